From an optimization exercise on the open Yosys and OpenROAD flow, aimed at small area; shortcuts taken in it are not production practice. Where RTL was checked, it was by simulation tests only, not by an equivalence proof against the original. The runs stand in the order in which they began. Some may have run side by side, so a run need not build on the results above it, and the first need not be the original design. Some runs may be left out. An edit can pass the tests and still lose a function that they never use. Only the layout flow was run in run 3; the RTL was not checked for function there. Power and IR drop assume default switching activity.

==> flow/design.v <==
module branch_target_predictor_entry #(
    parameter int ADDR_WIDTH   = 32,
    parameter int TAG_BITS     = 26,
    parameter int COUNTER_BITS = 2
) (
    input  logic                    clock,
    input  logic                    reset,
    input  logic                    flush,
    input  logic                    write,
    input  logic                    taken,
    input  logic [TAG_BITS-1:0]     write_tag,
    input  logic [ADDR_WIDTH-1:0]   write_target,
    output logic                    valid,
    output logic [TAG_BITS-1:0]     tag,
    output logic [ADDR_WIDTH-1:0]   target,
    output logic [COUNTER_BITS-1:0] ctr
);
    localparam logic [COUNTER_BITS-1:0] CTR_MAX  = '1;
    localparam logic [COUNTER_BITS-1:0] CTR_WEAK = COUNTER_BITS'(1) << (COUNTER_BITS - 1);
    logic hit;
    assign hit = valid && (tag == write_tag);
    always_ff @(posedge clock) begin
        if (reset || flush) begin
            valid <= 1'b0;
        end else if (write) begin
            if (hit) begin
                if (taken) begin
                    if (ctr != CTR_MAX) ctr <= ctr + COUNTER_BITS'(1);
                    target <= write_target;
                end else if (ctr != '0) begin
                    ctr <= ctr - COUNTER_BITS'(1);
                end
            end else if (taken) begin
                valid  <= 1'b1;
                tag    <= write_tag;
                target <= write_target;
                ctr    <= CTR_WEAK;
            end
        end
    end
endmodule
module branch_target_predictor #(
    parameter int ADDR_WIDTH   = 32,
    parameter int INDEX_BITS   = 4,
    parameter int COUNTER_BITS = 2,
    parameter int TAG_BITS     = ADDR_WIDTH - INDEX_BITS - 2
) (
    input  logic                  clock,
    input  logic                  reset,
    input  logic [ADDR_WIDTH-1:0] lookup_pc,
    output logic                  predict_hit,
    output logic                  predict_taken,
    output logic [ADDR_WIDTH-1:0] predict_next_pc,
    input  logic                  update_valid,
    input  logic [ADDR_WIDTH-1:0] update_pc,
    input  logic                  update_taken,
    input  logic [ADDR_WIDTH-1:0] update_target,
    input  logic                  update_pred_taken,
    input  logic [ADDR_WIDTH-1:0] update_pred_target,
    input  logic                  flush,
    output logic                  mispredict,
    output logic [31:0]           branch_count,
    output logic [31:0]           mispredict_count
);
    localparam int ENTRIES = 1 << INDEX_BITS;
    logic [ENTRIES-1:0]                   ent_valid;
    logic [ENTRIES-1:0]                   ent_write;
    logic [ENTRIES-1:0][TAG_BITS-1:0]     ent_tag;
    logic [ENTRIES-1:0][ADDR_WIDTH-1:0]   ent_target;
    logic [ENTRIES-1:0][COUNTER_BITS-1:0] ent_ctr;
    logic [INDEX_BITS-1:0] lookup_idx, update_idx;
    logic [TAG_BITS-1:0]   lookup_tag, update_tag;
    logic                  miss_event;
    logic [31:0]           branch_next, mispredict_next;
    logic                  unused_pc_bits;
    assign lookup_idx     = lookup_pc[INDEX_BITS+1:2];
    assign lookup_tag     = lookup_pc[ADDR_WIDTH-1:INDEX_BITS+2];
    assign update_idx     = update_pc[INDEX_BITS+1:2];
    assign update_tag     = update_pc[ADDR_WIDTH-1:INDEX_BITS+2];
    assign unused_pc_bits = &{1'b0, update_pc[1:0]};
    for (genvar i = 0; i < ENTRIES; i++) begin : g_entry
        assign ent_write[i] = update_valid && (update_idx == INDEX_BITS'(i));
        branch_target_predictor_entry #(
            .ADDR_WIDTH  (ADDR_WIDTH),
            .TAG_BITS    (TAG_BITS),
            .COUNTER_BITS(COUNTER_BITS)
        ) u_entry (
            .clock       (clock),
            .reset       (reset),
            .flush       (flush),
            .write       (ent_write[i]),
            .taken       (update_taken),
            .write_tag   (update_tag),
            .write_target(update_target),
            .valid       (ent_valid[i]),
            .tag         (ent_tag[i]),
            .target      (ent_target[i]),
            .ctr         (ent_ctr[i])
        );
    end
    assign predict_hit     = ent_valid[lookup_idx] && (ent_tag[lookup_idx] == lookup_tag);
    assign predict_taken   = predict_hit && ent_ctr[lookup_idx][COUNTER_BITS-1];
    assign predict_next_pc = predict_taken ? ent_target[lookup_idx]
                                           : lookup_pc + ADDR_WIDTH'(4);
    assign miss_event = update_valid &&
                        ((update_taken != update_pred_taken) ||
                         (update_taken && (update_target != update_pred_target)));
    always_comb begin
        branch_next     = branch_count;
        mispredict_next = mispredict_count;
        if (update_valid && (branch_count != '1)) branch_next = branch_count + 32'd1;
        if (miss_event && (mispredict_count != '1)) mispredict_next = mispredict_count + 32'd1;
    end
    always_ff @(posedge clock) begin
        if (reset) begin
            mispredict       <= 1'b0;
            branch_count     <= '0;
            mispredict_count <= '0;
        end else begin
            mispredict       <= miss_event;
            branch_count     <= branch_next;
            mispredict_count <= mispredict_next;
        end
    end
endmodule
==> flow/config.mk <==
export PLATFORM = sky130hd
export DESIGN_NAME = branch_target_predictor
export DESIGN_NICKNAME = branch_target_predictor
export VERILOG_FILES = /design/flow/design.v
export SDC_FILE = /design/flow/constraint.sdc
export NUM_CORES = 4
export LEC_CHECK = 0
export CAP_MARGIN = 20
export CORE_MARGIN = 2
export CORE_UTILIZATION = 40
export SLEW_MARGIN = 20
==> flow/constraint.sdc <==
create_clock -name core_clock -period 7.0 [get_ports {clock}]
set_input_delay 1.4000 -clock core_clock [delete_from_list [all_inputs] [get_ports {clock}]]
set_output_delay 1.4000 -clock core_clock [all_outputs]
set_load 0.01 [all_outputs]
==> flow/run.sh <==
#!/bin/bash
# synth_recipe.tcl (not shown) runs the flow's synth.tcl, then flattens the netlist and writes it again
# the make line also repeats each setting of config.mk as NAME=value (left out here)
make -C /OpenROAD-flow-scripts/flow DESIGN_CONFIG=/design/flow/config.mk WORK_HOME=/design/flow/orfs CLKGATE_MAP_FILE= SYNTH_SCRIPT=/design/flow/synth_recipe.tcl finish
==> run summary, run 1 <==
status = finished clean
yosys warns = 2
Initial Util = 0.403
Buffers on Ports = 230
routed length per instance = 30.1 µm
Layout Utilization = 0.473
vias per inst = 5.85
Clock Pin Slew Worst Setup and Hold Paths = 0.06 ns
final setup vio count = 0
global-route wire length before repair = 212000 µm
Worst Hold Class = register to register
Main synth FF type = edfxtp_1
setup ws final = 0.175 ns
RR Startpoint = g_entry[12].u_entry.tag[2]$_DFFE_PP_
synthesized cell area = 0.0477 mm²
routed vias = 29000
drt first pass iters = 5
clock insertion delay at the later pin of the skew report = 0.74 ns
hold path start = g_entry[6].u_entry.valid$_SDFFE_PP0P_
Worst VDD drop = 0.000220 V
Die ar. = 0.122 mm²
FFs w/ async S/R, synth = 0
CTS tree = done
critical path launch point = lookup_pc[3]
Rows = 126
initial antenna violation count = 13
Die X = 349 µm
unrepaired setup endpoints after global routing = false
GRT overflow = 0
Clock Sinks = 1041
GPL Wtd Cong = 0.957
CTS root buffer = clkbuf_16
post-synthesis cell count = 3000
largest net degree at the start of global routing = 129
fin. max-slew vios = 0
CP Max Fanout = 32
I/O pins = 233
Total Routing Usage GR = 0.243
initial drt markers = 3494
WP data required = 5.60 ns
final period utilization = 0.975
# DRC = 0
top post-synthesis cells by area = edfxtp_1 60%, mux4_2 11%, xnor2_1 9.3%
Yosys cell types = 66
DRT Wirelength = 149000 µm
leakage power = 17.6 nW
CP Capture Type = output port
minimum clock period = 6.82 ns
top cell type by total area after synthesis = edfxtp_1
Setup crit start kind = input pin
area grow syn2layout = 17.2%
DIE HEIGHT = 349 µm
Worst Tran Pin Value = 1.05 ns
number of synthesized register bits = 1041
nets@finish = 3457
cts hold-fix bufs = 0
TritonCTS Buffers = 110
hpwl dp = 104000 µm
vias in the first global route = 28200
Synth top area share = 0.604
top-count cell post-synth = edfxtp_1
H-tree depth = 3
# Max-Cap Violations = 0
Setup TNS = 0 ns
commonest cells in the synthesized netlist = 960 x edfxtp_1, 508 x xnor2_1, 227 x mux4_2
critical path class = input pin to output port
P per Cell Area = 241 mW/mm²
Tot Pwr = 13.5 mW
DP Worst Slack = 0.0521 ns
syn_area_per_cell = 15.9 µm²
share of cells above drive strength 1 = 0.186
Hold Fails Final Rpt = 0
hold_ws = 0.492 ns
Final ANT Viol Nets = 0
Worst slew margin = 0.295
Post-synth EDFFs = 960
sequential cell area fraction in the yosys report = 0.638
Worst Skew = 0.0773 ns
CTS Buffer Depth = 3
Core Region = 0.118 mm²
Max Fclk = 0.147 GHz
crit path DAT = 5.42 ns
## per-stage QoR
stage / instance area, µm² / instances
5_1_grt: 55900 / 4951
3_3_place_gp: 52400 / 4743
2_1_floorplan: 47700 / 3000
3_5_place_dp: 52400 / 4743
4_1_cts: 55900 / 4948
6_report: 55900 / 4953
## state kept, by name, indices dropped and copies added, names as in the netlist
register                count
mispredict                  1
g_entry.u_entry.tag       416
branch_count               32
g_entry.u_entry.ctr        32
g_entry.u_entry.valid      16
mispredict_count           32
g_entry.u_entry.target    512
## what timing repair did
item | 4_1_cts | 5_1_grt
setup buffers | 0 | 0
setup endpoints to repair | 0 | 31
gates resized for setup | 0 | 2
## cells by family (layout without fill, tap and decap cells)
group / after synthesis / count (layout) / synth area share
DFF: 1041 / 1041 / 0.638
and+or+nand+nor: 633 / 633 / 0.0724
xor gates and xnor gates: 567 / 567 / 0.104
muxes: 372 / 372 / 0.139
AOI/OAI and AO/OA: 195 / 195 / 0.0276
buffers and inverters: 189 / 602 / 0.0181
adders and majority gates: 3 / 3 / 0.000787
other: 0 / 4 / 0
## layer usage
layer,up-vias,track usage,part of all wire
met5,-,0,0.00038
met4,10,0.0656,0.024
met3,184,0.0528,0.091
met2,1372,0.358,0.44
met1,15000,0.364,0.44
li1,12400,-,-
## worst max-delay path, cell delays in order
cell and delay (ns):
buf_8 0.23, buf_4 0.26, mux4_2 0.56, mux2i_4 0.26
buf_4 0.21, o32a_1 0.15, o2111ai_1 0.10, nor4_1 0.36
nand4_1 0.25, nor4_4 0.39, buf_12 0.27, mux2_2 0.40
clkdlybuf4s50_1 0.48
## cell type report
type                       instances  area [µm²]
fill                           10100       62300
tap                             1536        1920
clock buffer                     137        2850
antenna                            4        10.0
clock inverter                    68         602
inverter                          21        81.3
sequential                      1041       30400
multi-input combinational       1770       16600
timing repair buffer             376        3390
## cells in the final DEF (no fill, tap or decap), drive strengths merged, types with 25 or more instances in the layout
cell type,n
nand4,143
o21ai,40
clkbuf,138
nor2b,34
a21oi,42
clkdlybuf4s50,204
inv,25
mux2i,108
clkinv,55
nand2,86
edfxtp,960
a22oi,26
nor4,37
mux2,37
nand3,89
mux4,227
buf,171
xnor2,508
dfxtp,81
nor3,30
xor2,59
nor2,104
## where the power goes
group / internal (mW) / switching (mW)
clock network: 3.07 / 2.50
registers: 6.81 / 0.0135
logic: 0.438 / 0.662
## path summary, 6_finish.rpt
path | endpoint | slack [ns] | cells past startpoint
setup reg to reg | g_entry[12].u_entry.ctr[1]$_SDFFCE_PN1P_ | 3.73 | 7
setup / recovery | predict_next_pc[27] | 0.18 | 13
hold reg to reg | g_entry[6].u_entry.valid$_SDFFE_PP0P_ | 0.49 | 1
hold / removal | g_entry[6].u_entry.valid$_SDFFE_PP0P_ | 0.49 | 1
==> run 2, diff against run 1 <==
==> flow/design.v (replaced) <==
module btb_aoi222 (
    input  logic a0, b0, a1, b1, a2, b2,
    output logic y
);
    assign y = ~((a0 & b0) | (a1 & b1) | (a2 & b2));
endmodule
module btb_nand2 (
    input  logic a, b,
    output logic y
);
    assign y = ~(a & b);
endmodule
module btb_nand6 (
    input  logic [5:0] a,
    output logic       y
);
    assign y = ~(&a);
endmodule
module btb_mux16 (
    input  logic [15:0] s,
    input  logic [15:0] d,
    output logic        y
);
    logic [5:0] t;
    for (genvar k = 0; k < 5; k++) begin : g_aoi
        btb_aoi222 u_aoi (
            .a0(s[3*k]),   .b0(d[3*k]),
            .a1(s[3*k+1]), .b1(d[3*k+1]),
            .a2(s[3*k+2]), .b2(d[3*k+2]),
            .y (t[k])
        );
    end
    btb_nand2 u_last (.a(s[15]), .b(d[15]), .y(t[5]));
    btb_nand6 u_or   (.a(t), .y(y));
endmodule
module btb_dec16 (
    input  logic       en,
    input  logic [3:0] idx,
    output logic [15:0] oh
);
    always_comb begin
        for (int i = 0; i < 16; i++) oh[i] = en && (idx == 4'(i));
    end
endmodule
module branch_target_predictor #(
    parameter int ADDR_WIDTH   = 32,
    parameter int INDEX_BITS   = 4,
    parameter int COUNTER_BITS = 2,
    parameter int TAG_BITS     = ADDR_WIDTH - INDEX_BITS - 2
) (
    input  logic                  clock,
    input  logic                  reset,
    input  logic [ADDR_WIDTH-1:0] lookup_pc,
    output logic                  predict_hit,
    output logic                  predict_taken,
    output logic [ADDR_WIDTH-1:0] predict_next_pc,
    input  logic                  update_valid,
    input  logic [ADDR_WIDTH-1:0] update_pc,
    input  logic                  update_taken,
    input  logic [ADDR_WIDTH-1:0] update_target,
    input  logic                  update_pred_taken,
    input  logic [ADDR_WIDTH-1:0] update_pred_target,
    input  logic                  flush,
    output logic                  mispredict,
    output logic [31:0]           branch_count,
    output logic [31:0]           mispredict_count
);
    localparam int ENTRIES = 16;
    logic [ENTRIES-1:0]      ent_valid;
    logic [TAG_BITS-1:0]     ent_tag    [ENTRIES];
    logic [ADDR_WIDTH-1:0]   ent_target [ENTRIES];
    logic [COUNTER_BITS-1:0] ent_ctr    [ENTRIES];
    logic [3:0]          lookup_idx, update_idx;
    logic [TAG_BITS-1:0] lookup_tag, update_tag;
    logic                unused_pc_bits;
    assign lookup_idx     = lookup_pc[5:2];
    assign lookup_tag     = lookup_pc[ADDR_WIDTH-1:6];
    assign update_idx     = update_pc[5:2];
    assign update_tag     = update_pc[ADDR_WIDTH-1:6];
    assign unused_pc_bits = &{1'b0, update_pc[1:0]};
    logic [ENTRIES-1:0] lsel, usel;
    btb_dec16 u_ldec (.en(1'b1),         .idx(lookup_idx), .oh(lsel));
    btb_dec16 u_udec (.en(update_valid), .idx(update_idx), .oh(usel));
    logic                  l_valid, l_ctr_hi;
    logic [TAG_BITS-1:0]   l_tag;
    logic [ADDR_WIDTH-1:0] l_target;
    logic                    u_valid;
    logic [TAG_BITS-1:0]     u_tag;
    logic [COUNTER_BITS-1:0] u_ctr;
    for (genvar b = 0; b < TAG_BITS; b++) begin : g_tag_rd
        logic [ENTRIES-1:0] col;
        for (genvar i = 0; i < ENTRIES; i++) begin : g_col
            assign col[i] = ent_tag[i][b];
        end
        btb_mux16 u_l (.s(lsel), .d(col), .y(l_tag[b]));
        btb_mux16 u_u (.s(usel), .d(col), .y(u_tag[b]));
    end
    for (genvar b = 0; b < ADDR_WIDTH; b++) begin : g_tgt_rd
        logic [ENTRIES-1:0] col;
        for (genvar i = 0; i < ENTRIES; i++) begin : g_col
            assign col[i] = ent_target[i][b];
        end
        btb_mux16 u_l (.s(lsel), .d(col), .y(l_target[b]));
    end
    for (genvar b = 0; b < COUNTER_BITS; b++) begin : g_ctr_rd
        logic [ENTRIES-1:0] col;
        for (genvar i = 0; i < ENTRIES; i++) begin : g_col
            assign col[i] = ent_ctr[i][b];
        end
        btb_mux16 u_u (.s(usel), .d(col), .y(u_ctr[b]));
    end
    logic [ENTRIES-1:0] ctr_hi_col;
    for (genvar i = 0; i < ENTRIES; i++) begin : g_hi_col
        assign ctr_hi_col[i] = ent_ctr[i][COUNTER_BITS-1];
    end
    btb_mux16 u_l_valid (.s(lsel), .d(ent_valid),  .y(l_valid));
    btb_mux16 u_l_ctr   (.s(lsel), .d(ctr_hi_col), .y(l_ctr_hi));
    btb_mux16 u_u_valid (.s(usel), .d(ent_valid),  .y(u_valid));
    assign predict_hit     = l_valid && (l_tag == lookup_tag);
    assign predict_taken   = predict_hit && l_ctr_hi;
    assign predict_next_pc = predict_taken ? l_target
                                           : {lookup_pc[ADDR_WIDTH-1:2] + 30'd1, lookup_pc[1:0]};
    logic                    u_hit;
    logic [COUNTER_BITS-1:0] u_ctr_next;
    assign u_hit = u_valid && (u_tag == update_tag);
    always_comb begin
        u_ctr_next = u_ctr;
        if (u_hit) begin
            if (update_taken) begin
                if (u_ctr != '1) u_ctr_next = u_ctr + COUNTER_BITS'(1);
            end else if (u_ctr != '0) begin
                u_ctr_next = u_ctr - COUNTER_BITS'(1);
            end
        end else if (update_taken) begin
            u_ctr_next = COUNTER_BITS'(1) << (COUNTER_BITS - 1);
        end
    end
    for (genvar i = 0; i < ENTRIES; i++) begin : g_entry
        logic wr;
        assign wr = usel[i] && update_taken;
        always_ff @(posedge clock) begin
            if (reset || flush) ent_valid[i] <= 1'b0;
            else if (wr) ent_valid[i] <= 1'b1;
        end
        always_ff @(posedge clock) begin
            if (wr) begin
                ent_tag[i]    <= update_tag;
                ent_target[i] <= update_target;
            end
            if (usel[i]) ent_ctr[i] <= u_ctr_next;
        end
    end
    logic miss_event;
    assign miss_event = update_valid &&
                        ((update_taken != update_pred_taken) ||
                         (update_taken && (update_target != update_pred_target)));
    always_ff @(posedge clock) begin
        if (reset) begin
            mispredict       <= 1'b0;
            branch_count     <= '0;
            mispredict_count <= '0;
        end else begin
            mispredict <= miss_event;
            if (update_valid && (branch_count != '1)) branch_count <= branch_count + 32'd1;
            if (miss_event && (mispredict_count != '1)) mispredict_count <= mispredict_count + 32'd1;
        end
    end
endmodule
--- a/flow/config.mk
+++ b/flow/config.mk
@@ -11 +11,3 @@
 export SLEW_MARGIN = 20
+export SYNTH_HIERARCHICAL = 1
+export SYNTH_MINIMUM_KEEP_SIZE = 0
==> run summary, run 2 <==
status = finished clean
met3 WL post-DR = 17700 µm (+30%)
P per Cell Area = 265 mW/mm² (+9.6%)
Clock Pin Slew Worst Setup and Hold Paths = 0.06 ns (about the same)
area grow syn2layout = 24.0%
design internal power = 10.5 mW (+1.4%)
Worst Tran Pin Value = 1.11 ns (+0.0658 ns)
number of synthesized register bits = 1041 (unchanged)
commonest non-fill, non-tap cell in the layout = edfxtp_1
Setup TNS = 0 ns (unchanged)
Final ANT Viol Nets = 0 (unchanged)
Max Fclk = 0.145 GHz (-0.91%)
leakage power = 15.9 nW (-9.6%)
Die ar. = 0.105 mm² (-14%)
H-tree depth = 3 (unchanged)
WP data required = 5.60 ns (about the same)
Total Routing Usage GR = 0.268 (+0.0245)
uppermost routed layer = met5
clock insertion delay at the later pin of the skew report = 0.72 ns (-0.02 ns)
TritonCTS Buffers = 105 (-4.5%)
syn_area_per_cell = 16.8 µm² (+5.4%)
hpwl dp = 87800 µm (-15%)
most used cell, CP = buf_12
CP Max Fanout = 12 (-63%)
Main synth FF type = edfxtp_1
top post-synthesis cells by area = edfxtp_1 71%, a222oi_1 11%, dfxtp_1 4.0%
Placed Cells = 4217 (-11%)
Layout Utilization = 0.499 (+0.0257)
critical path, cell by cell = buf_2, nand2b_4, buf_12, nor2_4, buf_12, a222oi_1, and4_1, nand3_1, xnor2_1, buf_4, nand4_1, or4_4, nor4_4, and2_4, buf_12, mux2_2, dlygate4sd2_1
Core Region = 0.101 mm² (-14%)
final period utilization = 0.984 (+0.00898)
routed vias = 29100 (+0.37%)
initial drt markers = 5636 (+61%)
Worst Skew = 0.0633 ns (-0.0140 ns)
worst reg-to-reg setup slack = 3.75 ns (+0.02 ns)
Clock Power Share = 0.432 (+0.019)
Final Cell Area = 0.0506 mm² (-9.5%)
drt first pass iters = 7 (+2)
critical path class = input pin to output port
vias per inst = 6.57 (+12%)
CTS Buffer Depth = 3 (unchanged)
routed length per instance = 32.2 µm (+7.0%)
unrepaired setup endpoints after global routing = false
placed instance area = 0.0469 mm² (-11%)
biggest regs = ent_target: 512 flops, ent_tag: 416 flops
routed wl met2 = 66100 µm (+0.72%)
Rows = 117 (-7.1%)
Largest stage delay, worst path = 0.53 ns (-0.03 ns)
Comb power frac = 0.053 (-0.029)
CP bufs+invs = 6 (+1)
global-route wire length before repair = 201000 µm (-4.8%)
top-count cell post-synth = edfxtp_1
yosys warns = 11 (+9)
top cell type by total area after synthesis = edfxtp_1
Flop pwr share = 0.515 (+0.009)
non-filler cells, final = 4423 (-11%)
Die X = 323 µm (-7.4%)
Post-synth EDFFs = 960 (unchanged)
DRT Wirelength = 142000 µm (-4.5%)
nets@finish = 3096 (-10%)
GRT overflow = 0 (unchanged)
Clock Sinks = 1041 (unchanged)
Buffers on Ports = 230 (unchanged)
crit path DAT = 5.49 ns (+0.07 ns)
Worst VDD drop = 0.000275 V (+25%)
Synth top area share = 0.706 (+0.102)
hold path depth = 2 (+1)
share of cells above drive strength 1 = 0.154 (-0.0322)
switch share = 0.219 (-0.0168)
largest net degree at the start of global routing = 78 (-40%)
Hold Fails Final Rpt = 0 (unchanged)
synthesized cell area = 0.0408 mm² (-14%)
CTS tree = done
sequential cell area fraction in the yosys report = 0.746 (+0.108)
commonest cells in the synthesized netlist = 960 x edfxtp_1, 445 x a222oi_1, 135 x nand3_1
I/O pins = 233 (unchanged)
# Max-Cap Violations = 0 (unchanged)
Tot Pwr = 13.4 mW (-0.82%)
Worst slew margin = 0.256 (-0.0392)
kind of cell adding the most delay to the critical path = simple AND/OR/NAND/NOR gates
DIE HEIGHT = 323 µm (-7.4%)
FFs w/ async S/R, synth = 0 (unchanged)
Initial Util = 0.402 (-0.00120)
sum of routed wire segments on met1 = 52200 µm (-21%)
CP Capture Type = output port
commonest non-fill, non-tap cells in the layout = 960 x edfxtp_1, 445 x a222oi_1, 193 x clkdlybuf4s50_1
Worst Reg-to-Reg Cells = 9 (+2)
GPL Wtd Cong = 0.888 (-7.2%)
WP depth = 17 (+4)
Setup crit start kind = input pin
vias in the first global route = 28700 (+1.6%)
post-synthesis cell count = 2435 (-19%)
initial antenna violation count = 10 (-3)
# DRC = 0 (unchanged)
sw power = 2.93 mW (-7.9%)
minimum clock period = 6.89 ns (+0.0629 ns)
final setup vio count = 0 (unchanged)
Yosys cell types = 51 (-23%)
Worst Hold Class = register to register
CTS root buffer = clkbuf_16
max reg flops = 512 (unchanged)
Largest Register = ent_target
CP max-delay cell = or4_4
fin. max-slew vios = 0 (unchanged)
run 2: changes by cell type after synthesis, sizes merged, moves of 18 or more:
cell / previous run / this run
a222oi: 0 / 445
xnor2: 508 / 87
mux4: 227 / 0
mux2i: 108 / 1
nand4: 143 / 51
and4: 11 / 100
clkbuf: 111 / 24
nand3: 89 / 135
buf: 57 / 12
nand2: 86 / 126
a22oi: 26 / 0
nor2b: 34 / 10
o21ai: 40 / 22
run 2: per-stage QoR:
| step | hold slack (ns) | worst slack (ns) |
|---|---|---|
| 3_5_place_dp | 0.483 | -0.826 |
| 4_1_cts | 0.497 | 0.00760 |
| 2_1_floorplan | 0.461 | 0.259 |
| 3_3_place_gp | 0.472 | -0.852 |
| 6_report | 0.503 | 0.113 |
| 5_1_grt | 0.533 | 0.0195 |
run 2: worst paths after layout:
check	startpoint	to
max	lookup_pc[2]	predict_next_pc[22]
min	ent_valid[1]$_SDFFE_PP0P_	ent_valid[1]$_SDFFE_PP0P_
max reg2reg	ent_tag[9][25]$_DFFE_PP_	ent_ctr[8][1]$_DFFE_PP_
min reg2reg	ent_valid[1]$_SDFFE_PP0P_	ent_valid[1]$_SDFFE_PP0P_
run 2: layer usage:
| layer | global-route usage | up-vias |
|---|---|---|
| met5 | 0 | - |
| met2 | 0.426 | 2179 |
| met3 | 0.0651 | 379 |
| met1 | 0.348 | 14600 |
| met4 | 0.122 | 6 |
| li1 | - | 12000 |
run 2: cell type report:
type | count | area (µm²)
Antenna cell | 7 | 17.5
Clock buffer | 117 | 2670
Clock inverter | 79 | 893
Fill cell | 8323 | 50900
Inverter | 8 | 30.0
Multi-Input combinational cell | 1353 | 10500
Sequential cell | 1041 | 30400
Tap cell | 1368 | 1710
Timing Repair Buffer | 450 | 4330
run 2: worst reg2reg max path, stage by stage (launching register included):
cell and delay, ns:
edfxtp_1 0.40, a222oi_1 0.42, and4_1 0.25, nand3_1 0.13
xnor2_1 0.17, nand4_1 0.28, nor4_1 0.48, nand4_1 0.25
a211oi_1 0.29, nor2_1 0.26
run 2: kinds of logic (layout without fill, tap and decap cells):
family,Yosys count,in the layout,synth area share
flops,1041,1041,0.746
simple gates,658,658,0.0894
compound gates,518,518,0.120
xor+xnor,137,137,0.0296
buf+inv,44,654,0.00488
mux,33,33,0.00908
fa+ha+maj,3,3,0.000920
other cells,1,11,0.0000919
run 2: power groups by stage:
stage | clock network, mW | logic [mW] | registers, mW
floorplan | 0 | 0.263 | 7.02
global placement | 0 | 0.691 | 7.02
detailed placement | 0 | 0.701 | 7.02
CTS | 5.84 | 0.705 | 6.89
global route | 6.09 | 0.745 | 6.89
finish | 5.78 | 0.712 | 6.89
run 2: repair_timing:
action	in CTS	in global routing
gates cloned	0	0
endpoints found under the hold margin	0	0
setup endpoints to repair	34	31
setup buffers	2	1
pin swaps	5	3
hold buffers	0	0
gates resized for setup	32	35
run 2: Yosys stat by module, one instance, submodules excluded, excerpt:
module	cell area (µm²)	copies in the design
btb_aoi222	10.0	445
btb_nand6	13.8	89
branch_target_predictor	34600	1
btb_nand2	3.75	89
btb_dec16	118	2
==> run 3, diff against run 2 <==
--- a/flow/design.v
+++ b/flow/design.v
@@ -42,2 +42,46 @@
         for (int i = 0; i < 16; i++) oh[i] = en && (idx == 4'(i));
+    end
+endmodule
+module btb_and2 (
+    input  logic a, b,
+    output logic y
+);
+    assign y = a & b;
+endmodule
+module btb_and4 (
+    input  logic a, b, c, d,
+    output logic y
+);
+    assign y = a & b & c & d;
+endmodule
+module btb_cbit (
+    input  logic q, c, nsat, rst,
+    output logic d
+);
+    assign d = ~(((q ~^ c) & nsat) | rst);
+endmodule
+module btb_satinc32 (
+    input  logic        en,
+    input  logic        rst,
+    input  logic [31:0] q,
+    output logic [31:0] d
+);
+    logic [7:0]  grp, e;
+    logic [31:0] c;
+    logic        nsat;
+    for (genvar g = 0; g < 8; g++) begin : g_grp
+        btb_and4 u_g (.a(q[4*g]), .b(q[4*g+1]), .c(q[4*g+2]), .d(q[4*g+3]), .y(grp[g]));
+        if (g == 0) begin : g_first
+            assign e[0] = en;
+        end else begin : g_next
+            btb_and2 u_e (.a(e[g-1]), .b(grp[g-1]), .y(e[g]));
+        end
+        assign c[4*g] = e[g];
+        for (genvar j = 1; j < 4; j++) begin : g_in
+            btb_and2 u_c (.a(c[4*g+j-1]), .b(q[4*g+j-1]), .y(c[4*g+j]));
+        end
+    end
+    assign nsat = ~(e[7] & grp[7]);
+    for (genvar i = 0; i < 32; i++) begin : g_bit
+        btb_cbit u_b (.q(q[i]), .c(c[i]), .nsat(nsat), .rst(rst), .d(d[i]));
     end
@@ -156,13 +200,10 @@
                          (update_taken && (update_target != update_pred_target)));
+    logic [31:0] branch_next, mispredict_next;
+    btb_satinc32 u_branch_inc     (.en(update_valid), .rst(reset), .q(branch_count),     .d(branch_next));
+    btb_satinc32 u_mispredict_inc (.en(miss_event),   .rst(reset), .q(mispredict_count), .d(mispredict_next));
     always_ff @(posedge clock) begin
-        if (reset) begin
-            mispredict       <= 1'b0;
-            branch_count     <= '0;
-            mispredict_count <= '0;
-        end else begin
-            mispredict <= miss_event;
-            if (update_valid && (branch_count != '1)) branch_count <= branch_count + 32'd1;
-            if (miss_event && (mispredict_count != '1)) mispredict_count <= mispredict_count + 32'd1;
-        end
-    end
-endmodule
+        mispredict       <= !reset && miss_event;
+        branch_count     <= branch_next;
+        mispredict_count <= mispredict_next;
+    end
+endmodule
==> flow/flow/run.sh (new file) <==
#!/bin/bash
# Standard ORFS layout, with two changes:
#  - ports are buffered with the smallest buffer (buf_1) instead of the tool's default pick;
#  - clock tree synthesis runs without dummy loads.
set -euo pipefail
bash standard.sh \
  "BUFFER_PORTS_ARGS=-buffer_cell sky130_fd_sc_hd__buf_1" \
  "CTS_ARGS=-sink_clustering_enable -repair_clock_nets -buf_list {sky130_fd_sc_hd__clkbuf_4 sky130_fd_sc_hd__clkbuf_8} -dont_use_dummy_load" \
  finish > standard_flow.log 2>&1
==> flow/standard.sh (new file) <==
#!/bin/bash
# synth_recipe.tcl (not shown) runs the flow's synth.tcl, then flattens the netlist and writes it again
# the make line also repeats each setting of config.mk as NAME=value (left out here)
make -C /OpenROAD-flow-scripts/flow DESIGN_CONFIG=/design/flow/config.mk WORK_HOME=/design/flow/orfs CLKGATE_MAP_FILE= SYNTH_SCRIPT=/design/flow/synth_recipe.tcl "${@:-finish}"
--- a/flow/config.mk
+++ b/flow/config.mk
@@ -10,2 +10,3 @@
 export CORE_UTILIZATION = 40
+export CTS_BUF_LIST = sky130_fd_sc_hd__clkbuf_4 sky130_fd_sc_hd__clkbuf_8
 export SLEW_MARGIN = 20
removed: flow/run.sh
==> run summary, run 3 <==
initial antenna violation count = 9 (-1)
vias in the first global route = 27200 (-5.1%)
status = finished clean
Worst VDD drop = 0.000181 V (-34%)
CTS tree = done
number of synthesized register bits = 1041 (unchanged)
Rows = 116 (-0.85%)
leakage power = 14.0 nW (-12%)
unrepaired setup endpoints after global routing = false
Clock Pin Slew Worst Setup and Hold Paths = 0.05 ns (about the same)
top-count cell post-synth = edfxtp_1
DP Worst Slack = 0.285 ns (+1.11 ns)
Total Routing Usage GR = 0.256 (-0.0124)
DRT Wirelength = 135000 µm (-5.1%)
Setup TNS = 0 ns (unchanged)
Synth top area share = 0.714 (+0.00797)
Core Region = 0.100 mm² (-1.4%)
crit path DAT = 5.21 ns (-0.28 ns)
share of cells above drive strength 1 = 0.125 (-0.0285)
Initial Util = 0.403 (+0.00127)
Worst slew margin = 0.234 (-0.0216)
Worst Hold Class = register to register
Main synth FF type = edfxtp_1
non-filler cells, final = 4127 (-6.7%)
P per Cell Area = 251 mW/mm² (-5.2%)
CP Capture Type = output port
CTS root buffer = clkbuf_8
routed length per instance = 32.8 µm (+1.7%)
GPL Wtd Cong = 0.862 (-3.0%)
commonest cells in the synthesized netlist = 960 x edfxtp_1, 445 x a222oi_1, 121 x xnor2_1
# Max-Cap Violations = 0 (unchanged)
hold_ws = 0.502 ns (-0.000561 ns)
sequential cell area fraction in the yosys report = 0.755 (+0.00842)
fin. max-slew vios = 0 (unchanged)
cts hold-fix bufs = 0 (unchanged)
Setup crit start kind = input pin
Placed Cells = 3952 (-6.3%)
Buffers on Ports = 230 (unchanged)
CP Max Fanout = 30 (+18)
hpwl dp = 77200 µm (-12%)
Die X = 322 µm (-0.55%)
top post-synthesis cells by area = edfxtp_1 71%, a222oi_1 11%, dfxtp_1 4.0%
DIE HEIGHT = 322 µm (-0.55%)
Hold Fails Final Rpt = 0 (unchanged)
area grow syn2layout = 15.5%
drt first pass iters = 10 (+3)
global-route wire length before repair = 190000 µm (-5.7%)
minimum clock period = 6.61 ns (-0.281 ns)
synthesized cell area = 0.0403 mm² (-1.1%)
TritonCTS Buffers = 166 (+58%)
commonest non-fill, non-tap cell in the layout = edfxtp_1
max reg flops = 512 (unchanged)
nets@finish = 2960 (-4.4%)
largest net degree at the start of global routing = 67 (-14%)
Post-synth EDFFs = 960 (unchanged)
Clock Sinks = 1041 (unchanged)
Yosys cell types = 40 (-22%)
WP data required = 5.60 ns (about the same)
syn_area_per_cell = 17.5 µm² (+4.2%)
I/O pins = 233 (unchanged)
FFs w/ async S/R, synth = 0 (unchanged)
Max Fclk = 0.151 GHz (+4.2%)
top cell type by total area after synthesis = edfxtp_1
Die ar. = 0.103 mm² (-1.1%)
Worst Tran Pin Value = 1.15 ns (+0.0351 ns)
yosys warns = 11 (unchanged)
routed vias = 27600 (-5.2%)
GRT overflow = 0 (unchanged)
vias per inst = 6.68 (+1.7%)
critical path class = input pin to output port
Final ANT Viol Nets = 0 (unchanged)
setup ws final = 0.393 ns (+0.281 ns)
# fillers = 8519 (+2.4%)
post-synthesis cell count = 2311 (-5.1%)
final period utilization = 0.944 (-0.0401)
initial drt markers = 5228 (-7.2%)
# DRC = 0 (unchanged)
CTS Buffer Depth = 3 (unchanged)
Largest Register = ent_target
H-tree depth = 4 (+1)
clock insertion delay at the later pin of the skew report = 0.92 ns (+0.20 ns)
Worst Skew = 0.157 ns (+0.0941 ns)
final setup vio count = 0 (unchanged)
commonest non-fill, non-tap cells in the layout = 960 x edfxtp_1, 445 x a222oi_1, 229 x buf_1
biggest regs = ent_target: 512 flops, ent_tag: 416 flops
==> run 3: changes by cell type in the layout (fill, tap and decap cells not counted), sizes merged, moves of 24 or more <==
cell	delta
nand2	-24
dlymetal6s2s	-30
clkbuf	+49
nand3	-35
clkdlybuf4s50	-193
a21oi	+39
and2	+60
clkinv	-48
xnor2	+34
buf	+128
nand4	-27
nor2	-43
==> run 3: critical path: stages <==
cell	delay [ns]
buf_1	0.21
buf_4	0.25
nand2_1	0.33
nor2_4	0.10
buf_12	0.20
a222oi_1	0.31
and4_1	0.26
nand3_1	0.11
xnor2_1	0.40
nand4_1	0.17
nor4_2	0.39
nand4_1	0.18
buf_4	0.30
mux2_1	0.39
buf_1	0.14
==> run 3: per-stage QoR <==
stage	util	power (mW)	area [µm²]
after global routing	0.466	12.0	46600
after CTS	0.465	11.7	46500
final	0.466	11.7	46600
after global placement	0.442	7.61	44200
after floorplan	-	7.27	40400
after detailed placement	0.442	7.62	44200
==> run 3: where the power goes <==
group          switching (mW)  total, mW  internal (mW)
clock                    2.09       4.17           2.08
sequential             0.0259       6.90           6.87
combinational           0.437      0.618          0.181
==> run 3: cell families (layout without fill, tap and decap cells) <==
group	Yosys count	count (layout)	synth area share
AO/OA/AOI/OAI	513	513	0.119
flip-flops	1041	1041	0.755
multiplexers	33	33	0.00924
XOR/XNOR	176	176	0.0382
other	1	10	0.0000929
AND/OR/NAND/NOR	533	533	0.0770
buffers and inverters	13	522	0.00155
adder cells (fa/ha/maj)	1	1	0.000310
==> run 3: final cells by class <==
type | count | area [µm²] | area share
inverter | 3 | 11.3 | 0.000242
antenna | 6 | 15.0 | 0.000322
timing repair buffer | 353 | 2070 | 0.0444
clock buffer | 166 | 2280 | 0.0490
sequential | 1041 | 30400 | 0.653
multi-input combinational | 1260 | 10100 | 0.218
tap | 1298 | 1620 | 0.0349
==> run 3: what timing repair did <==
item / CTS / global route
setup buffers: 0 / 1
setup endpoints to repair: 0 / 27
resized for setup: 0 / 2
==> run 3: final timing paths <==
check / start / slack, ns / end / cells past startpoint
max reg2reg: ent_tag[12][8]$_DFFE_PP_ / 3.92 / ent_ctr[11][1]$_DFFE_PP_ / 7
min: ent_valid[10]$_SDFFE_PP0P_ / 0.50 / ent_valid[10]$_SDFFE_PP0P_ / 2
max: lookup_pc[2] / 0.39 / predict_next_pc[25] / 15
min reg2reg: ent_valid[10]$_SDFFE_PP0P_ / 0.50 / ent_valid[10]$_SDFFE_PP0P_ / 2
==> run 3: Yosys stat by module (local to each module, per instance), excerpt <==
| module | flops+latches | cells | cell area (µm²) |
|---|---|---|---|
| btb_dec16 | 0 | 23 | 118 |
| btb_nand2 | 0 | 1 | 3.75 |
| btb_and4 | 0 | 1 | 8.76 |
| btb_cbit | 0 | 2 | 13.8 |
| btb_and2 | 0 | 1 | 6.26 |
| branch_target_predictor | 1041 | 1345 | 32700 |
| btb_nand6 | 0 | 2 | 13.8 |
| btb_aoi222 | 0 | 1 | 10.0 |
| btb_satinc32 | 0 | 1 | 3.75 |
==> run 3: per-layer routing <==
layer,track usage,vias up,part of all wire
met3,0.0742,373,0.14
met1,0.333,13800,0.36
li1,-,11300,-
met2,0.400,2168,0.45
met4,0.107,8,0.040
met5,0,-,0.0015
==> run 4, diff against run 3 <==
--- a/flow/design.v
+++ b/flow/design.v
@@ -11,2 +11,14 @@
     assign y = ~(a & b);
+endmodule
+module btb_and3 (
+    input  logic a, b, c,
+    output logic y
+);
+    assign y = a & b & c;
+endmodule
+module btb_nand4 (
+    input  logic a, b, c, d,
+    output logic y
+);
+    assign y = ~(a & b & c & d);
 endmodule
@@ -16,3 +28,5 @@
 );
-    assign y = ~(&a);
+    logic t;
+    btb_and3  u_a (.a(a[3]), .b(a[4]), .c(a[5]), .y(t));
+    btb_nand4 u_n (.a(a[0]), .b(a[1]), .c(a[2]), .d(t), .y(y));
 endmodule
@@ -35,9 +49,53 @@
 endmodule
-module btb_dec16 (
+module btb_inv (
+    input  logic a,
+    output logic y
+);
+    assign y = ~a;
+endmodule
+module btb_nand3 (
+    input  logic a, b, c,
+    output logic y
+);
+    assign y = ~(a & b & c);
+endmodule
+module btb_nor2 (
+    input  logic a, b,
+    output logic y
+);
+    assign y = ~(a | b);
+endmodule
+module btb_predec4 #(
+    parameter bit GATED = 1'b0
+) (
     input  logic       en,
-    input  logic [3:0] idx,
+    input  logic [1:0] idx,
+    output logic [3:0] ny
+);
+    logic [1:0] n;
+    btb_inv u_i0 (.a(idx[0]), .y(n[0]));
+    btb_inv u_i1 (.a(idx[1]), .y(n[1]));
+    for (genvar k = 0; k < 4; k++) begin : g_k
+        logic b0, b1;
+        assign b0 = k[0] ? idx[0] : n[0];
+        assign b1 = k[1] ? idx[1] : n[1];
+        if (GATED) begin : g_en
+            btb_nand3 u_n (.a(en), .b(b1), .c(b0), .y(ny[k]));
+        end else begin : g_plain
+            btb_nand2 u_n (.a(b1), .b(b0), .y(ny[k]));
+        end
+    end
+endmodule
+module btb_dec16 #(
+    parameter bit GATED = 1'b0
+) (
+    input  logic        en,
+    input  logic [3:0]  idx,
     output logic [15:0] oh
 );
-    always_comb begin
-        for (int i = 0; i < 16; i++) oh[i] = en && (idx == 4'(i));
+    logic [3:0] nlo, nhi;
+    btb_predec4 #(.GATED(1'b0))  u_lo (.en(1'b1), .idx(idx[1:0]), .ny(nlo));
+    btb_predec4 #(.GATED(GATED)) u_hi (.en(en),   .idx(idx[3:2]), .ny(nhi));
+    for (genvar i = 0; i < 16; i++) begin : g_o
+        btb_nor2 u_o (.a(nhi[i/4]), .b(nlo[i%4]), .y(oh[i]));
     end
@@ -125,4 +183,4 @@
     logic [ENTRIES-1:0] lsel, usel;
-    btb_dec16 u_ldec (.en(1'b1),         .idx(lookup_idx), .oh(lsel));
-    btb_dec16 u_udec (.en(update_valid), .idx(update_idx), .oh(usel));
+    btb_dec16 #(.GATED(1'b0)) u_ldec (.en(1'b1),         .idx(lookup_idx), .oh(lsel));
+    btb_dec16 #(.GATED(1'b1)) u_udec (.en(update_valid), .idx(update_idx), .oh(usel));
     logic                  l_valid, l_ctr_hi;
==> flow/flow/run.sh (replaced) <==
#!/bin/bash
# Standard ORFS layout (standard.sh), with two changes:
#  - ports are buffered with the smallest buffer (buf_1) instead of the tool's default pick;
#  - clock tree synthesis clusters up to 16 sinks per clkbuf_8 and adds no dummy loads.
# The make output (all tools) goes to standard_flow.log; each ORFS step also keeps its own
# log under orfs/logs/.
set -euo pipefail
bash standard.sh \
  "BUFFER_PORTS_ARGS=-buffer_cell sky130_fd_sc_hd__buf_1" \
  "CTS_ARGS=-sink_clustering_enable -repair_clock_nets -buf_list sky130_fd_sc_hd__clkbuf_8 -sink_clustering_size 16 -sink_clustering_max_diameter 80 -dont_use_dummy_load" \
  finish > standard_flow.log 2>&1
--- a/flow/config.mk
+++ b/flow/config.mk
@@ -7,7 +7,6 @@
 export LEC_CHECK = 0
-export CAP_MARGIN = 20
+export CAP_MARGIN = 10
 export CORE_MARGIN = 2
-export CORE_UTILIZATION = 40
-export CTS_BUF_LIST = sky130_fd_sc_hd__clkbuf_4 sky130_fd_sc_hd__clkbuf_8
-export SLEW_MARGIN = 20
+export CORE_UTILIZATION = 50
+export SLEW_MARGIN = 10
 export SYNTH_HIERARCHICAL = 1
==> run summary, run 4 <==
max reg flops = 512 (unchanged)
CP Capture Type = output port
switch share = 0.225 (+0.00635)
worst reg-to-reg setup slack = 3.52 ns (-0.40 ns)
initial antenna violation count = 10 (+1)
routed vias = 27200 (-1.4%)
global-route wire length before repair = 186000 µm (-2.2%)
H-tree depth = 3 (-1)
GPL Wtd Cong = 0.917 (+6.4%)
CTS root buffer = clkbuf_8
hpwl dp = 79400 µm (+2.9%)
synthesized cell area = 0.0402 mm² (-0.33%)
Max Fclk = 0.149 GHz (-1.7%)
Total Routing Usage GR = 0.316 (+0.0603)
Die X = 288 µm (-11%)
Worst Skew = 0.0470 ns (-0.110 ns)
status = finished clean
Clock Power Share = 0.269 (-0.088)
hold_ws = 0.511 ns (+0.00898 ns)
design internal power = 8.03 mW (-12%)
largest net degree at the start of global routing = 67 (unchanged)
WP data required = 5.60 ns (about the same)
sw power = 2.33 mW (-8.8%)
# DRC = 0 (unchanged)
# Max-Cap Violations = 0 (unchanged)
share of cells above drive strength 1 = 0.0991 (-0.0259)
nets@finish = 2891 (-2.3%)
Initial Util = 0.503 (+0.0990)
commonest non-fill, non-tap cells in the layout = 960 x edfxtp_1, 445 x a222oi_1, 229 x buf_1
cts hold-fix bufs = 0 (unchanged)
initial drt markers = 5395 (+3.2%)
GRT overflow = 0 (unchanged)
FF+latch area = 0.0304 mm² (unchanged)
Setup TNS = 0 ns (unchanged)
fin. max-slew vios = 0 (unchanged)
Worst Hold Class = register to register
vias in the first global route = 26400 (-2.8%)
routed length per instance = 35.0 µm (+6.7%)
I/O pins = 233 (unchanged)
TritonCTS Buffers = 75 (-55%)
Multi-input gate area = 0.00995 mm² (-1.9%)
Worst VDD drop = 0.000233 V (+29%)
Buffers on Ports = 230 (unchanged)
CTS resizes = 0 (unchanged)
biggest regs = ent_target: 512 flops, ent_tag: 416 flops
crit path DAT = 5.32 ns (+0.11 ns)
yosys warns = 10 (-1)
# fillers = 6307 (-26%)
P per Cell Area = 231 mW/mm² (-8.0%)
Flop pwr share = 0.664 (+0.074)
leakage power = 13.4 nW (-4.1%)
Largest Register = ent_target
Worst Tran Pin Value = 1.17 ns (+0.0245 ns)
minimum clock period = 6.72 ns (+0.115 ns)
vias per inst = 7.12 (+6.5%)
Die ar. = 0.0827 mm² (-20%)
CTS tree = done
Clock Pin Slew Worst Setup and Hold Paths = 0.10 ns (+0.05 ns)
post-synthesis cell count = 2320 (+0.39%)
final setup vio count = 0 (unchanged)
Core Region = 0.0800 mm² (-20%)
Hold Fails Final Rpt = 0 (unchanged)
Worst slew margin = 0.218 (-0.0163)
commonest non-fill, non-tap cell in the layout = edfxtp_1
drt first pass iters = 13 (+3)
CTS Buffer Depth = 3 (unchanged)
Post-CTS Setup Inserts = 0 (unchanged)
final period utilization = 0.960 (+0.0164)
unrepaired setup endpoints after global routing = false
DRT Wirelength = 134000 µm (-1.2%)
Clock Sinks = 1041 (unchanged)
critical path class = input pin to output port
DIE HEIGHT = 288 µm (-11%)
CP Max Fanout = 32 (+6.7%)
syn_area_per_cell = 17.3 µm² (-0.72%)
area grow syn2layout = 11.7%
Setup crit start kind = input pin
clock insertion delay at the later pin of the skew report = 0.70 ns (-0.22 ns)
Final ANT Viol Nets = 0 (unchanged)
Comb power frac = 0.066 (+0.013)
Rows = 104 (-10%)
## run 4: final cells by class
cell class | instances | share of cell area
antenna | 5 | 0.000279
clock buffer | 75 | 0.0230
inverter | 11 | 0.000919
sequential | 1041 | 0.678
tap | 1060 | 0.0295
timing repair buffer | 369 | 0.0469
multi-input combinational | 1258 | 0.222
## run 4: worst max-delay path, stage by stage
cell      delay, ns
buf_1          0.30
inv_1          0.10
nand2_1        0.31
nor2_4         0.21
buf_4          0.19
a222oi_1       0.33
and3_1         0.23
nand4_1        0.21
xnor2_1        0.36
nand4_1        0.14
nor4_1         0.42
nand4_1        0.24
buf_12         0.25
mux2_1         0.42
buf_1          0.16
## run 4: stage by stage
step                      power [mW]  instances  setup slack, ns  cell area [µm²]  utilization
after floorplan                 7.31       2320            0.132            40200            -
after global placement          7.67       3739            0.451            43900        0.548
after detailed placement        7.69       3739            0.427            43900        0.548
after CTS                       10.4       3814            0.411            44900        0.561
after global routing            10.7       3818            0.137            44900        0.561
final                           10.4       3819            0.278            44900        0.561
## run 4: power by group through the flow
stage,logic (mW),clock network (mW),registers [mW]
final,0.688,2.79,6.88
after global placement,0.658,0,7.01
after detailed placement,0.671,0,7.02
after CTS,0.673,2.84,6.88
after global routing,0.717,3.05,6.89
after floorplan,0.292,0,7.02
## run 4: routing by layer
layer / vias up / wire (µm) / track usage
li1: 11100 / - / -
met5: - / 55 / 0
met2: 2000 / 61000 / 0.490
met3: 280 / 18000 / 0.0735
met1: 13800 / 49900 / 0.440
met4: 10 / 4520 / 0.112
## run 4: path summary, 6_finish.rpt
| kind | start | to | cells after the start |
|---|---|---|---|
| max reg2reg | ent_tag[12][4]$_DFFE_PP_ | ent_ctr[10][0]$_DFFE_PP_ | 9 |
| min | ent_valid[7]$_SDFFE_PP0P_ | ent_valid[7]$_SDFFE_PP0P_ | 2 |
| max | lookup_pc[4] | predict_next_pc[29] | 15 |
| min reg2reg | ent_valid[7]$_SDFFE_PP0P_ | ent_valid[7]$_SDFFE_PP0P_ | 2 |
==> run 5, diff against run 4 <==
==> flow/flow/run.sh (replaced) <==
#!/bin/bash
# Standard ORFS layout (standard.sh), with two changes:
#  - ports are buffered with the smallest buffer (buf_1) instead of the tool's default pick;
#  - clock tree synthesis clusters up to 18 sinks per clkbuf_8 and adds no dummy loads.
# The make output (all tools) goes to standard_flow.log; each ORFS step also keeps its own
# log under orfs/logs/.
set -euo pipefail
bash standard.sh \
  "BUFFER_PORTS_ARGS=-buffer_cell sky130_fd_sc_hd__buf_1" \
  "CTS_ARGS=-sink_clustering_enable -repair_clock_nets -buf_list sky130_fd_sc_hd__clkbuf_8 -sink_clustering_size 18 -sink_clustering_max_diameter 80 -dont_use_dummy_load" \
  finish > standard_flow.log 2>&1
--- a/flow/config.mk
+++ b/flow/config.mk
@@ -9,3 +9,3 @@
 export CORE_MARGIN = 2
-export CORE_UTILIZATION = 50
+export CORE_UTILIZATION = 60
 export SLEW_MARGIN = 10
==> run summary, run 5 <==
status = complete, but fails checks
Violated Checks = negative setup slack
CTS Buffer Depth = 3 (unchanged)
Total Routing Usage GR = 0.362 (+0.0464)
yosys warns = 10 (unchanged)
final setup vio count = 3 (+3)
critical path class = input pin to output port
Clock Sinks = 1041 (unchanged)
minimum clock period = 7.01 ns (+0.285 ns)
share of cells above drive strength 1 = 0.0971 (-0.00201)
routed length per instance = 35.4 µm (+1.3%)
Worst Skew = 0.0465 ns (-0.000510 ns)
max reg flops = 512 (unchanged)
unrepaired setup endpoints after global routing = false
routed wl met2 = 57700 µm (-5.3%)
Die ar. = 0.0691 mm² (-16%)
Worst Tran Pin Value = 1.35 ns (+0.175 ns)
vias in the first global route = 26400 (-0.25%)
WP data required = 5.60 ns (about the same)
Setup crit start kind = input pin
fin. max-slew vios = 0 (unchanged)
critical path endpoint = predict_next_pc[29]
Max Fclk = 0.143 GHz (-4.1%)
cts hold-fix bufs = 0 (unchanged)
nets@finish = 2876 (-0.52%)
RR Startpoint = ent_tag[12][2]$_DFFE_PP_
sum of routed wire segments on met1 = 44900 µm (-10%)
Worst slew margin = 0.100 (-0.117)
setup ws final = -0.00705 ns (-0.285 ns)
Worst Hold Class = register to register
# DRC = 0 (unchanged)
Hold Fails Final Rpt = 0 (unchanged)
worst reg-to-reg setup slack = 3.84 ns (+0.32 ns)
initial drt markers = 5755 (+6.7%)
clock insertion delay at the later pin of the skew report = 0.71 ns (about the same)
GPL Wtd Cong = 0.857 (-6.6%)
Buffers on Ports = 230 (unchanged)
area grow syn2layout = 10.5%
Core Region = 0.0661 mm² (-17%)
Worst Reg-to-Reg Cells = 8 (-1)
I/O pins = 233 (unchanged)
P per Cell Area = 230 mW/mm² (-0.22%)
H-tree depth = 3 (unchanged)
leakage power = 13.3 nW (-1.0%)
routed vias = 27400 (+0.70%)
synthesized cell area = 0.0402 mm² (unchanged)
DIE HEIGHT = 263 µm (-8.6%)
CP Max Fanout = 32 (unchanged)
DRT Wirelength = 128000 µm (-4.2%)
CP Capture Type = output port
post-synthesis cell count = 2320 (unchanged)
final period utilization = 1.00 (+0.0408)
initial antenna violation count = 6 (-4)
CTS root buffer = clkbuf_8
Initial Util = 0.608 (+0.106)
# Max-Cap Violations = 0 (unchanged)
Largest Register = ent_target
Worst VDD drop = 0.000172 V (-26%)
Die X = 263 µm (-8.6%)
met3 WL post-DR = 19400 µm (+7.8%)
global-route wire length before repair = 181000 µm (-2.7%)
Rows = 94 (-9.6%)
Final ANT Viol Nets = 0 (unchanged)
critical path launch point = lookup_pc[5]
drt first pass iters = 12 (-1)
CTS tree = done
hold_ws = 0.511 ns (+0.000466 ns)
vias per inst = 7.59 (+6.6%)
crit path DAT = 5.61 ns (+0.29 ns)
syn_area_per_cell = 17.3 µm² (unchanged)
largest net degree at the start of global routing = 67 (unchanged)
biggest regs = ent_target: 512 flops, ent_tag: 416 flops
TritonCTS Buffers = 67 (-11%)
uppermost routed layer = met5
Clock Pin Slew Worst Setup and Hold Paths = 0.11 ns (about the same)
GRT overflow = 0 (unchanged)
hpwl dp = 72600 µm (-8.6%)
Setup TNS = -0.0137 ns (-0.0137 ns)
commonest non-fill, non-tap cells in the layout = 960 x edfxtp_1, 445 x a222oi_1, 228 x buf_1
commonest non-fill, non-tap cell in the layout = edfxtp_1
Crit Reg-Reg Endpoint = ent_ctr[14][1]$_DFFE_PP_
[run 5: critical path, stage by stage]
cell and delay [ns]:
buf_1 0.42, nand2_2 0.38, nor2_4 0.70, buf_4 0.30, a222oi_1 0.12, and3_1 0.24
nand4_1 0.18, xnor2_1 0.14, nand4_1 0.14, nor4_2 0.39, buf_4 0.18, nand4_1 0.14
buf_12 0.22, mux2_1 0.44, buf_1 0.16
[run 5: area by class of cell]
type / instances / area [µm²]
Sequential cell: 1041 / 30400
Timing Repair Buffer: 356 / 1920
Clock buffer: 67 / 922
Multi-Input combinational cell: 1264 / 10000
Inverter: 11 / 41.3
Antenna cell: 6 / 15.0
Tap cell: 864 / 1080
Fill cell: 4500 / 21600
[run 5: how the worst min path moves through the flow]
| stage | start | end | slack, ns | cells after the start |
|---|---|---|---|---|
| final | ent_valid[2]$_SDFFE_PP0P_ | ent_valid[2]$_SDFFE_PP0P_ | 0.51 | 2 |
| after global routing | ent_valid[8]$_SDFFE_PP0P_ | ent_valid[8]$_SDFFE_PP0P_ | 0.52 | 2 |
| after CTS | ent_valid[8]$_SDFFE_PP0P_ | ent_valid[8]$_SDFFE_PP0P_ | 0.51 | 2 |
| after detailed placement | ent_valid[8]$_SDFFE_PP0P_ | ent_valid[8]$_SDFFE_PP0P_ | 0.49 | 2 |
| after global placement | ent_valid[14]$_SDFFE_PP0P_ | ent_valid[14]$_SDFFE_PP0P_ | 0.47 | 2 |
| after floorplan | ent_valid[0]$_SDFFE_PP0P_ | ent_valid[0]$_SDFFE_PP0P_ | 0.46 | 2 |
[run 5: report_power, final]
group | internal [mW] | switching [mW] | total [mW]
Combinational | 0.207 | 0.487 | 0.694
Sequential | 6.85 | 0.0254 | 6.88
Clock | 0.869 | 1.79 | 2.65
[run 5: metrics by stage]
step                total power, mW  std cells  utilization  setup WS, ns  instance area [µm²]
finish                         10.2       3609        0.673      -0.00705                44500
global route                   10.5       3607        0.672        0.0597                44500
CTS                            10.2       3600        0.671        0.0400                44400
detailed placement             7.68       3526        0.656        -0.164                43400
global placement               7.66       3526        0.656       -0.0580                43400
floorplan                      7.31       2320            -         0.132                40200
[run 5: timing repair]
action / in CTS / in global routing
setup buffers: 3 / 0
gates resized for setup: 4 / 7
pin swaps: 4 / 2
cloned: 4 / 2
setup endpoints to repair: 31 / 31
[run 5: routing by layer]
layer	vias up	global-route usage
met4	2	0.153
met2	2261	0.554
met5	-	0
li1	11100	-
met1	13700	0.506
met3	353	0.0844
==> run 6, diff against run 5 <==
--- a/flow/config.mk
+++ b/flow/config.mk
@@ -9,3 +9,3 @@
 export CORE_MARGIN = 2
-export CORE_UTILIZATION = 60
+export CORE_UTILIZATION = 50
 export SLEW_MARGIN = 10
==> run summary, run 6 <==
Setup TNS = 0 ns (+0.0137 ns)
Clock Pin Slew Worst Setup and Hold Paths = 0.06 ns (-0.05 ns)
Placed Cells = 3739 (+6.0%)
Layout Utilization = 0.560 (-0.112)
Worst Hold Class = register to register
commonest non-fill, non-tap cell in the layout = edfxtp_1
crit path DAT = 5.31 ns (-0.30 ns)
CTS root buffer = clkbuf_8
Tot Pwr = 10.3 mW (+0.26%)
hpwl dp = 79400 µm (+9.5%)
GRT overflow = 0 (unchanged)
CP max-delay cell = nor4_1
yosys warns = 10 (unchanged)
Post-CTS Setup Inserts = 0 (-3)
non-filler cells, final = 3812 (+5.6%)
I/O pins = 233 (unchanged)
worst reg-to-reg setup slack = 3.49 ns (-0.35 ns)
Largest Register = ent_target
routed wl met2 = 60500 µm (+4.9%)
Multi-input gate area = 0.00995 mm² (-0.74%)
TritonCTS Buffers = 68 (+1.5%)
vias per inst = 7.11 (-6.3%)
post-synthesis cell count = 2320 (unchanged)
largest net degree at the start of global routing = 67 (unchanged)
fin. max-slew vios = 0 (unchanged)
CP Capture Type = output port
CP Max Fanout = 32 (unchanged)
unrepaired setup endpoints after global routing = false
nets@finish = 2884 (+0.28%)
Largest stage delay, worst path = 0.43 ns (-0.27 ns)
biggest regs = ent_target: 512 flops, ent_tag: 416 flops
most used cell, CP = nand4_1
Initial Util = 0.503 (-0.106)
Clock Sinks = 1041 (unchanged)
Die ar. = 0.0827 mm² (+20%)
Rows = 104 (+11%)
Worst VDD drop = 0.000175 V (+1.8%)
FF+latch area = 0.0304 mm² (unchanged)
Buffers on Ports = 230 (unchanged)
Setup crit start kind = input pin
final period utilization = 0.958 (-0.0426)
GPL Wtd Cong = 0.917 (+7.0%)
Die X = 288 µm (+9.4%)
routed vias = 27100 (-1.1%)
Hold Fails Final Rpt = 0 (unchanged)
uppermost routed layer = met5
WP data required = 5.60 ns (about the same)
commonest non-fill, non-tap cells in the layout = 960 x edfxtp_1, 445 x a222oi_1, 229 x buf_1
Final ANT Viol Nets = 0 (unchanged)
H-tree depth = 3 (unchanged)
Worst Tran Pin Value = 1.20 ns (-0.151 ns)
# Max-Cap Violations = 0 (unchanged)
CTS tree = done
# fillers = 6301 (+40%)
sum of routed wire segments on met1 = 50200 µm (+12%)
initial drt markers = 5275 (-8.3%)
Worst Skew = 0.0557 ns (+0.00919 ns)
Worst slew margin = 0.202 (+0.101)
DRT Wirelength = 133000 µm (+4.1%)
DIE HEIGHT = 288 µm (+9.4%)
minimum clock period = 6.71 ns (-0.299 ns)
critical path, cell by cell = buf_1, inv_1, nand2_1, nor2_4, buf_12, a222oi_1, and3_1, nand4_1, xnor2_1, nand4_1, nor4_1, nand4_1, buf_12, mux2_1, buf_1
CTS Buffer Depth = 3 (unchanged)
clock insertion delay at the later pin of the skew report = 0.70 ns (about the same)
final setup vio count = 0 (-3)
critical path class = input pin to output port
drt first pass iters = 10 (-2)
cts hold-fix bufs = 0 (unchanged)
status = finished clean
P per Cell Area = 229 mW/mm² (-0.57%)
global-route wire length before repair = 186000 µm (+2.7%)
vias in the first global route = 26400 (+0.23%)
met3 WL post-DR = 17900 µm (-7.5%)
leakage power = 13.4 nW (+0.66%)
routed length per instance = 34.9 µm (-1.4%)
synthesized cell area = 0.0402 mm² (unchanged)
Max Fclk = 0.149 GHz (+4.5%)
Total Routing Usage GR = 0.316 (-0.0465)
share of cells above drive strength 1 = 0.0968 (-0.000283)
syn_area_per_cell = 17.3 µm² (unchanged)
# DRC = 0 (unchanged)
hold_ws = 0.505 ns (-0.00683 ns)
max reg flops = 512 (unchanged)
Core Region = 0.0800 mm² (+21%)
CTS resizes = 0 (-4)
initial antenna violation count = 10 (+4)
area grow syn2layout = 11.5%
-- run 6: changes by cell type in the layout (fill, tap and decap cells not counted), sizes merged --
cell   delta
nor2      -6
buf      +14
diode     -1
-- run 6: final timing paths --
check,from,endpoint,depth (start not counted)
setup reg to reg,ent_tag[12][4]$_DFFE_PP_,ent_ctr[12][0]$_DFFE_PP_,9
setup / recovery,lookup_pc[3],predict_next_pc[29],15
hold / removal,ent_valid[1]$_SDFFE_PP0P_,ent_valid[1]$_SDFFE_PP0P_,2
hold reg to reg,ent_valid[1]$_SDFFE_PP0P_,ent_valid[1]$_SDFFE_PP0P_,2
-- run 6: critical path: cells and delay by family --
kind | cells | cell delay, ns
muxes | 1 | 0.42
buffers and inverters | 5 | 1.00
AOI/OAI and AO/OA | 1 | 0.34
xor gates and xnor gates | 1 | 0.41
and+or+nand+nor | 7 | 1.69
-- run 6: routing by layer --
layer | global-route usage | up-vias
li1 | - | 11100
met1 | 0.437 | 13700
met2 | 0.489 | 1996
met3 | 0.0781 | 277
met4 | 0.112 | 10
met5 | 0 | -
-- run 6: per-stage QoR --
| stage | worst slack, ns | cell area (µm²) |
|---|---|---|
| final | 0.291 | 44800 |
| after detailed placement | 0.427 | 43900 |
| after global placement | 0.451 | 43900 |
| after CTS | 0.411 | 44800 |
| after global routing | 0.160 | 44800 |
| after floorplan | 0.132 | 40200 |
-- run 6: where the power goes --
part	total [mW]	internal (mW)	switching [mW]
clock	2.69	0.881	1.81
combinational	0.688	0.208	0.479
sequential	6.88	6.85	0.0257
-- run 6: area by class of cell --
class | count | area share
diodes | 5 | 0.000279
clock buffers | 68 | 0.0209
inverters | 11 | 0.000921
multi-input cells | 1258 | 0.222
flip-flops and latches | 1041 | 0.679
well taps | 1060 | 0.0296
repair buffers | 369 | 0.0470
==> run 7, diff against run 6 <==
--- a/flow/design.v
+++ b/flow/design.v
@@ -89,7 +89,8 @@
 module btb_dec16 #(
-    parameter bit GATED = 1'b0
+    parameter bit GATED  = 1'b0,
+    parameter int COPIES = 1
 ) (
-    input  logic        en,
-    input  logic [3:0]  idx,
-    output logic [15:0] oh
+    input  logic                    en,
+    input  logic [3:0]              idx,
+    output logic [COPIES-1:0][15:0] oh
 );
@@ -98,4 +99,6 @@
     btb_predec4 #(.GATED(GATED)) u_hi (.en(en),   .idx(idx[3:2]), .ny(nhi));
-    for (genvar i = 0; i < 16; i++) begin : g_o
-        btb_nor2 u_o (.a(nhi[i/4]), .b(nlo[i%4]), .y(oh[i]));
+    for (genvar c = 0; c < COPIES; c++) begin : g_c
+        for (genvar i = 0; i < 16; i++) begin : g_o
+            btb_nor2 u_o (.a(nhi[i/4]), .b(nlo[i%4]), .y(oh[c][i]));
+        end
     end
@@ -182,5 +185,6 @@
     assign unused_pc_bits = &{1'b0, update_pc[1:0]};
-    logic [ENTRIES-1:0] lsel, usel;
-    btb_dec16 #(.GATED(1'b0)) u_ldec (.en(1'b1),         .idx(lookup_idx), .oh(lsel));
-    btb_dec16 #(.GATED(1'b1)) u_udec (.en(update_valid), .idx(update_idx), .oh(usel));
+    logic [3:0][ENTRIES-1:0] lsel;
+    logic [2:0][ENTRIES-1:0] usel;
+    btb_dec16 #(.GATED(1'b0), .COPIES(4)) u_ldec (.en(1'b1),         .idx(lookup_idx), .oh(lsel));
+    btb_dec16 #(.GATED(1'b1), .COPIES(3)) u_udec (.en(update_valid), .idx(update_idx), .oh(usel));
     logic                  l_valid, l_ctr_hi;
@@ -196,4 +200,4 @@
         end
-        btb_mux16 u_l (.s(lsel), .d(col), .y(l_tag[b]));
-        btb_mux16 u_u (.s(usel), .d(col), .y(u_tag[b]));
+        btb_mux16 u_l (.s(lsel[b / 13]), .d(col), .y(l_tag[b]));
+        btb_mux16 u_u (.s(usel[b / 13]), .d(col), .y(u_tag[b]));
     end
@@ -204,3 +208,3 @@
         end
-        btb_mux16 u_l (.s(lsel), .d(col), .y(l_target[b]));
+        btb_mux16 u_l (.s(lsel[2 + b / 16]), .d(col), .y(l_target[b]));
     end
@@ -211,3 +215,3 @@
         end
-        btb_mux16 u_u (.s(usel), .d(col), .y(u_ctr[b]));
+        btb_mux16 u_u (.s(usel[1]), .d(col), .y(u_ctr[b]));
     end
@@ -217,5 +221,5 @@
     end
-    btb_mux16 u_l_valid (.s(lsel), .d(ent_valid),  .y(l_valid));
-    btb_mux16 u_l_ctr   (.s(lsel), .d(ctr_hi_col), .y(l_ctr_hi));
-    btb_mux16 u_u_valid (.s(usel), .d(ent_valid),  .y(u_valid));
+    btb_mux16 u_l_valid (.s(lsel[0]), .d(ent_valid),  .y(l_valid));
+    btb_mux16 u_l_ctr   (.s(lsel[0]), .d(ctr_hi_col), .y(l_ctr_hi));
+    btb_mux16 u_u_valid (.s(usel[0]), .d(ent_valid),  .y(u_valid));
     assign predict_hit     = l_valid && (l_tag == lookup_tag);
@@ -241,3 +245,3 @@
         logic wr;
-        assign wr = usel[i] && update_taken;
+        assign wr = usel[2][i] && update_taken;
         always_ff @(posedge clock) begin
@@ -251,3 +255,3 @@
             end
-            if (usel[i]) ent_ctr[i] <= u_ctr_next;
+            if (usel[2][i]) ent_ctr[i] <= u_ctr_next;
         end
==> run summary, run 7 <==
yosys warns = 10 (unchanged)
clock insertion delay at the later pin of the skew report = 0.70 ns (about the same)
initial drt markers = 5160 (-2.2%)
Worst VDD drop = 0.000145 V (-17%)
Layout Utilization = 0.557 (-0.00287)
# fillers = 6398 (+1.5%)
largest net degree at the start of global routing = 54 (-19%)
CP Capture Type = output port
Largest Register = ent_target
# DRC = 0 (unchanged)
I/O pins = 233 (unchanged)
fin. max-slew vios = 0 (unchanged)
FF+latch area = 0.0304 mm² (unchanged)
commonest non-fill, non-tap cells in the layout = 960 x edfxtp_1, 445 x a222oi_1, 228 x buf_1
TritonCTS Buffers = 68 (unchanged)
Core Region = 0.0804 mm² (+0.49%)
routed length per instance = 32.7 µm (-6.3%)
Max Fclk = 0.146 GHz (-1.9%)
Buffers on Ports = 230 (unchanged)
hold_ws = 0.509 ns (+0.00436 ns)
Die ar. = 0.0833 mm² (+0.74%)
minimum clock period = 6.84 ns (+0.131 ns)
GRT overflow = 0 (unchanged)
drt first pass iters = 11 (+1)
status = finished clean
syn_area_per_cell = 16.9 µm² (-2.6%)
max reg flops = 512 (unchanged)
final setup vio count = 0 (unchanged)
critical path class = input pin to output port
Worst Hold Class = register to register
CTS tree = done
leakage power = 13.5 nW (+0.86%)
post-synthesis cell count = 2400 (+3.4%)
hpwl dp = 77200 µm (-2.7%)
Worst Skew = 0.0264 ns (-0.0293 ns)
Die X = 289 µm (+0.37%)
Final ANT Viol Nets = 0 (unchanged)
Multi-input gate area = 0.0100 mm² (+0.87%)
biggest regs = ent_target: 512 flops, ent_tag: 416 flops
synthesized cell area = 0.0405 mm² (+0.75%)
Setup TNS = 0 ns (unchanged)
initial antenna violation count = 4 (-6)
share of cells above drive strength 1 = 0.0875 (-0.00929)
Post-CTS Setup Inserts = 0 (unchanged)
DIE HEIGHT = 289 µm (+0.37%)
H-tree depth = 3 (unchanged)
DRT Wirelength = 127000 µm (-4.3%)
crit path DAT = 5.44 ns (+0.13 ns)
Clock Pin Slew Worst Setup and Hold Paths = 0.10 ns (+0.04 ns)
Worst slew margin = 0.193 (-0.00824)
vias in the first global route = 26500 (+0.061%)
GPL Wtd Cong = 0.863 (-5.9%)
CTS root buffer = clkbuf_8
# Max-Cap Violations = 0 (unchanged)
Initial Util = 0.504 (+0.00129)
Rows = 104 (unchanged)
vias per inst = 6.98 (-1.8%)
final period utilization = 0.977 (+0.0188)
area grow syn2layout = 10.6%
global-route wire length before repair = 178000 µm (-3.9%)
WP data required = 5.60 ns (about the same)
P per Cell Area = 229 mW/mm² (about the same)
nets@finish = 2970 (+3.0%)
Worst Tran Pin Value = 1.21 ns (+0.00791 ns)
commonest non-fill, non-tap cell in the layout = edfxtp_1
Hold Fails Final Rpt = 0 (unchanged)
Setup crit start kind = input pin
Clock Sinks = 1041 (unchanged)
CTS Buffer Depth = 3 (unchanged)
routed vias = 27200 (+0.29%)
CP Max Fanout = 32 (unchanged)
Total Routing Usage GR = 0.300 (-0.0162)
run 7: path summary, 6_finish.rpt:
path	cells past startpoint	slack (ns)	end	startpoint
worst min-delay path	2	0.51	ent_valid[12]$_SDFFE_PP0P_	ent_valid[12]$_SDFFE_PP0P_
worst max-delay path	12	0.16	predict_next_pc[17]	lookup_pc[5]
worst min register to register	2	0.51	ent_valid[12]$_SDFFE_PP0P_	ent_valid[12]$_SDFFE_PP0P_
worst max register to register	8	3.87	ent_ctr[11][1]$_DFFE_PP_	ent_tag[9][4]$_DFFE_PP_
run 7: critical path, cell delays in order:
cell      delay [ns]
buf_1           0.34
nand2_1         0.40
nor2_1          0.94
a222oi_1        0.21
nand4_1         0.19
xnor2_1         0.24
nand4_1         0.26
nor4_2          0.38
nand4_1         0.20
buf_12          0.25
mux2_1          0.42
buf_1           0.17
run 7: routing by layer:
layer  part of all wire  track usage  vias up
met5            0.00023            0        -
met4              0.042        0.125        4
met3               0.12       0.0627      290
met2               0.47        0.489     1846
met1               0.36        0.393    13700
li1                   -            -    11400
run 7: report_power, final:
part,internal [mW],switching [mW],total [mW]
registers,6.85,0.0257,6.88
clock network,0.881,1.79,2.67
logic,0.210,0.492,0.702
total,7.94,2.31,10.3
run 7: metrics by stage:
step / cells / total power, mW / setup slack, ns / instance area [µm²]
floorplan: 2400 / 7.32 / 1.48 / 40500
global placement: 3825 / 7.69 / -0.00416 / 43800
detailed placement: 3825 / 7.71 / -0.0294 / 43800
CTS: 3893 / 10.3 / 0.0354 / 44800
global route: 3894 / 10.5 / -0.00427 / 44800
finish: 3895 / 10.3 / 0.160 / 44800
run 7: repair_timing:
action,CTS,global route
hold endpoints to repair,0,0
hold buffers,0,0
setup endpoints to repair,4,32
pin swaps,0,0
resized for setup,3,5
gates cloned,0,0
run 7: layout make-up:
| class | instances | share of cell area |
|---|---|---|
| antenna | 2 | 0.000112 |
| multi-input combinational | 1338 | 0.224 |
| tap | 1060 | 0.0296 |
| timing repair buffer | 375 | 0.0450 |
| inverter | 11 | 0.000921 |
| sequential | 1041 | 0.679 |
| clock buffer | 68 | 0.0209 |
==> run 8, diff against run 7 <==
--- a/flow/config.mk
+++ b/flow/config.mk
@@ -9,3 +9,3 @@
 export CORE_MARGIN = 2
-export CORE_UTILIZATION = 50
+export CORE_UTILIZATION = 55
 export SLEW_MARGIN = 10
==> run summary, run 8 <==
status = finished clean
routed length per instance = 33.8 µm (+3.2%)
final setup vio count = 0 (unchanged)
commonest non-fill, non-tap cell in the layout = edfxtp_1
hold path start = ent_valid[15]$_SDFFE_PP0P_
post-synthesis cell count = 2400 (unchanged)
Hold Fails Final Rpt = 0 (unchanged)
CTS Buffer Depth = 3 (unchanged)
hold_ws = 0.513 ns (+0.00438 ns)
CTS resizes = 0 (-3)
Total Routing Usage GR = 0.333 (+0.0331)
critical path launch point = lookup_pc[4]
Worst Hold Class = register to register
initial drt markers = 5048 (-2.2%)
critical path class = input pin to output port
Worst Skew = 0.0571 ns (+0.0308 ns)
hpwl dp = 76700 µm (-0.64%)
Worst VDD drop = 0.000206 V (+42%)
share of cells above drive strength 1 = 0.0873 (-0.000230)
Core Region = 0.0730 mm² (-9.3%)
Setup TNS = 0 ns (unchanged)
Max Fclk = 0.147 GHz (+0.74%)
P per Cell Area = 230 mW/mm² (+0.51%)
crit path DAT = 5.39 ns (-0.05 ns)
# fillers = 5555 (-13%)
DIE HEIGHT = 275 µm (-4.6%)
Die ar. = 0.0759 mm² (-9.0%)
I/O pins = 233 (unchanged)
Largest stage delay, worst path = 0.43 ns (-0.51 ns)
DRT Wirelength = 128000 µm (+0.52%)
Initial Util = 0.555 (+0.0515)
TritonCTS Buffers = 68 (unchanged)
drt first pass iters = 10 (-1)
global-route wire length before repair = 179000 µm (+0.43%)
CTS root buffer = clkbuf_8
CP max-delay cell = xnor2_1
clock insertion delay at the later pin of the skew report = 0.71 ns (about the same)
kind of cell adding the most delay to the critical path = simple AND/OR/NAND/NOR gates
non-filler cells, final = 3795 (-2.6%)
largest net degree at the start of global routing = 67 (+24%)
critical path, cell by cell = buf_1, inv_1, nand2_1, nor2_1, buf_4, a222oi_1, and3_1, nand4_1, xnor2_1, nand4_1, nor4_2, nand4_1, buf_12, mux2_1, buf_1
commonest non-fill, non-tap cells in the layout = 960 x edfxtp_1, 445 x a222oi_1, 229 x buf_1
yosys warns = 10 (unchanged)
# DRC = 0 (unchanged)
CTS tree = done
Setup crit start kind = input pin
WP data required = 5.60 ns (about the same)
syn_area_per_cell = 16.9 µm² (unchanged)
H-tree depth = 3 (unchanged)
vias in the first global route = 26700 (+0.87%)
Largest Register = ent_target
area grow syn2layout = 10.2%
Worst slew margin = 0.199 (+0.00541)
max reg flops = 512 (unchanged)
minimum clock period = 6.79 ns (-0.0500 ns)
nets@finish = 2966 (-0.13%)
unrepaired setup endpoints after global routing = false
Worst Tran Pin Value = 1.20 ns (-0.00808 ns)
Post-CTS Setup Inserts = 0 (unchanged)
vias per inst = 7.15 (+2.4%)
fin. max-slew vios = 0 (unchanged)
CP Capture Type = output port
initial antenna violation count = 8 (+4)
Clock Sinks = 1041 (unchanged)
leakage power = 13.4 nW (-0.20%)
most used cell, CP = nand4_1
Clock Pin Slew Worst Setup and Hold Paths = 0.11 ns (about the same)
Buffers on Ports = 230 (unchanged)
# Max-Cap Violations = 0 (unchanged)
Die X = 275 µm (-4.6%)
final period utilization = 0.970 (-0.00714)
CP bufs+invs = 5 (+2)
GPL Wtd Cong = 0.889 (+3.0%)
Rows = 99 (-4.8%)
biggest regs = ent_target: 512 flops, ent_tag: 416 flops
routed vias = 27100 (-0.20%)
Placed Cells = 3720 (-2.7%)
synthesized cell area = 0.0405 mm² (unchanged)
GRT overflow = 0 (unchanged)
RR Startpoint = branch_count[0]$_DFF_P_
cts hold-fix bufs = 0 (unchanged)
CP Max Fanout = 32 (unchanged)
Final ANT Viol Nets = 0 (unchanged)
[run 8: layer usage]
layer | track usage | vias to the layer above | wire [µm]
met5 | 0 | - | 12
met4 | 0.143 | 2 | 5340
met3 | 0.0662 | 302 | 14700
met2 | 0.550 | 1803 | 62300
met1 | 0.432 | 13700 | 45800
li1 | - | 11300 | -
[run 8: cell type report]
type | count | area, µm² | share of cell area
antenna | 7 | 17.5 | 0.000392
clock buffer | 68 | 936 | 0.0210
inverter | 11 | 41.3 | 0.000924
multi-input combinational | 1338 | 10000 | 0.225
sequential | 1041 | 30400 | 0.682
tap | 959 | 1200 | 0.0269
timing repair buffer | 371 | 1970 | 0.0442
[run 8: worst paths after layout]
kind                                 to  cells after the start  slack (ns)
max                 predict_next_pc[17]                     15        0.21
max reg2reg    branch_count[29]$_DFF_P_                     10        3.88
min reg2reg  ent_valid[15]$_SDFFE_PP0P_                      2        0.51
min          ent_valid[15]$_SDFFE_PP0P_                      2        0.51
[run 8: tightest hold or removal path, delay by kind of cell (launching register included)]
kind | cells | cell delay [ns]
flops | 1 | 0.34
simple gates | 2 | 0.14
[run 8: report_power, final]
| part | switching (mW) | internal (mW) |
|---|---|---|
| clock network | 1.80 | 0.881 |
| registers | 0.0256 | 6.85 |
| logic | 0.497 | 0.209 |
| total | 2.33 | 7.94 |
[run 8: per-stage QoR]
| stage | cell area, µm² | power, mW | utilization | setup WS (ns) |
|---|---|---|---|---|
| floorplan | 40500 | 7.32 | - | 1.48 |
| global placement | 43700 | 7.69 | 0.599 | 0.250 |
| detailed placement | 43700 | 7.71 | 0.599 | 0.196 |
| CTS | 44600 | 10.3 | 0.612 | 0.183 |
| global route | 44700 | 10.6 | 0.612 | 0.0740 |
| finish | 44700 | 10.3 | 0.612 | 0.210 |
==> run 9, diff against run 8 <==
--- a/flow/design.v
+++ b/flow/design.v
@@ -48,2 +48,27 @@
     btb_nand6 u_or   (.a(t), .y(y));
+endmodule
+module btb_mux16n (
+    input  logic [15:0] s,
+    input  logic [15:0] d,
+    output logic        lo,
+    output logic        hi
+);
+    logic [5:0] t;
+    for (genvar k = 0; k < 5; k++) begin : g_aoi
+        btb_aoi222 u_aoi (
+            .a0(s[3*k]),   .b0(d[3*k]),
+            .a1(s[3*k+1]), .b1(d[3*k+1]),
+            .a2(s[3*k+2]), .b2(d[3*k+2]),
+            .y (t[k])
+        );
+    end
+    btb_nand2 u_last (.a(s[15]), .b(d[15]), .y(t[5]));
+    btb_and3  u_lo   (.a(t[0]), .b(t[1]), .c(t[2]), .y(lo));
+    btb_and3  u_hi   (.a(t[3]), .b(t[4]), .c(t[5]), .y(hi));
+endmodule
+module btb_aoi32 (
+    input  logic a1, a2, a3, b1, b2,
+    output logic y
+);
+    assign y = ~((a1 & a2 & a3) | (b1 & b2));
 endmodule
@@ -89,8 +114,7 @@
 module btb_dec16 #(
-    parameter bit GATED  = 1'b0,
-    parameter int COPIES = 1
+    parameter bit GATED = 1'b0
 ) (
-    input  logic                    en,
-    input  logic [3:0]              idx,
-    output logic [COPIES-1:0][15:0] oh
+    input  logic        en,
+    input  logic [3:0]  idx,
+    output logic [15:0] oh
 );
@@ -99,6 +123,4 @@
     btb_predec4 #(.GATED(GATED)) u_hi (.en(en),   .idx(idx[3:2]), .ny(nhi));
-    for (genvar c = 0; c < COPIES; c++) begin : g_c
-        for (genvar i = 0; i < 16; i++) begin : g_o
-            btb_nor2 u_o (.a(nhi[i/4]), .b(nlo[i%4]), .y(oh[c][i]));
-        end
+    for (genvar i = 0; i < 16; i++) begin : g_o
+        btb_nor2 u_o (.a(nhi[i/4]), .b(nlo[i%4]), .y(oh[i]));
     end
@@ -185,9 +207,8 @@
     assign unused_pc_bits = &{1'b0, update_pc[1:0]};
-    logic [3:0][ENTRIES-1:0] lsel;
-    logic [2:0][ENTRIES-1:0] usel;
-    btb_dec16 #(.GATED(1'b0), .COPIES(4)) u_ldec (.en(1'b1),         .idx(lookup_idx), .oh(lsel));
-    btb_dec16 #(.GATED(1'b1), .COPIES(3)) u_udec (.en(update_valid), .idx(update_idx), .oh(usel));
+    logic [ENTRIES-1:0] lsel, usel;
+    btb_dec16 #(.GATED(1'b0)) u_ldec (.en(1'b1),         .idx(lookup_idx), .oh(lsel));
+    btb_dec16 #(.GATED(1'b1)) u_udec (.en(update_valid), .idx(update_idx), .oh(usel));
     logic                  l_valid, l_ctr_hi;
     logic [TAG_BITS-1:0]   l_tag;
-    logic [ADDR_WIDTH-1:0] l_target;
+    logic [ADDR_WIDTH-1:0] l_target_nlo, l_target_nhi;   
     logic                    u_valid;
@@ -200,4 +221,4 @@
         end
-        btb_mux16 u_l (.s(lsel[b / 13]), .d(col), .y(l_tag[b]));
-        btb_mux16 u_u (.s(usel[b / 13]), .d(col), .y(u_tag[b]));
+        btb_mux16 u_l (.s(lsel), .d(col), .y(l_tag[b]));
+        btb_mux16 u_u (.s(usel), .d(col), .y(u_tag[b]));
     end
@@ -208,3 +229,3 @@
         end
-        btb_mux16 u_l (.s(lsel[2 + b / 16]), .d(col), .y(l_target[b]));
+        btb_mux16n u_l (.s(lsel), .d(col), .lo(l_target_nlo[b]), .hi(l_target_nhi[b]));
     end
@@ -215,3 +236,3 @@
         end
-        btb_mux16 u_u (.s(usel[1]), .d(col), .y(u_ctr[b]));
+        btb_mux16 u_u (.s(usel), .d(col), .y(u_ctr[b]));
     end
@@ -221,9 +242,18 @@
     end
-    btb_mux16 u_l_valid (.s(lsel[0]), .d(ent_valid),  .y(l_valid));
-    btb_mux16 u_l_ctr   (.s(lsel[0]), .d(ctr_hi_col), .y(l_ctr_hi));
-    btb_mux16 u_u_valid (.s(usel[0]), .d(ent_valid),  .y(u_valid));
+    btb_mux16 u_l_valid (.s(lsel), .d(ent_valid),  .y(l_valid));
+    btb_mux16 u_l_ctr   (.s(lsel), .d(ctr_hi_col), .y(l_ctr_hi));
+    btb_mux16 u_u_valid (.s(usel), .d(ent_valid),  .y(u_valid));
     assign predict_hit     = l_valid && (l_tag == lookup_tag);
     assign predict_taken   = predict_hit && l_ctr_hi;
-    assign predict_next_pc = predict_taken ? l_target
-                                           : {lookup_pc[ADDR_WIDTH-1:2] + 30'd1, lookup_pc[1:0]};
+    logic [ADDR_WIDTH-1:0] seq_pc_n;
+    logic                  not_taken;
+    assign seq_pc_n  = ~{lookup_pc[ADDR_WIDTH-1:2] + 30'd1, lookup_pc[1:0]};
+    assign not_taken = ~predict_taken;
+    for (genvar b = 0; b < ADDR_WIDTH; b++) begin : g_next
+        btb_aoi32 u_o (
+            .a1(predict_taken), .a2(l_target_nlo[b]), .a3(l_target_nhi[b]),
+            .b1(not_taken),     .b2(seq_pc_n[b]),
+            .y (predict_next_pc[b])
+        );
+    end
     logic                    u_hit;
@@ -245,3 +275,3 @@
         logic wr;
-        assign wr = usel[2][i] && update_taken;
+        assign wr = usel[i] && update_taken;
         always_ff @(posedge clock) begin
@@ -255,3 +285,3 @@
             end
-            if (usel[2][i]) ent_ctr[i] <= u_ctr_next;
+            if (usel[i]) ent_ctr[i] <= u_ctr_next;
         end
--- a/flow/config.mk
+++ b/flow/config.mk
@@ -9,3 +9,3 @@
 export CORE_MARGIN = 2
-export CORE_UTILIZATION = 55
+export CORE_UTILIZATION = 50
 export SLEW_MARGIN = 10
==> run summary, run 9 <==
Rows = 103 (+4.0%)
Setup crit start kind = input pin
Worst Hold Class = register to register
M2 GR Usage = 0.492 (-0.0579)
status = finished clean
DRT Wirelength = 129000 µm (+0.97%)
syn_area_per_cell = 17.3 µm² (+2.7%)
minimum clock period = 6.80 ns (+0.00720 ns)
synthesized cell area = 0.0400 mm² (-1.2%)
CP Max Fanout = 30 (-6.3%)
design internal power = 7.94 mW (about the same)
final period utilization = 0.971 (+0.00103)
H-tree depth = 3 (unchanged)
Layout Utilization = 0.565 (-0.0475)
cts hold-fix bufs = 0 (unchanged)
routed vias = 26900 (-0.97%)
max reg flops = 512 (unchanged)
Comb power frac = 0.066 (-0.003)
GRT overflow = 0 (unchanged)
Hold Fails Final Rpt = 0 (unchanged)
commonest non-fill, non-tap cell in the layout = edfxtp_1
yosys warns = 10 (unchanged)
# fillers = 6331 (+14%)
vias per inst = 7.09 (-0.74%)
clock insertion delay at the later pin of the skew report = 0.70 ns (about the same)
routed length per instance = 34.2 µm (+1.2%)
P per Cell Area = 229 mW/mm² (-0.27%)
post-synthesis cell count = 2309 (-3.8%)
hpwl dp = 76800 µm (+0.11%)
Buffers on Ports = 230 (unchanged)
Multi-input gate area = 0.00984 mm² (-2.1%)
I/O pins = 233 (unchanged)
Worst VDD drop = 0.000153 V (-26%)
Largest Register = ent_target
Die X = 287 µm (+4.2%)
Worst Skew = 0.0355 ns (-0.0217 ns)
initial antenna violation count = 13 (+5)
FF+latch area = 0.0304 mm² (unchanged)
unrepaired setup endpoints after global routing = false
crit path DAT = 5.40 ns (about the same)
share of cells above drive strength 1 = 0.0967 (+0.00939)
initial drt markers = 5159 (+2.2%)
Clock Pin Slew Worst Setup and Hold Paths = 0.10 ns (about the same)
nets@finish = 2867 (-3.3%)
Initial Util = 0.506 (-0.0493)
largest net degree at the start of global routing = 67 (unchanged)
switch share = 0.224 (-0.00204)
CTS root buffer = clkbuf_8
Final ANT Viol Nets = 0 (unchanged)
sw power = 2.30 mW (-1.1%)
# DRC = 0 (unchanged)
CP Capture Type = output port
biggest regs = ent_target: 512 flops, ent_tag: 416 flops
GPL Wtd Cong = 0.844 (-5.1%)
TritonCTS Buffers = 68 (unchanged)
vias in the first global route = 26400 (-1.2%)
Tot Pwr = 10.2 mW (-0.23%)
Clock Sinks = 1041 (unchanged)
commonest non-fill, non-tap cells in the layout = 960 x edfxtp_1, 445 x a222oi_1, 225 x buf_1
final setup vio count = 0 (unchanged)
Core Region = 0.0791 mm² (+8.5%)
# Max-Cap Violations = 0 (unchanged)
global-route wire length before repair = 181000 µm (+1.2%)
Worst slew margin = 0.261 (+0.0624)
M3 GR Usage = 0.0636 (-0.00263)
WP data required = 5.60 ns (about the same)
CTS tree = done
busiest grt layer = met2
CTS Buffer Depth = 3 (unchanged)
drt first pass iters = 10 (unchanged)
Die ar. = 0.0824 mm² (+8.6%)
fin. max-slew vios = 0 (unchanged)
Total Routing Usage GR = 0.306 (-0.0263)
Worst Tran Pin Value = 1.11 ns (-0.0918 ns)
DIE HEIGHT = 287 µm (+4.2%)
area grow syn2layout = 11.6%
critical path class = input pin to output port
Clock Power Share = 0.262 (about the same)
leakage power = 13.1 nW (-2.2%)
Max Fclk = 0.147 GHz (-0.11%)
met1 GRT Util = 0.417 (-0.0146)
Flop pwr share = 0.671 (about the same)
## run 9: final timing paths
| kind | from | end | slack [ns] | depth (start not counted) |
|---|---|---|---|---|
| setup / recovery | lookup_pc[3] | predict_next_pc[6] | 0.20 | 16 |
| hold / removal | ent_valid[8]$_SDFFE_PP0P_ | ent_valid[8]$_SDFFE_PP0P_ | 0.51 | 2 |
| hold reg to reg | ent_valid[8]$_SDFFE_PP0P_ | ent_valid[8]$_SDFFE_PP0P_ | 0.51 | 2 |
| setup reg to reg | branch_count[2]$_DFF_P_ | branch_count[13]$_DFF_P_ | 3.84 | 10 |
## run 9: power by group through the flow
stage	clock, mW	sequential, mW	combinational (mW)
after global routing	2.94	6.89	0.707
after global placement	0	7.02	0.648
after floorplan	0	7.02	0.288
final	2.69	6.88	0.678
after detailed placement	0	7.02	0.659
after CTS	2.73	6.88	0.662
## run 9: critical path, stage by stage
cell	delay, ns
clkbuf_2	0.19
inv_1	0.09
nand2_1	0.21
nor2_4	0.08
buf_12	0.19
a222oi_1	0.41
and3_1	0.25
nand4_1	0.27
xnor2_2	0.28
nand4_2	0.11
or4_1	0.60
nor4_4	0.35
nand2_2	0.14
buf_4	0.26
a32oi_1	0.32
buf_1	0.21
## run 9: final cells by class
cell class	instances	area share
Antenna cell	6	0.000336
Clock buffer	68	0.0209
Sequential cell	1041	0.681
Multi-Input combinational cell	1249	0.220
Tap cell	1050	0.0294
Inverter	14	0.00118
Timing Repair Buffer	358	0.0466
## run 9: metal layers
| layer | share of wire | up-vias |
|---|---|---|
| li1 | - | 11100 |
| met1 | 0.38 | 13600 |
| met2 | 0.47 | 1829 |
| met3 | 0.12 | 298 |
| met4 | 0.034 | 16 |
| met5 | 0.00072 | - |
## run 9: metrics by stage
step                cells  hold WS [ns]  setup WS (ns)  cell area [µm²]  TNS (ns)
floorplan            2309         0.461         0.0257            40100         0
global placement     3707         0.476         0.0537            43600         0
detailed placement   3707         0.486       -0.00555            43600  -0.00555
CTS                  3775         0.505         0.0150            44600         0
global route         3784         0.531         0.0612            44700         0
finish               3786         0.507          0.203            44700         0
## run 9: repair_timing
item                                    4_1_cts  5_1_grt
endpoints found under the hold margin         0        0
pin swaps                                     0        3
setup buffers                                 0        5
endpoints found under the setup margin        3       33
resized for setup                             1       11
gates cloned                                  0        0
==> run 10, diff against run 9 <==
--- a/flow/config.mk
+++ b/flow/config.mk
@@ -10,2 +10,3 @@
 export CORE_UTILIZATION = 50
+export PLACE_DENSITY = 0.75
 export SLEW_MARGIN = 10
==> run summary, run 10 <==
status = finished clean
max reg flops = 512 (unchanged)
drt first pass iters = 9 (-1)
Initial Util = 0.506 (unchanged)
placed instance area = 0.0437 mm² (+0.22%)
Largest stage delay, worst path = 0.59 ns (about the same)
routed vias = 27500 (+2.5%)
met3 WL post-DR = 19700 µm (+31%)
vias per inst = 7.28 (+2.6%)
Setup crit start kind = input pin
CP bufs+invs = 5 (unchanged)
Worst Skew = 0.116 ns (+0.0810 ns)
Rows = 103 (unchanged)
initial antenna violation count = 15 (+2)
sum of routed wire segments on met1 = 40800 µm (-17%)
Largest Register = ent_target
clock insertion delay at the later pin of the skew report = 0.73 ns (+0.03 ns)
Final Cell Area = 0.0448 mm² (+0.33%)
GPL Wtd Cong = 0.889 (+5.3%)
Tot Pwr = 10.2 mW (-0.10%)
DP Worst Slack = 0.0133 ns (+0.0188 ns)
uppermost routed layer = met5
Worst Hold Class = register to register
final setup vio count = 0 (unchanged)
setup ws final = 0.138 ns (-0.0648 ns)
# fillers = 5981 (-5.5%)
H-tree depth = 3 (unchanged)
Worst slew margin = 0.245 (-0.0165)
CTS root buffer = clkbuf_8
unrepaired setup endpoints after global routing = true
Max Fclk = 0.146 GHz (-0.94%)
post-synthesis cell count = 2309 (unchanged)
WP depth = 16 (unchanged)
Worst Reg-to-Reg Cells = 9 (-1)
synthesized cell area = 0.0400 mm² (unchanged)
CTS Buffer Depth = 3 (unchanged)
syn_area_per_cell = 17.3 µm² (unchanged)
crit path DAT = 5.46 ns (+0.06 ns)
I/O pins = 233 (unchanged)
leakage power = 13.1 nW (about the same)
critical path launch point = lookup_pc[4]
TritonCTS Buffers = 69 (+1.5%)
DRT Wirelength = 125000 µm (-3.2%)
commonest non-fill, non-tap cells in the layout = 960 x edfxtp_1, 445 x a222oi_1, 229 x buf_1
kind of cell adding the most delay to the critical path = simple AND/OR/NAND/NOR gates
hold path depth = 2 (unchanged)
hold path start = ent_valid[15]$_SDFFE_PP0P_
WP data required = 5.60 ns (about the same)
Total Routing Usage GR = 0.295 (-0.0109)
Die ar. = 0.0824 mm² (unchanged)
Hold Fails Final Rpt = 0 (unchanged)
Hold Path Sink = ent_valid[15]$_SDFFE_PP0P_
Core Region = 0.0791 mm² (unchanged)
Final ANT Viol Nets = 0 (unchanged)
vias in the first global route = 27400 (+3.7%)
area grow syn2layout = 12.0%
CP Max Fanout = 32 (+6.7%)
# DRC = 0 (unchanged)
Die X = 287 µm (unchanged)
nets@finish = 2863 (-0.14%)
CP max-delay cell = or4_1
Crit Reg-Reg Endpoint = ent_ctr[12][0]$_DFFE_PP_
biggest regs = ent_target: 512 flops, ent_tag: 416 flops
commonest non-fill, non-tap cell in the layout = edfxtp_1
initial drt markers = 6412 (+24%)
Worst VDD drop = 0.000205 V (+35%)
RR Startpoint = ent_tag[9][9]$_DFFE_PP_
GRT overflow = 0 (unchanged)
CP Capture Type = output port
Layout Utilization = 0.567 (+0.00187)
CTS tree = done
# Max-Cap Violations = 0 (unchanged)
DIE HEIGHT = 287 µm (unchanged)
global-route wire length before repair = 178000 µm (-2.1%)
final period utilization = 0.980 (+0.00926)
minimum clock period = 6.86 ns (+0.0648 ns)
Buffers on Ports = 230 (unchanged)
hpwl dp = 73700 µm (-4.1%)
worst reg-to-reg setup slack = 3.79 ns (-0.05 ns)
Clock Pin Slew Worst Setup and Hold Paths = 0.11 ns (about the same)
routed wl met2 = 57900 µm (-5.1%)
critical path class = input pin to output port
Clock Sinks = 1041 (unchanged)
routed length per instance = 33.1 µm (-3.1%)
Worst Tran Pin Value = 1.13 ns (+0.0275 ns)
largest net degree at the start of global routing = 67 (unchanged)
critical path, cell by cell = buf_1, inv_1, nand2_1, nor2_4, buf_12, a222oi_1, and3_1, nand4_1, xnor2_1, nand4_2, or4_1, nor4_4, nand2_1, buf_12, a32oi_1, buf_1
fin. max-slew vios = 0 (unchanged)
share of cells above drive strength 1 = 0.0957 (-0.000959)
yosys warns = 10 (unchanged)
P per Cell Area = 228 mW/mm² (-0.43%)
-- run 10: cell count changes in the layout (fill, tap and decap cells not counted), sizes merged --
cell    before  now
clkbuf      73   70
diode        6    7
buf        353  352
-- run 10: how the worst max path moves through the flow --
stage                           to  slack [ns]
2_1_floorplan   predict_next_pc[0]        0.03
3_3_place_gp   predict_next_pc[20]        0.06
3_5_place_dp   predict_next_pc[20]        0.01
4_1_cts        predict_next_pc[20]        0.02
5_1_grt        predict_next_pc[23]      -0.005
6_report       predict_next_pc[24]        0.14
-- run 10: power by group --
| part | switching [mW] | internal (mW) |
|---|---|---|
| clock network | 1.79 | 0.892 |
| registers | 0.0270 | 6.85 |
| logic | 0.464 | 0.212 |
| total | 2.28 | 7.96 |
-- run 10: tightest hold or removal path, delay by kind of cell, from the launching register on --
kind          cells  cell delay, ns
simple gates      2            0.14
flops             1            0.34
-- run 10: per-stage QoR --
| step | TNS [ns] | cells | hold slack [ns] |
|---|---|---|---|
| global placement | 0 | 3705 | 0.479 |
| finish | 0 | 3783 | 0.517 |
| CTS | 0 | 3774 | 0.512 |
| global route | -0.00734 | 3779 | 0.528 |
| floorplan | 0 | 2309 | 0.461 |
| detailed placement | 0 | 3705 | 0.494 |
-- run 10: metal layers --
layer  global-route usage  up-vias
li1                     -    11100
met3               0.0875      497
met4                0.145       14
met5                    0        -
met2                0.471     2561
met1                0.370    13400
-- run 10: final cells by class --
type	instances	area, µm²	share of cell area
sequential	1041	30400	0.679
multi-input combinational	1249	9910	0.221
timing repair buffer	353	2140	0.0478
tap	1050	1310	0.0293
clock buffer	69	950	0.0212
inverter	14	52.6	0.00117
antenna	7	17.5	0.000391
-- run 10: timing repair --
action	CTS	global route
setup buffers	0	2
endpoints found under the setup margin	1	33
hold buffers	0	0
pin swaps	0	2
gates resized for setup	1	15
==> run 11, diff against run 10 <==
--- a/flow/config.mk
+++ b/flow/config.mk
@@ -7,7 +7,6 @@
 export LEC_CHECK = 0
-export CAP_MARGIN = 10
+export CAP_MARGIN = 5
 export CORE_MARGIN = 2
 export CORE_UTILIZATION = 50
-export PLACE_DENSITY = 0.75
-export SLEW_MARGIN = 10
+export SLEW_MARGIN = 5
 export SYNTH_HIERARCHICAL = 1
==> run summary, run 11 <==
Worst Reg-to-Reg Cells = 10 (+1)
TritonCTS Buffers = 68 (-1.4%)
Tot Pwr = 10.2 mW (+0.10%)
Final ANT Viol Nets = 0 (unchanged)
yosys warns = 10 (unchanged)
CTS Buffer Depth = 3 (unchanged)
hpwl dp = 76800 µm (+4.2%)
Worst slew margin = 0.261 (+0.0165)
CTS tree = done
vias in the first global route = 26400 (-3.6%)
area grow syn2layout = 11.6%
share of cells above drive strength 1 = 0.0967 (+0.000959)
Buffers on Ports = 230 (unchanged)
global-route wire length before repair = 181000 µm (+2.1%)
initial drt markers = 5159 (-20%)
Worst Hold Class = register to register
leakage power = 13.1 nW (about the same)
cts hold-fix bufs = 0 (unchanged)
DIE HEIGHT = 287 µm (unchanged)
unrepaired setup endpoints after global routing = false
Worst Tran Pin Value = 1.11 ns (-0.0275 ns)
non-filler cells, final = 3786 (+0.079%)
sw power = 2.30 mW (+1.0%)
Clock Pin Slew Worst Setup and Hold Paths = 0.10 ns (about the same)
crit path DAT = 5.40 ns (-0.06 ns)
status = finished clean
largest net degree at the start of global routing = 67 (unchanged)
GRT overflow = 0 (unchanged)
final setup vio count = 0 (unchanged)
Comb power frac = 0.066 (about the same)
clock insertion delay at the later pin of the skew report = 0.70 ns (-0.03 ns)
design internal power = 7.94 mW (-0.16%)
Die ar. = 0.0824 mm² (unchanged)
Worst Skew = 0.0355 ns (-0.0810 ns)
DRT Wirelength = 129000 µm (+3.3%)
Flop pwr share = 0.671 (about the same)
hold path depth = 2 (unchanged)
WP data required = 5.60 ns (about the same)
commonest non-fill, non-tap cells in the layout = 960 x edfxtp_1, 445 x a222oi_1, 225 x buf_1
routed length per instance = 34.2 µm (+3.2%)
Clock Sinks = 1041 (unchanged)
minimum clock period = 6.80 ns (-0.0648 ns)
commonest non-fill, non-tap cell in the layout = edfxtp_1
Hold Fails Final Rpt = 0 (unchanged)
switch share = 0.224 (+0.00204)
Setup crit start kind = input pin
P per Cell Area = 229 mW/mm² (+0.43%)
Worst VDD drop = 0.000153 V (-26%)
Core Region = 0.0791 mm² (unchanged)
Initial Util = 0.506 (unchanged)
drt first pass iters = 10 (+1)
vias per inst = 7.09 (-2.6%)
post-synthesis cell count = 2309 (unchanged)
hold_ws = 0.507 ns (-0.0104 ns)
final period utilization = 0.971 (-0.00926)
# DRC = 0 (unchanged)
max reg flops = 512 (unchanged)
Max Fclk = 0.147 GHz (+0.95%)
Clock Power Share = 0.262 (about the same)
Total Routing Usage GR = 0.306 (+0.0109)
CTS root buffer = clkbuf_8
Rows = 103 (unchanged)
I/O pins = 233 (unchanged)
# Max-Cap Violations = 0 (unchanged)
synthesized cell area = 0.0400 mm² (unchanged)
nets@finish = 2867 (+0.14%)
Placed Cells = 3707 (+0.054%)
GPL Wtd Cong = 0.844 (-5.1%)
biggest regs = ent_target: 512 flops, ent_tag: 416 flops
critical path class = input pin to output port
routed vias = 26900 (-2.5%)
initial antenna violation count = 13 (-2)
CP Max Fanout = 30 (-6.3%)
syn_area_per_cell = 17.3 µm² (unchanged)
H-tree depth = 3 (unchanged)
Largest Register = ent_target
Die X = 287 µm (unchanged)
CP Capture Type = output port
fin. max-slew vios = 0 (unchanged)
run 11: routing by layer:
metal / up-vias / track usage / wire, µm
met5: - / 0 / 93
met4: 16 / 0.109 / 4380
met3: 298 / 0.0636 / 15000
met2: 1829 / 0.492 / 61000
met1: 13600 / 0.417 / 48800
li1: 11100 / - / -
run 11: layout make-up:
type / count / area [µm²]
Sequential cell: 1041 / 30400
Tap cell: 1050 / 1310
Clock buffer: 68 / 936
Antenna cell: 6 / 15.0
Multi-Input combinational cell: 1249 / 9840
Inverter: 14 / 52.6
Fill cell: 6331 / 34400
Timing Repair Buffer: 358 / 2080
run 11: final timing paths:
kind | startpoint | end | slack, ns
setup / recovery | lookup_pc[3] | predict_next_pc[6] | 0.20
hold / removal | ent_valid[8]$_SDFFE_PP0P_ | ent_valid[8]$_SDFFE_PP0P_ | 0.51
setup reg to reg | branch_count[2]$_DFF_P_ | branch_count[13]$_DFF_P_ | 3.84
hold reg to reg | ent_valid[8]$_SDFFE_PP0P_ | ent_valid[8]$_SDFFE_PP0P_ | 0.51
run 11: what timing repair did:
item | 4_1_cts | 5_1_grt
resized for setup | 1 | 11
setup endpoints to repair | 3 | 33
setup buffers | 0 | 5
gates cloned | 0 | 0
pin swaps | 0 | 3
run 11: through the flow:
stage	setup TNS [ns]	utilization	instance area, µm²	setup WS, ns
after floorplan	0	-	40100	0.0257
after global placement	0	0.552	43600	0.0537
after detailed placement	-0.00555	0.552	43600	-0.00555
after CTS	0	0.563	44600	0.0150
after global routing	0	0.565	44700	0.0612
final	0	0.565	44700	0.203
run 11: worst max-delay path, stage by stage:
cell and delay, ns:
clkbuf_2 0.19, inv_1 0.09, nand2_1 0.21, nor2_4 0.08, buf_12 0.19, a222oi_1 0.41
and3_1 0.25, nand4_1 0.27, xnor2_2 0.28, nand4_2 0.11, or4_1 0.60, nor4_4 0.35
nand2_2 0.14, buf_4 0.26, a32oi_1 0.32, buf_1 0.21
run 11: power by group through the flow:
stage	clock [mW]	combinational, mW	sequential [mW]
after floorplan	0	0.288	7.02
after global placement	0	0.648	7.02
after detailed placement	0	0.659	7.02
after CTS	2.73	0.662	6.88
after global routing	2.94	0.707	6.89
final	2.69	0.678	6.88

==> re-timing with driven ports <==
The flow's constraints put no driver on any port. The routed layouts listed below were extracted and timed again, unchanged, in two steps. Step 1, drivers: a clkbuf_16 drives clock and a buf_2 each remaining input, both assumed. Step 2 moves the port delays by t, midway between the first and last clock arrival at a register: inputs arrive t later, outputs are due t later. That takes back most of the time a late clock gives input paths. Slacks: ideal / step 1 / step 2; pairs: ideal / step 1.
| run | t (ns) | setup slack, ns | worst register clock-pin slew, ns | worst data-port slew with drivers (ns) |
|---|---|---|---|---|
| run 1 | 0.776 | 0.175 / 0.124 / 0.124 | 0.07 / 0.07 | 0.10 |
| run 2 | 0.758 | 0.113 / 0.082 / 0.082 | 0.07 / 0.07 | 0.14 |
| run 3 | 0.906 | 0.393 / 0.374 / 0.374 | 0.07 / 0.07 | 0.19 |
| run 4 | 0.742 | 0.278 / 0.254 / 0.254 | 0.11 / 0.11 | 0.15 |
| run 5 | 0.739 | -0.007 / -0.032 / -0.032 | 0.12 / 0.12 | 0.12 |
| run 6 | 0.744 | 0.291 / 0.262 / 0.262 | 0.11 / 0.11 | 0.15 |
| run 7 | 0.730 | 0.160 / 0.129 / 0.129 | 0.12 / 0.12 | 0.12 |
| run 8 | 0.746 | 0.210 / 0.185 / 0.185 | 0.12 / 0.12 | 0.12 |
| run 9 | 0.746 | 0.203 / 0.117 / 0.117 | 0.12 / 0.12 | 0.13 |
| run 10 | 0.737 | 0.138 / 0.065 / 0.065 | 0.11 / 0.11 | 0.15 |
| run 11 | 0.746 | 0.203 / 0.117 / 0.117 | 0.12 / 0.12 | 0.13 |
